Context: an optimization exercise on an open-source flow, tuned for small area, a short achievable clock period and few clock cycles per item. The choices shown serve that exercise and are no tape-out recipe. Function was checked by simulation only, so behaviour that the tests miss may differ from the original. Runs are listed by start time; runs that overlapped did not see each other's results, and the first one shown may already differ from the original design. Some runs may be left out. An edit can pass the tests and still lose a function that they never use. Power is estimated from default activity; no workload was simulated.

[design.v]
`timescale 1ns / 1ps
module fss_add64 (
	input  logic [63:0] a,
	input  logic [63:0] b,
	input  logic        ci,
	output logic [63:0] s,
	output logic        co
);
	logic [63:0] p0, g0;
	logic [6:0][63:0] g;
	logic [6:0][63:0] p;
	assign p0 = a ^ b;
	assign g0 = a & b;
	always_comb begin
		g[0] = g0;
		p[0] = p0;
		g[0][0] = g0[0] | (p0[0] & ci);
		for (int l = 0; l < 6; l++) begin
			for (int i = 0; i < 64; i++) begin
				if (i >= (1 << l)) begin
					g[l+1][i] = g[l][i] | (p[l][i] & g[l][i-(1<<l)]);
					p[l+1][i] = p[l][i] & p[l][i-(1<<l)];
				end else begin
					g[l+1][i] = g[l][i];
					p[l+1][i] = p[l][i];
				end
			end
		end
	end
	assign s  = p0 ^ {g[6][62:0], ci};
	assign co = g[6][63];
endmodule
`timescale 1ns / 1ps
module fss_lane (
	input  logic        clk,
	input  logic [3:0]  asel,    
	input  logic [5:0]  bsel,    
	input  logic [4:0]  isel_n,  
	input  logic [6:0]  rsel,    
	input  logic [5:0]  qsel,    
	input  logic [2:0]  msel,    
	input  logic [2:0]  nsel,    
	input  logic        mul_first,
	input  logic        s_we,
	input  logic        sg_we,
	input  logic        ng_we,
	input  logic        first,
	input  logic [63:0] r_oth,
	input  logic [63:0] dv,
	input  logic [63:0] r_in,
	input  logic [30:0] m_in,
	input  logic [23:0] ms,
	output logic [63:0] r,
	output logic [31:0] q,
	output logic [30:0] m,
	output logic        carry
);
	logic [47:0] s;
	logic        sg, ng;
	logic [32:0] cx, cy, cz, cs;
	logic [31:0] cm;
	logic [30:0] clo;
	logic [63:0] a, b, bx, sum, rnorm, rn;
	logic        inv, a47, m_nx30, s_nx47, ng_nx, sg_nx;
	logic        ovf, pos_sat, neg_sat, hi, use_sum;
	logic [23:0] oc;
	assign cx  = mul_first ? 33'd0 : r[63:31];
	assign clo = mul_first ? 31'd0 : r[30:0];
	assign cy  = q[0] ? {2'b00, m} : 33'd0;
	assign cz  = q[1] ? {1'b0, m, 1'b0} : 33'd0;
	assign cs  = cx ^ cy ^ cz;
	assign cm  = (cx[31:0] & cy[31:0]) | (cx[31:0] & cz[31:0]) | (cy[31:0] & cz[31:0]);
	assign a47 = !first & s[47];
	assign a = ({64{asel[0]}} & r)
		| ({64{asel[1]}} & {r[62:0], 1'b0})
		| ({64{asel[2]}} & {cs[32:0], clo})
		| ({64{asel[3] & !first}} & {{16{s[47]}}, s});
	assign b = ({64{bsel[0]}} & {cm, 32'd0})
		| ({64{bsel[1]}} & r_oth)
		| ({64{bsel[2]}} & dv)
		| ({64{bsel[3]}} & {32'd0, q})
		| ({64{bsel[4]}} & {{16{s[47]}}, s})
		| ({64{bsel[5]}} & {{2{m[30]}}, m, 31'd0});
	assign m_nx30 = msel[1] ? sum[61] : msel[0] ? m_in[30] : msel[2] ? r[30] : m[30];
	assign s_nx47 = s_we ? (sum[47] ^ ovf) : s[47];
	assign ng_nx  = ng_we ? !m[30] : ng;
	assign sg_nx  = sg_we ? s[47] : sg;
	assign bx = b ^ {64{inv}};
	fss_add64 u_add (.a(a), .b(bx), .ci(inv), .s(sum), .co(carry));
	assign ovf = (!a47 & !ng & sum[47]) | (a47 & ng & !sum[47]);
	assign hi = |q[31:24];
	assign pos_sat = hi | q[23];
	assign neg_sat = hi | (q[23] & (|q[22:0]));
	assign oc = sg ? (neg_sat ? 24'h800000 : sum[23:0]) : (pos_sat ? 24'h7FFFFF : sum[23:0]);
	assign rnorm = nsel[0] ? {r[59:0], 4'd0} : nsel[1] ? {r[62:0], 1'b0}
		: nsel[2] ? {2'b00, r[63:2]} : r;
	assign use_sum = rsel[0] | (rsel[2] & carry);
	assign rn = ({64{rsel[1]}} & {2'b00, sum[63:2]})
		| ({64{rsel[2]}} & a)
		| ({64{rsel[3]}} & {5'd0, m, 28'd0})
		| ({64{rsel[4]}} & rnorm)
		| ({64{rsel[5]}} & r_in)
		| ({64{rsel[6]}} & {sum[63:24], oc});
	always_ff @(posedge clk) begin
		if (|rsel) r <= use_sum ? sum : rn;
		case (1'b1)
			qsel[0]: q <= {2'b00, q[31:2]};
			qsel[1]: q <= {q[30:0], carry};
			qsel[2]: q <= sum[62:31];
			qsel[3]: q <= {r[30:0], 1'b0};
			qsel[4]: q <= {8'd0, ms};
			qsel[5]: q <= 32'h8000_0000;
			default: ;
		endcase
		case (1'b1)
			msel[0]: m <= m_in;
			msel[1]: m <= sum[61:31];
			msel[2]: m <= r[30:0];
			default: ;
		endcase
		if (s_we) s <= ovf ? (sum[47] ? 48'h7FFF_FFFF_FFFF : 48'h8000_0000_0000) : sum[47:0];
		if (sg_we) sg <= s[47];
		if (ng_we) ng <= !m[30];
		inv <= isel_n[0] | (isel_n[1] & m_nx30) | (isel_n[2] & ng_nx) | (isel_n[3] & s_nx47)
			| (isel_n[4] & sg_nx);
	end
endmodule
`timescale 1ns / 1ps
module flock_separation_steer #(
	parameter int SUM_WIDTH = 48
) (
	input  logic        clk,
	input  logic        arst_n,
	input  logic        nbr_valid,
	output logic        nbr_ready,
	input  logic [23:0] agent_x,
	input  logic [23:0] agent_y,
	input  logic [23:0] neighbor_x,
	input  logic [23:0] neighbor_y,
	input  logic        last_neighbor,
	input  logic        no_neighbors,
	output logic        steer_valid,
	input  logic        steer_ready,
	output logic [23:0] vel_x,
	output logic [23:0] vel_y,
	output logic        valid_res,
	input  logic        cfg_valid,
	output logic        cfg_ready,
	input  logic        cfg_index,
	input  logic [23:0] cfg_data
);
	localparam logic [4:0] S_IDLE = 5'd0, S_CFGA = 5'd1, S_CFGB = 5'd2, S_MULC = 5'd3,
		S_MD2W = 5'd4, S_L2 = 5'd5, S_L3 = 5'd6, S_MULN = 5'd7, S_ADD = 5'd8, S_CMP = 5'd9,
		S_DIVN = 5'd10, S_ACC = 5'd11, S_FIN1 = 5'd12, S_NORM = 5'd13, S_SQS = 5'd14,
		S_MULS = 5'd15, S_SQADD = 5'd16, S_SQRT = 5'd17, S_NLOAD = 5'd18, S_MULP = 5'd19,
		S_DIVP = 5'd20, S_OCALC = 5'd21, S_ZERO = 5'd22, S_OUT = 5'd23;
	localparam int A_R = 0, A_R1 = 1, A_CSA = 2, A_S = 3;
	localparam int B_CSA = 0, B_OTH = 1, B_D = 2, B_Q = 3, B_S = 4, B_M = 5;
	localparam int I_1 = 0, I_M = 1, I_NG = 2, I_S = 3, I_SG = 4;
	localparam int R_SUM = 0, R_SUM2 = 1, R_REST = 2, R_M28 = 3, R_NORM = 4, R_IN = 5,
		R_OC = 6;
	localparam int Q_SR2 = 0, Q_DIV = 1, Q_SUM = 2, Q_R2X = 3, Q_MS = 4, Q_SENT = 5;
	localparam int M_IN = 0, M_SUM = 1, M_R = 2;
	localparam int D_MD2 = 0, D_SR2 = 1, D_SQRT = 2, D_RX = 3, D_ZERO = 4, D_SL31 = 5;
	localparam int C_CLR = 0, C_INC2 = 1, C_INC1 = 2, C_DEC1 = 3;
	logic [4:0]  st, st_n;
	logic [5:0]  cnt;
	logic [63:0] d;
	logic [23:0] ms_q;
	logic [31:0] md2_q;
	logic        first, skip, sv, vres, f_last, f_empty, nrdy, crdy;
	logic [3:0]  asel, asel_n;
	logic [5:0]  bsel, bsel_n;
	logic [4:0]  isel_n;
	logic [6:0]  rxs, rxs_n, rys, rys_n;
	logic [5:0]  qxs, qxs_n, qys, qys_n;
	logic [2:0]  msel, msel_n;
	logic [5:0]  dop, dop_n;
	logic [3:0]  cop, cop_n;
	logic        mulf, mulf_n, c_acc, c_acc_n, c_sg, c_sg_n, c_ng, c_ng_n, c_cap, c_cap_n;
	logic [63:0] rx, ry, bitv, dvx;
	logic [31:0] qx, qy;
	logic [30:0] mx, my;
	logic        cx, cy;
	logic [30:0] mx_in, my_in;
	logic [47:0] mor;
	logic [2:0]  nsel;
	logic        mul_last, is_mul, n_zero, n_done, skip_n;
	assign mx_in    = (st == S_CFGA) ? {15'd0, cfg_data[15:0]} : {{7{agent_x[23]}}, agent_x};
	assign my_in    = (st == S_CFGA) ? 31'd0 : {{7{agent_y[23]}}, agent_y};
	assign mul_last = ~|(qx[31:2] | qy[31:2]);
	assign is_mul   = (st == S_MULC) || (st == S_MULN) || (st == S_MULS) || (st == S_MULP);
	assign bitv     = dop[D_SQRT] ? (64'd1 << (7'd62 - {cnt, 1'b0})) : 64'd0;
	assign dvx      = d | bitv;
	assign skip_n   = !cx || (mx == 31'd0 && my == 31'd0);
	assign mor     = rx[47:0] | ry[47:0];
	assign nsel[2] = |mor[47:32];
	assign nsel[0] = !(|mor[47:26]);
	assign nsel[1] = !nsel[2] && (mor[31] || (!mor[30] && (|mor[29:26])));
	assign n_zero  = (mor == 48'd0);
	assign n_done  = (!nsel[2] && !mor[31] && mor[30])
		|| (nsel[0] && mor[26])
		|| (nsel[1] && !mor[31] && mor[29])
		|| (mor[32] && !(|mor[47:33]));
	assign nbr_ready   = nrdy;
	assign cfg_ready   = crdy;
	assign steer_valid = sv;
	assign vel_x       = rx[23:0];
	assign vel_y       = ry[23:0];
	assign valid_res   = vres;
	fss_lane u_lx (
		.clk(clk), .asel(asel), .bsel(bsel), .isel_n(isel_n), .rsel(rxs), .qsel(qxs),
		.msel(msel), .nsel(nsel), .mul_first(mulf), .s_we(c_acc && !skip), .sg_we(c_sg),
		.ng_we(c_ng), .first(first), .r_oth(ry), .dv(dvx),
		.r_in({{9{neighbor_x[23]}}, neighbor_x, 31'd0}), .m_in(mx_in), .ms(ms_q),
		.r(rx), .q(qx), .m(mx), .carry(cx)
	);
	fss_lane u_ly (
		.clk(clk), .asel(asel), .bsel(bsel), .isel_n(isel_n), .rsel(rys), .qsel(qys),
		.msel(msel), .nsel(nsel), .mul_first(mulf), .s_we(c_acc && !skip), .sg_we(c_sg),
		.ng_we(c_ng), .first(first), .r_oth(64'd0), .dv(d),
		.r_in({{9{neighbor_y[23]}}, neighbor_y, 31'd0}), .m_in(my_in), .ms(ms_q),
		.r(ry), .q(qy), .m(my), .carry(cy)
	);
	always_comb begin
		st_n = st;
		case (st)
			S_IDLE: begin
				if (nbr_valid) st_n = S_L2;
				else if (cfg_valid) st_n = S_CFGA;
			end
			S_CFGA:  st_n = cfg_index ? S_CFGB : S_IDLE;
			S_CFGB:  st_n = S_MULC;
			S_MULC:  if (mul_last) st_n = S_MD2W;
			S_MULN:  if (mul_last) st_n = S_ADD;
			S_MULS:  if (mul_last) st_n = S_SQADD;
			S_MULP:  if (mul_last) st_n = S_DIVP;
			S_MD2W:  st_n = S_IDLE;
			S_L2:    st_n = f_empty ? S_ZERO : S_L3;
			S_L3:    st_n = S_MULN;
			S_ADD:   st_n = S_CMP;
			S_CMP:   st_n = S_DIVN;
			S_DIVN:  if (cnt == 6'd26 || skip) st_n = S_ACC;
			S_ACC: begin
				if (f_last) st_n = S_FIN1;
				else st_n = nbr_valid ? S_L2 : S_IDLE;
			end
			S_FIN1:  st_n = first ? S_ZERO : S_NORM;
			S_NORM: begin
				if (n_zero) st_n = S_ZERO;
				else if (n_done) st_n = S_SQS;
			end
			S_SQS:   st_n = S_MULS;
			S_SQADD: st_n = S_SQRT;
			S_SQRT:  if (cnt == 6'd31) st_n = S_NLOAD;
			S_NLOAD: st_n = S_MULP;
			S_DIVP:  if (cnt == 6'd1) st_n = S_OCALC;
			S_OCALC: st_n = S_OUT;
			S_ZERO:  st_n = S_OUT;
			S_OUT:   if (steer_ready) st_n = S_IDLE;
			default: st_n = S_IDLE;
		endcase
	end
	always_comb begin
		asel_n = '0; bsel_n = '0; isel_n = '0; rxs_n = '0; rys_n = '0; qxs_n = '0;
		qys_n = '0; msel_n = '0; dop_n = '0; cop_n = '0;
		mulf_n = 1'b0; c_acc_n = 1'b0; c_sg_n = 1'b0; c_ng_n = 1'b0; c_cap_n = 1'b0;
		case (st_n)
			S_IDLE: c_cap_n = 1'b1;
			S_CFGA: msel_n[M_IN] = 1'b1;
			S_CFGB: begin
				bsel_n[B_M] = 1'b1; isel_n[I_M] = 1'b1; msel_n[M_SUM] = 1'b1;
				qxs_n[Q_SUM] = 1'b1; qys_n[Q_SENT] = 1'b1; cop_n[C_CLR] = 1'b1;
			end
			S_MULC, S_MULN, S_MULS, S_MULP: begin
				asel_n[A_CSA] = 1'b1; bsel_n[B_CSA] = 1'b1;
				rxs_n[R_SUM2] = 1'b1; rys_n[R_SUM2] = 1'b1;
				qxs_n[Q_SR2] = 1'b1; qys_n[Q_SR2] = 1'b1;
				cop_n[C_INC2] = 1'b1;
				dop_n[D_SR2] = (st_n == S_MULN);
				mulf_n = !is_mul;
			end
			S_L2: begin
				asel_n[A_R] = 1'b1; bsel_n[B_M] = 1'b1; isel_n[I_1] = 1'b1;
				msel_n[M_SUM] = 1'b1;
			end
			S_L3: begin
				bsel_n[B_M] = 1'b1; isel_n[I_M] = 1'b1; msel_n[M_SUM] = 1'b1;
				qxs_n[Q_SUM] = 1'b1; qys_n[Q_SUM] = 1'b1;
				c_ng_n = 1'b1; dop_n[D_MD2] = 1'b1; cop_n[C_CLR] = 1'b1;
			end
			S_ADD: begin
				asel_n[A_R] = 1'b1; bsel_n[B_OTH] = 1'b1; rxs_n[R_SUM] = 1'b1;
			end
			S_CMP: begin
				asel_n[A_R] = 1'b1; bsel_n[B_D] = 1'b1; isel_n[I_1] = 1'b1;
				rxs_n[R_M28] = 1'b1; rys_n[R_M28] = 1'b1; dop_n[D_RX] = 1'b1;
			end
			S_DIVN, S_DIVP: begin
				asel_n[A_R1] = 1'b1; bsel_n[B_D] = 1'b1; isel_n[I_1] = 1'b1;
				rxs_n[R_REST] = 1'b1; rys_n[R_REST] = 1'b1;
				qxs_n[Q_DIV] = 1'b1; qys_n[Q_DIV] = 1'b1;
				if (st_n == S_DIVN) cop_n[C_INC1] = 1'b1;
				else cop_n[C_DEC1] = 1'b1;
			end
			S_ACC: begin
				asel_n[A_S] = 1'b1; bsel_n[B_Q] = 1'b1; isel_n[I_NG] = 1'b1;
				c_acc_n = 1'b1;
				c_cap_n = !f_last;
			end
			S_FIN1: begin
				bsel_n[B_S] = 1'b1; isel_n[I_S] = 1'b1;
				rxs_n[R_SUM] = 1'b1; rys_n[R_SUM] = 1'b1; c_sg_n = 1'b1;
			end
			S_NORM: begin
				rxs_n[R_NORM] = 1'b1; rys_n[R_NORM] = 1'b1;
			end
			S_SQS: begin
				msel_n[M_R] = 1'b1; qxs_n[Q_R2X] = 1'b1; qys_n[Q_R2X] = 1'b1;
				cop_n[C_CLR] = 1'b1;
			end
			S_SQADD: begin
				asel_n[A_R] = 1'b1; bsel_n[B_OTH] = 1'b1; rxs_n[R_SUM] = 1'b1;
				dop_n[D_ZERO] = 1'b1; cop_n[C_CLR] = 1'b1;
			end
			S_SQRT: begin
				asel_n[A_R] = 1'b1; bsel_n[B_D] = 1'b1; isel_n[I_1] = 1'b1;
				rxs_n[R_REST] = 1'b1; dop_n[D_SQRT] = 1'b1; cop_n[C_INC1] = 1'b1;
			end
			S_NLOAD: begin
				dop_n[D_SL31] = 1'b1; qxs_n[Q_MS] = 1'b1; qys_n[Q_MS] = 1'b1;
				cop_n[C_CLR] = 1'b1;
			end
			S_OCALC: begin
				bsel_n[B_Q] = 1'b1; isel_n[I_SG] = 1'b1;
				rxs_n[R_OC] = 1'b1; rys_n[R_OC] = 1'b1;
			end
			S_ZERO: begin
				rxs_n[R_SUM] = 1'b1; rys_n[R_SUM] = 1'b1;
			end
			default: ;
		endcase
		if (c_cap_n) begin
			rxs_n[R_IN] = 1'b1; rys_n[R_IN] = 1'b1; msel_n[M_IN] = 1'b1;
		end
	end
	always_ff @(posedge clk or negedge arst_n) begin
		if (!arst_n) begin
			st    <= S_IDLE;
			sv    <= 1'b0;
			nrdy  <= 1'b1;
			crdy  <= 1'b0;
			first <= 1'b1;
			ms_q  <= 24'd256;
			md2_q <= 32'd1;
			c_acc <= 1'b0;
			c_cap <= 1'b1;
		end else begin
			st    <= st_n;
			nrdy  <= (st_n == S_IDLE) || (st_n == S_ACC && !f_last);
			crdy  <= (st_n == S_CFGA);
			c_acc <= c_acc_n;
			c_cap <= c_cap_n;
			if (st == S_CFGA && !cfg_index) ms_q <= cfg_data;
			if (st == S_MD2W) md2_q <= {rx[30:0], mx[0]};
			if (st == S_OCALC || st == S_ZERO) sv <= 1'b1;
			else if (st == S_OUT && steer_ready) sv <= 1'b0;
			if (c_acc && !skip) first <= 1'b0;
			else if (st == S_FIN1 || st == S_ZERO) first <= 1'b1;
		end
	end
	always_ff @(posedge clk) begin
		asel <= asel_n; bsel <= bsel_n; rxs <= rxs_n; rys <= rys_n;
		qxs  <= qxs_n; qys <= qys_n; msel <= msel_n; dop <= dop_n; cop <= cop_n;
		mulf <= mulf_n; c_sg <= c_sg_n; c_ng <= c_ng_n;
		case (1'b1)
			cop[C_CLR]:  cnt <= 6'd0;
			cop[C_INC2]: cnt <= cnt + 6'd2;
			cop[C_INC1]: cnt <= cnt + 6'd1;
			cop[C_DEC1]: cnt <= cnt - 6'd1;
			default: ;
		endcase
		case (1'b1)
			dop[D_MD2]:  d <= {1'b0, md2_q, 31'd0};
			dop[D_SR2]:  d <= {2'b00, d[63:2]};
			dop[D_SQRT]: d <= {1'b0, d[63:1]} | (cx ? bitv : 64'd0);
			dop[D_RX]:   d <= rx;
			dop[D_ZERO]: d <= 64'd0;
			dop[D_SL31]: d <= {d[32:0], 31'd0};
			default: ;
		endcase
		if (c_cap) begin
			f_last  <= last_neighbor;
			f_empty <= no_neighbors;
		end
		if (st == S_CMP) skip <= skip_n;
		if (st == S_OCALC) vres <= 1'b1;
		else if (st == S_ZERO) vres <= 1'b0;
	end
endmodule
[run.sh]
#!/bin/bash
# synth_recipe.tcl (not shown) runs the flow's synth.tcl, then flattens the netlist and writes it again
# the make line also repeats each setting of config.mk as NAME=value (left out here)
make -C /OpenROAD-flow-scripts/flow DESIGN_CONFIG=/design/flow/config.mk WORK_HOME=/design/flow/orfs CLKGATE_MAP_FILE= SYNTH_SCRIPT=/design/flow/synth_recipe.tcl finish
[config.mk]
export PLATFORM = sky130hd
export DESIGN_NAME = flock_separation_steer
export DESIGN_NICKNAME = flock_separation_steer
export VERILOG_FILES = /design/flow/design.v
export SDC_FILE = /design/flow/constraint.sdc
export NUM_CORES = 4
export LEC_CHECK = 0
export CAP_MARGIN = 20
export CORE_MARGIN = 2
export CORE_UTILIZATION = 40
export SETUP_SLACK_MARGIN = 5
export SLEW_MARGIN = 20
[constraint.sdc]
create_clock -name core_clock -period 11.0 [get_ports {clk}]
set_input_delay 2.2000 -clock core_clock [delete_from_list [all_inputs] [get_ports {clk}]]
set_output_delay 2.2000 -clock core_clock [all_outputs]
set_load 0.01 [all_outputs]
==> impl_results.md, run 1 <==
- Clock Latency Late Sink: 0.69 ns
- Non-filler instance count after layout: 7,122
- CP cell instances: buf_4 -> and2_1 -> fa_1 -> a222oi_1 -> nand2_1 -> a21oi_1 -> xnor2_1 -> ha_1 -> and3_1 -> nand2_1 -> or4_1 -> o21a_1 -> xnor2_1 -> inv_1 -> a211oi_2 -> a21oi_1 -> o21ai_0
- CP max FO: 32
- Critical Path RT: 11.49 ns
- Most used DFF post-synth: edfxtp_1
- Fin crit period: 6.08 ns
- Setup crit end kind: register
- Post-DRT Antenna Nets: 0
- DP Area: 0.0496 mm2
- Crit-path slowest cell: or4_1
- Core footprint: 0.116 mm2
- Remaining global-route overflow: 0
- Global-route wire length before repair: 383,000 um
- Initial drt markers: 11,400
- Total Routed Length: 279,000 um
- GPL Wtd Cong: 1.08
- Core Rows: 125
- Syn_nets: 6,042
- Synth warnings: 3
- Worst hold path type: register to register
- Max cap viols: 0
- Fin crit share: 0.553
- Max incr delay on CP: 0.67 ns
- Netlist Area Pre-Place: 0.0469 mm2
- Largest area contributor in the netlist: edfxtp_1
- CTS root buffer: clkbuf_16
- Clk pin slew, worst setup/hold paths: 0.06 ns
- Worst rel slew slack: 0.112
- Final nets: 5,857
- Post-synthesis async set-or-reset flop share: 0.127
- Most frequent cells after synthesis: nand2_1, a21oi_1, clkbuf_1
- Synth cell types: 85
- IO Port Bufs: 179
- Fillers: 11,500
- CTS Buf Count: 71
- Vias: 52,600
- FF+latch count, synth: 526
- DRC: 0
- CTS tree: built
- Max Clock Freq: 0.164 GHz
- H-tree depth: 3
- Sequential fraction of the synthesis area: 0.313
- Fin Setup TNS: 0 ns
- Die width: 346 um
- Worst-case clock buffer depth: 3
- Synth-to-Final Area Change: 12.5%
- Clock skew: 0.0269 ns
- Status: complete, no violations
- Synth Instances: 5,712
- Synth area leaders: edfxtp_1, nand2_1, a21oi_1
- Placed instance count: 6,957
- Die area: 0.120 mm2
- Average wire per standard cell: 39.2 um
- GR Util All Layers: 0.444
- RSZ-0062 raised after global routing: yes
- Die Y: 346 um
- EDFF count, synth: 381
- Fraction of layout cells with a size suffix above 1: 0.0908
- Dpl hpwl: 196,000 um
- Setup Viol. Count Final: 0
- Crit path DAT: 6.57 ns
- Starting Density: 0.403
- I/O Pins: 180
- DR vias/cell: 7.38
- Slew Limit Fails: 0
- Clock sinks: 526
- Kind of critical path: register to register
- Final hold vios: 0
- Pin count of the biggest net entering global routing: 131
- Post-route cell area: 0.0527 mm2
- Mean area per synthesized cell: 8.20 um2
- DRT Pass-1 Iters: 14
- CP Launch Type: register
- Initial antenna violation count: 31
- Vias in the first global route: 48,000
- Post-synth top area share: 0.244
- Top-count cell post-synth: nand2_1
- Worst Tran Pin Value: 1.32 ns
## metal layers
layer	track usage	part of all wire	vias to the layer above
met5	0.0136	0.0013	-
met4	0.341	0.095	24
met3	0.181	0.16	1244
met2	0.603	0.39	5054
met1	0.553	0.36	25100
li1	-	-	21100
## cell families after synthesis
family / Yosys count / synth area share
XOR/XNOR: 263 / 0.0492
adder cells (fa/ha/maj): 202 / 0.0639
buffers and inverters: 763 / 0.0652
AO/OA/AOI/OAI: 2065 / 0.297
multiplexers: 205 / 0.0453
flip-flops: 526 / 0.313
AND/OR/NAND/NOR: 1688 / 0.166
## critical path: cells and delay by family (launching register included)
family / cells / cell delay (ns)
compound gates: 6 / 1.69
simple gates: 5 / 1.38
fa+ha+maj: 2 / 0.87
xor+xnor: 2 / 0.74
buf+inv: 2 / 0.68
flops: 1 / 0.49
## through the flow
stage,hold slack [ns],setup WS (ns),utilization
after CTS,0.500,5.01,0.449
after floorplan,0.448,5.85,-
after global routing,0.510,4.96,0.453
after global placement,0.473,3.41,0.426
after detailed placement,0.486,3.55,0.427
final,0.498,4.92,0.454
## state kept, by name (all words and copies together), names as in the netlist, 3 cells and up
name / cells
cop: 3
bsel: 4
rys: 4
ms_q: 24
u_lx.r: 64
d: 64
qys: 6
u_lx.s: 48
cnt: 6
u_lx.m: 31
u_ly.s: 48
u_ly.m: 31
u_ly.q: 32
rxs: 3
u_lx.q: 32
dop: 3
u_ly.r: 64
md2_q: 32
st: 5
## final cells by class
cell class	instances	area, um2	area share
clock inverters	28	255	0.00484
flip-flops and latches	526	14700	0.280
multi-input cells	4426	29800	0.566
well taps	1524	1910	0.0362
clock buffers	102	2030	0.0384
repair buffers	369	3430	0.0651
diodes	14	35.0	0.000665
inverters	133	504	0.00957
## path summary, 6_finish.rpt
kind | startpoint | slack, ns | to | cells after the start
min reg2reg | vres$_SDFFE_PN1P_ | 0.50 | vres$_SDFFE_PN1P_ | 2
min in group asynchronous | arst_n | 1.48 | ms_q[2]$_DFFE_PN0P_ | 1
max | u_lx.q[1]$_DFFE_PP_ | 4.92 | u_lx.q[12]$_DFFE_PP_ | 17
max reg2reg | u_lx.q[1]$_DFFE_PP_ | 4.92 | u_lx.q[12]$_DFFE_PP_ | 17
max in group asynchronous | arst_n | 8.28 | ms_q[23]$_DFFE_PN0P_ | 2
min | vres$_SDFFE_PN1P_ | 0.50 | vres$_SDFFE_PN1P_ | 2
## cell usage in the layout, fill, tap and decap left out, types with 133 or more instances in the layout
master	synthesis	layout
mux2i_1	147	147
clkdlybuf4s50_1	0	178
xnor2_1	189	180
a21oi_1	518	513
nor2_1	323	315
edfxtp_1	381	381
a22oi_1	188	188
nand2_1	743	741
buf_4	48	166
o21ai_0	447	440
ha_1	140	133
a222oi_1	184	184
## timing repair
action                     CTS  global route
setup buffers                4            13
pin swaps                    2             7
hold buffers                 0             0
setup endpoints to repair  338           300
gates resized for setup     55            67
gates cloned                 3             1
Testbench counts, summed over its fixed seeds: cycles 146,910, items 800.
Power of run 1 is not shown: default switching activity piles up to over one toggle a cycle in this logic, so the estimate is an artifact.
==> run 2, diff against run 1 <==
--- a/design.v
+++ b/design.v
@@ -1,12 +1,11 @@
 `timescale 1ns / 1ps
-module fss_add64 (
-	input  logic [63:0] a,
-	input  logic [63:0] b,
+module fss_add65 (
+	input  logic [64:0] a,
+	input  logic [64:0] b,
 	input  logic        ci,
-	output logic [63:0] s,
-	output logic        co
+	output logic [64:0] s
 );
-	logic [63:0] p0, g0;
-	logic [6:0][63:0] g;
-	logic [6:0][63:0] p;
+	logic [64:0] p0, g0;
+	logic [7:0][64:0] g;
+	logic [7:0][64:0] p;
 	assign p0 = a ^ b;
@@ -17,4 +16,4 @@
 		g[0][0] = g0[0] | (p0[0] & ci);
-		for (int l = 0; l < 6; l++) begin
-			for (int i = 0; i < 64; i++) begin
+		for (int l = 0; l < 7; l++) begin
+			for (int i = 0; i < 65; i++) begin
 				if (i >= (1 << l)) begin
@@ -29,4 +28,3 @@
 	end
-	assign s  = p0 ^ {g[6][62:0], ci};
-	assign co = g[6][63];
+	assign s = p0 ^ {g[7][63:0], ci};
 endmodule
@@ -36,7 +34,7 @@
 	input  logic [3:0]  asel,    
-	input  logic [5:0]  bsel,    
+	input  logic [4:0]  bsel,    
 	input  logic [4:0]  isel_n,  
-	input  logic [6:0]  rsel,    
-	input  logic [5:0]  qsel,    
-	input  logic [2:0]  msel,    
+	input  logic [4:0]  rsel,    
+	input  logic [4:0]  qsel,    
+	input  logic [1:0]  msel,    
 	input  logic [2:0]  nsel,    
@@ -49,4 +47,5 @@
 	input  logic [63:0] dv,
-	input  logic [63:0] r_in,
 	input  logic [30:0] m_in,
+	input  logic [31:0] q_in,
+	input  logic        ng_in,
 	input  logic [23:0] ms,
@@ -55,5 +54,5 @@
 	output logic [30:0] m,
-	output logic        carry
+	output logic        neg     
 );
-	logic [47:0] s;
+	logic [39:0] s;
 	logic        sg, ng;
@@ -62,5 +61,6 @@
 	logic [30:0] clo;
-	logic [63:0] a, b, bx, sum, rnorm, rn;
-	logic        inv, a47, m_nx30, s_nx47, ng_nx, sg_nx;
-	logic        ovf, pos_sat, neg_sat, hi, use_sum;
+	logic [64:0] a, b, bx, sum65;
+	logic [63:0] sum, rnorm, rn;
+	logic        inv, s_nx47, ng_nx, sg_nx;
+	logic        pos_sat, neg_sat, hi;
 	logic [23:0] oc;
@@ -72,20 +72,18 @@
 	assign cm  = (cx[31:0] & cy[31:0]) | (cx[31:0] & cz[31:0]) | (cy[31:0] & cz[31:0]);
-	assign a47 = !first & s[47];
-	assign a = ({64{asel[0]}} & r)
-		| ({64{asel[1]}} & {r[62:0], 1'b0})
-		| ({64{asel[2]}} & {cs[32:0], clo})
-		| ({64{asel[3] & !first}} & {{16{s[47]}}, s});
-	assign b = ({64{bsel[0]}} & {cm, 32'd0})
-		| ({64{bsel[1]}} & r_oth)
-		| ({64{bsel[2]}} & dv)
-		| ({64{bsel[3]}} & {32'd0, q})
-		| ({64{bsel[4]}} & {{16{s[47]}}, s})
-		| ({64{bsel[5]}} & {{2{m[30]}}, m, 31'd0});
-	assign m_nx30 = msel[1] ? sum[61] : msel[0] ? m_in[30] : msel[2] ? r[30] : m[30];
-	assign s_nx47 = s_we ? (sum[47] ^ ovf) : s[47];
-	assign ng_nx  = ng_we ? !m[30] : ng;
-	assign sg_nx  = sg_we ? s[47] : sg;
-	assign bx = b ^ {64{inv}};
-	fss_add64 u_add (.a(a), .b(bx), .ci(inv), .s(sum), .co(carry));
-	assign ovf = (!a47 & !ng & sum[47]) | (a47 & ng & !sum[47]);
+	assign a = ({65{asel[0]}} & {r[63], r})
+		| ({65{asel[1]}} & {r, 1'b0})
+		| ({65{asel[2]}} & {1'b0, cs[32:0], clo})
+		| ({65{asel[3] & !first}} & {{25{s[39]}}, s});
+	assign b = ({65{bsel[0]}} & {1'b0, cm, 32'd0})
+		| ({65{bsel[1]}} & {1'b0, r_oth})
+		| ({65{bsel[2]}} & {1'b0, dv})
+		| ({65{bsel[3]}} & {33'd0, q})
+		| ({65{bsel[4]}} & {{25{s[39]}}, s});
+	assign s_nx47 = s_we ? sum[39] : s[39];
+	assign ng_nx  = ng_we ? ng_in : ng;
+	assign sg_nx  = sg_we ? s[39] : sg;
+	assign bx = b ^ {65{inv}};
+	fss_add65 u_add (.a(a), .b(bx), .ci(inv), .s(sum65));
+	assign sum = sum65[63:0];
+	assign neg = sum65[64];
 	assign hi = |q[31:24];
@@ -96,18 +94,15 @@
 		: nsel[2] ? {2'b00, r[63:2]} : r;
-	assign use_sum = rsel[0] | (rsel[2] & carry);
-	assign rn = ({64{rsel[1]}} & {2'b00, sum[63:2]})
-		| ({64{rsel[2]}} & a)
-		| ({64{rsel[3]}} & {5'd0, m, 28'd0})
-		| ({64{rsel[4]}} & rnorm)
-		| ({64{rsel[5]}} & r_in)
-		| ({64{rsel[6]}} & {sum[63:24], oc});
+	assign rn = ({64{rsel[0]}} & sum)
+		| ({64{rsel[1]}} & {2'b00, sum[63:2]})
+		| ({64{rsel[2]}} & {5'd0, m, 28'd0})
+		| ({64{rsel[3]}} & rnorm)
+		| ({64{rsel[4]}} & {sum[63:24], oc});
 	always_ff @(posedge clk) begin
-		if (|rsel) r <= use_sum ? sum : rn;
+		if (|rsel) r <= rn;
 		case (1'b1)
 			qsel[0]: q <= {2'b00, q[31:2]};
-			qsel[1]: q <= {q[30:0], carry};
-			qsel[2]: q <= sum[62:31];
+			qsel[1]: q <= {q[30:0], !neg};
+			qsel[2]: q <= q_in;
 			qsel[3]: q <= {r[30:0], 1'b0};
 			qsel[4]: q <= {8'd0, ms};
-			qsel[5]: q <= 32'h8000_0000;
 			default: ;
@@ -116,11 +111,10 @@
 			msel[0]: m <= m_in;
-			msel[1]: m <= sum[61:31];
-			msel[2]: m <= r[30:0];
+			msel[1]: m <= r[30:0];
 			default: ;
 		endcase
-		if (s_we) s <= ovf ? (sum[47] ? 48'h7FFF_FFFF_FFFF : 48'h8000_0000_0000) : sum[47:0];
-		if (sg_we) sg <= s[47];
-		if (ng_we) ng <= !m[30];
-		inv <= isel_n[0] | (isel_n[1] & m_nx30) | (isel_n[2] & ng_nx) | (isel_n[3] & s_nx47)
-			| (isel_n[4] & sg_nx);
+		if (s_we) s <= sum[39:0];
+		if (sg_we) sg <= s[39];
+		if (ng_we) ng <= ng_in;
+		inv <= isel_n[0] | (isel_n[1] & ng_nx) | (isel_n[2] & s_nx47) | (isel_n[3] & sg_nx)
+			| (isel_n[4] & !neg);
 	end
@@ -155,10 +149,10 @@
 		S_MULS = 5'd15, S_SQADD = 5'd16, S_SQRT = 5'd17, S_NLOAD = 5'd18, S_MULP = 5'd19,
-		S_DIVP = 5'd20, S_OCALC = 5'd21, S_ZERO = 5'd22, S_OUT = 5'd23;
+		S_DIVP = 5'd20, S_OCALC = 5'd21, S_ZERO = 5'd22, S_OUT = 5'd23,
+		S_OUTW = 5'd24;
 	localparam int A_R = 0, A_R1 = 1, A_CSA = 2, A_S = 3;
-	localparam int B_CSA = 0, B_OTH = 1, B_D = 2, B_Q = 3, B_S = 4, B_M = 5;
-	localparam int I_1 = 0, I_M = 1, I_NG = 2, I_S = 3, I_SG = 4;
-	localparam int R_SUM = 0, R_SUM2 = 1, R_REST = 2, R_M28 = 3, R_NORM = 4, R_IN = 5,
-		R_OC = 6;
-	localparam int Q_SR2 = 0, Q_DIV = 1, Q_SUM = 2, Q_R2X = 3, Q_MS = 4, Q_SENT = 5;
-	localparam int M_IN = 0, M_SUM = 1, M_R = 2;
+	localparam int B_CSA = 0, B_OTH = 1, B_D = 2, B_Q = 3, B_S = 4;
+	localparam int I_1 = 0, I_NG = 1, I_S = 2, I_SG = 3, I_NR = 4;
+	localparam int R_SUM = 0, R_SUM2 = 1, R_M28 = 2, R_NORM = 3, R_OC = 4;
+	localparam int Q_SR2 = 0, Q_DIV = 1, Q_IN = 2, Q_R2X = 3, Q_MS = 4;
+	localparam int M_IN = 0, M_R = 1;
 	localparam int D_MD2 = 0, D_SR2 = 1, D_SQRT = 2, D_RX = 3, D_ZERO = 4, D_SL31 = 5;
@@ -170,9 +164,9 @@
 	logic [31:0] md2_q;
-	logic        first, skip, sv, vres, f_last, f_empty, nrdy, crdy;
+	logic        first, skip, sv, vres, f_last, f_empty, nrdy, crdy, sb;
 	logic [3:0]  asel, asel_n;
-	logic [5:0]  bsel, bsel_n;
+	logic [4:0]  bsel, bsel_n;
 	logic [4:0]  isel_n;
-	logic [6:0]  rxs, rxs_n, rys, rys_n;
-	logic [5:0]  qxs, qxs_n, qys, qys_n;
-	logic [2:0]  msel, msel_n;
+	logic [4:0]  rxs, rxs_n, rys, rys_n;
+	logic [4:0]  qxs, qxs_n, qys, qys_n;
+	logic [1:0]  msel, msel_n;
 	logic [5:0]  dop, dop_n;
@@ -185,2 +179,4 @@
 	logic [30:0] mx_in, my_in;
+	logic [24:0] dx_in, dy_in, adx, ady;
+	logic [31:0] qx_in, qy_in;
 	logic [47:0] mor;
@@ -188,4 +184,10 @@
 	logic        mul_last, is_mul, n_zero, n_done, skip_n;
-	assign mx_in    = (st == S_CFGA) ? {15'd0, cfg_data[15:0]} : {{7{agent_x[23]}}, agent_x};
-	assign my_in    = (st == S_CFGA) ? 31'd0 : {{7{agent_y[23]}}, agent_y};
+	assign dx_in    = {neighbor_x[23], neighbor_x} - {agent_x[23], agent_x};
+	assign dy_in    = {neighbor_y[23], neighbor_y} - {agent_y[23], agent_y};
+	assign adx      = dx_in[24] ? {agent_x[23], agent_x} - {neighbor_x[23], neighbor_x} : dx_in;
+	assign ady      = dy_in[24] ? {agent_y[23], agent_y} - {neighbor_y[23], neighbor_y} : dy_in;
+	assign mx_in    = (st == S_CFGA) ? {15'd0, cfg_data[15:0]} : {6'd0, adx};
+	assign my_in    = (st == S_CFGA) ? 31'd0 : {6'd0, ady};
+	assign qx_in    = (st == S_CFGA) ? {16'd0, cfg_data[15:0]} : {7'd0, adx};
+	assign qy_in    = (st == S_CFGA) ? 32'h8000_0000 : {7'd0, ady};
 	assign mul_last = ~|(qx[31:2] | qy[31:2]);
@@ -193,5 +195,6 @@
 	assign bitv     = dop[D_SQRT] ? (64'd1 << (7'd62 - {cnt, 1'b0})) : 64'd0;
-	assign dvx      = d | bitv;
-	assign skip_n   = !cx || (mx == 31'd0 && my == 31'd0);
-	assign mor     = rx[47:0] | ry[47:0];
+	assign dvx      = d | bitv | (rx[63] ? {bitv[62:0], 1'b0} : 64'd0)
+		| (sb ? {bitv[61:0], 2'b00} : 64'd0);
+	assign skip_n   = cx || (mx == 31'd0 && my == 31'd0);
+	assign mor     = {8'd0, rx[39:0] | ry[39:0]};
 	assign nsel[2] = |mor[47:32];
@@ -214,4 +217,4 @@
 		.ng_we(c_ng), .first(first), .r_oth(ry), .dv(dvx),
-		.r_in({{9{neighbor_x[23]}}, neighbor_x, 31'd0}), .m_in(mx_in), .ms(ms_q),
-		.r(rx), .q(qx), .m(mx), .carry(cx)
+.m_in(mx_in), .q_in(qx_in), .ng_in(!dx_in[24]), .ms(ms_q),
+		.r(rx), .q(qx), .m(mx), .neg(cx)
 	);
@@ -221,4 +224,4 @@
 		.ng_we(c_ng), .first(first), .r_oth(64'd0), .dv(d),
-		.r_in({{9{neighbor_y[23]}}, neighbor_y, 31'd0}), .m_in(my_in), .ms(ms_q),
-		.r(ry), .q(qy), .m(my), .carry(cy)
+.m_in(my_in), .q_in(qy_in), .ng_in(!dy_in[24]), .ms(ms_q),
+		.r(ry), .q(qy), .m(my), .neg(cy)
 	);
@@ -228,7 +231,6 @@
 			S_IDLE: begin
-				if (nbr_valid) st_n = S_L2;
+				if (nbr_valid) st_n = no_neighbors ? S_ZERO : S_MULN;
 				else if (cfg_valid) st_n = S_CFGA;
 			end
-			S_CFGA:  st_n = cfg_index ? S_CFGB : S_IDLE;
-			S_CFGB:  st_n = S_MULC;
+			S_CFGA:  st_n = cfg_index ? S_MULC : S_IDLE;
 			S_MULC:  if (mul_last) st_n = S_MD2W;
@@ -238,4 +240,2 @@
 			S_MD2W:  st_n = S_IDLE;
-			S_L2:    st_n = f_empty ? S_ZERO : S_L3;
-			S_L3:    st_n = S_MULN;
 			S_ADD:   st_n = S_CMP;
@@ -245,3 +245,4 @@
 				if (f_last) st_n = S_FIN1;
-				else st_n = nbr_valid ? S_L2 : S_IDLE;
+				else if (nbr_valid) st_n = no_neighbors ? S_ZERO : S_MULN;
+				else st_n = S_IDLE;
 			end
@@ -259,3 +260,7 @@
 			S_ZERO:  st_n = S_OUT;
-			S_OUT:   if (steer_ready) st_n = S_IDLE;
+			S_OUT: begin
+				if (nbr_valid) st_n = !steer_ready ? S_OUTW : no_neighbors ? S_ZERO : S_MULN;
+				else if (steer_ready) st_n = S_IDLE;
+			end
+			S_OUTW:  if (steer_ready) st_n = f_empty ? S_ZERO : S_MULN;
 			default: st_n = S_IDLE;
@@ -268,7 +273,6 @@
 		case (st_n)
-			S_IDLE: c_cap_n = 1'b1;
-			S_CFGA: msel_n[M_IN] = 1'b1;
-			S_CFGB: begin
-				bsel_n[B_M] = 1'b1; isel_n[I_M] = 1'b1; msel_n[M_SUM] = 1'b1;
-				qxs_n[Q_SUM] = 1'b1; qys_n[Q_SENT] = 1'b1; cop_n[C_CLR] = 1'b1;
+			S_IDLE, S_OUT: c_cap_n = 1'b1;
+			S_CFGA: begin
+				msel_n[M_IN] = 1'b1; qxs_n[Q_IN] = 1'b1; qys_n[Q_IN] = 1'b1;
+				cop_n[C_CLR] = 1'b1;
 			end
@@ -282,11 +286,2 @@
 			end
-			S_L2: begin
-				asel_n[A_R] = 1'b1; bsel_n[B_M] = 1'b1; isel_n[I_1] = 1'b1;
-				msel_n[M_SUM] = 1'b1;
-			end
-			S_L3: begin
-				bsel_n[B_M] = 1'b1; isel_n[I_M] = 1'b1; msel_n[M_SUM] = 1'b1;
-				qxs_n[Q_SUM] = 1'b1; qys_n[Q_SUM] = 1'b1;
-				c_ng_n = 1'b1; dop_n[D_MD2] = 1'b1; cop_n[C_CLR] = 1'b1;
-			end
 			S_ADD: begin
@@ -299,4 +294,6 @@
 			S_DIVN, S_DIVP: begin
-				asel_n[A_R1] = 1'b1; bsel_n[B_D] = 1'b1; isel_n[I_1] = 1'b1;
-				rxs_n[R_REST] = 1'b1; rys_n[R_REST] = 1'b1;
+				asel_n[A_R1] = 1'b1; bsel_n[B_D] = 1'b1;
+				if (st == st_n) isel_n[I_NR] = 1'b1;
+				else isel_n[I_1] = 1'b1;
+				rxs_n[R_SUM] = 1'b1; rys_n[R_SUM] = 1'b1;
 				qxs_n[Q_DIV] = 1'b1; qys_n[Q_DIV] = 1'b1;
@@ -326,4 +323,6 @@
 			S_SQRT: begin
-				asel_n[A_R] = 1'b1; bsel_n[B_D] = 1'b1; isel_n[I_1] = 1'b1;
-				rxs_n[R_REST] = 1'b1; dop_n[D_SQRT] = 1'b1; cop_n[C_INC1] = 1'b1;
+				asel_n[A_R] = 1'b1; bsel_n[B_D] = 1'b1;
+				if (st == st_n) isel_n[I_NR] = 1'b1;
+				else isel_n[I_1] = 1'b1;
+				rxs_n[R_SUM] = 1'b1; dop_n[D_SQRT] = 1'b1; cop_n[C_INC1] = 1'b1;
 			end
@@ -343,3 +342,4 @@
 		if (c_cap_n) begin
-			rxs_n[R_IN] = 1'b1; rys_n[R_IN] = 1'b1; msel_n[M_IN] = 1'b1;
+			msel_n[M_IN] = 1'b1; qxs_n[Q_IN] = 1'b1; qys_n[Q_IN] = 1'b1;
+			c_ng_n = 1'b1; dop_n[D_MD2] = 1'b1; cop_n[C_CLR] = 1'b1;
 		end
@@ -359,3 +359,3 @@
 			st    <= st_n;
-			nrdy  <= (st_n == S_IDLE) || (st_n == S_ACC && !f_last);
+			nrdy  <= (st_n == S_IDLE) || (st_n == S_OUT) || (st_n == S_ACC && !f_last);
 			crdy  <= (st_n == S_CFGA);
@@ -366,3 +366,3 @@
 			if (st == S_OCALC || st == S_ZERO) sv <= 1'b1;
-			else if (st == S_OUT && steer_ready) sv <= 1'b0;
+			else if ((st == S_OUT || st == S_OUTW) && steer_ready) sv <= 1'b0;
 			if (c_acc && !skip) first <= 1'b0;
@@ -385,6 +385,6 @@
 			dop[D_SR2]:  d <= {2'b00, d[63:2]};
-			dop[D_SQRT]: d <= {1'b0, d[63:1]} | (cx ? bitv : 64'd0);
+			dop[D_SQRT]: d <= {1'b0, d[63:1]} | (sb ? {bitv[62:0], 1'b0} : 64'd0);
 			dop[D_RX]:   d <= rx;
 			dop[D_ZERO]: d <= 64'd0;
-			dop[D_SL31]: d <= {d[32:0], 31'd0};
+			dop[D_SL31]: d <= {d[32:1], d[0] | sb, 31'd0};
 			default: ;
@@ -396,2 +396,3 @@
 		if (st == S_CMP) skip <= skip_n;
+		sb <= dop[D_SQRT] && !cx;
 		if (st == S_OCALC) vres <= 1'b1;
==> flow/run.sh (new file) <==
#!/bin/bash
set -euo pipefail
bash standard.sh SETUP_SLACK_MARGIN=7 finish > make.log 2>&1
==> standard.sh (new file) <==
#!/bin/bash
# synth_recipe.tcl (not shown) runs the flow's synth.tcl, then flattens the netlist and writes it again
# the make line also repeats each setting of config.mk as NAME=value (left out here)
make -C /OpenROAD-flow-scripts/flow DESIGN_CONFIG=/design/flow/config.mk WORK_HOME=/design/flow/orfs CLKGATE_MAP_FILE= SYNTH_SCRIPT=/design/flow/synth_recipe.tcl "${@:-finish}"
--- a/config.mk
+++ b/config.mk
@@ -10,3 +10,2 @@
 export CORE_UTILIZATION = 40
-export SETUP_SLACK_MARGIN = 5
 export SLEW_MARGIN = 20
removed: run.sh
==> run 2 against run 1 <==
Sequential share of layout area fell by 6.3 points. Global-route usage down 3.3 points. Utilization grew 8.4 points. First-iteration DRC count down 5.0%. Cell area increased by 24%. Cell count increased by 14%. Sequential cell count decreased by 20. Critical path depth is the same. Register-to-register slack better by 1.1 ns. Worst hold slack lost 0.0019 ns. Count of clock-buffer cells in the layout decreased by 5.
==> impl_results.md, run 2 <==
- Die area: 0.125 mm2 (was 0.120 mm2)
- Post-cts hold buffer count: 0 (unchanged)
- DRT Pass-1 Iters: 15 (was 14)
- Syn_nets: 6,474 (was 6,042)
- Mean area per synthesized cell: 8.10 um2 (was 8.20 um2)
- CTS tree: built (unchanged)
- Initial antenna violation count: 20 (was 31)
- EDFF count, synth: 365 (was 381)
- Post-synth top area share: 0.224 (was 0.244)
- Max cap viols: 0 (unchanged)
- Slew Limit Fails: 0 (unchanged)
- Fin crit share: 0.457 (was 0.553)
- Synth warnings: 3 (unchanged)
- Vias in the first global route: 52,300 (was 48,000)
- Setup crit end kind: register (unchanged)
- Global-route wire length before repair: 380,000 um (was 383,000 um)
- Remaining global-route overflow: 0 (unchanged)
- CTS Buf Count: 68 (was 71)
- Worst setup path startpoint: u_lx.r[63]$_DFFE_PP_ (was u_lx.q[1]$_DFFE_PP_)
- GPL Wtd Cong: 1.07 (was 1.08)
- GR Util All Layers: 0.411 (was 0.444)
- Vias: 56,000 (was 52,600)
- Most frequent cells after synthesis: nand2_1, a21oi_1, clkbuf_1 (unchanged)
- Dpl hpwl: 183,000 um (was 196,000 um)
- Synth-to-Final Area Change: 33.5% (was 12.5%)
- CP Launch Type: register (unchanged)
- FF+latch count, synth: 506 (was 526)
- CTS root buffer: clkbuf_16 (unchanged)
- Largest area contributor in the netlist: edfxtp_1 (unchanged)
- Clk pin slew, worst setup/hold paths: 0.07 ns (was 0.06 ns)
- Final nets: 6,846 (was 5,857)
- Most frequent cells in the layout: nand2_1, buf_4, a21oi_1 (was nand2_1, a21oi_1, o21ai_0)
- IO Port Bufs: 179 (unchanged)
- Fin Setup TNS: 0 ns (unchanged)
- Clock skew: 0.0345 ns (was 0.0269 ns)
- Synth Instances: 6,044 (was 5,712)
- Kind of critical path: register to register (unchanged)
- FF-to-FF Start: u_lx.r[63]$_DFFE_PP_ (was u_lx.q[1]$_DFFE_PP_)
- Initial drt markers: 10,800 (was 11,400)
- I/O Pins: 180 (unchanged)
- Top-count cell post-synth: nand2_1 (unchanged)
- Setup Viol. Count Final: 0 (unchanged)
- Fraction of layout cells with a size suffix above 1: 0.287 (was 0.0908)
- Die Y: 354 um (was 346 um)
- H-tree depth: 3 (unchanged)
- Worst hold path type: register to register (unchanged)
- Post-DRT Antenna Nets: 0 (unchanged)
- Util after Layout: 0.538 (was 0.454)
- Fin crit period: 5.03 ns (was 6.08 ns)
- Starting Density: 0.403 (about the same)
- Core Rows: 128 (was 125)
- Pwr per Cell Area: 299 mW/mm2
- Synth cell types: 96 (was 85)
- Worst ir drop on vdd: 0.000207 V
- Total Routed Length: 272,000 um (was 279,000 um)
- Average wire per standard cell: 33.6 um (was 39.2 um)
- Clock sinks: 506 (was 526)
- Hold path startpoint: md2_q[19]$_DFFE_PN0N_ (was vres$_SDFFE_PN1P_)
- Most used DFF post-synth: edfxtp_1 (unchanged)
- Worst Tran Pin Value: 1.19 ns (was 1.32 ns)
- Crit path DAT: 5.45 ns (was 6.57 ns)
- Final hold vios: 0 (unchanged)
- Core footprint: 0.122 mm2 (was 0.116 mm2)
- DR vias/cell: 6.91 (was 7.38)
- Synth area leaders: edfxtp_1, ha_1, a21oi_1 (was edfxtp_1, nand2_1, a21oi_1)
- Worst-case clock buffer depth: 3 (unchanged)
- Max Clock Freq: 0.199 GHz (was 0.164 GHz)
- Leak Pwr: 26.5 nW
- Commonest non-fill, non-tap cell in the layout: nand2_1 (unchanged)
- Post-synthesis async set-or-reset flop share: 0.132 (was 0.127)
- Pin count of the biggest net entering global routing: 95 (was 131)
- Sequential fraction of the synthesis area: 0.288 (was 0.313)
- DRC: 0 (unchanged)
- Die width: 354 um (was 346 um)
- Clock Latency Late Sink: 0.69 ns (about the same)
- Worst rel slew slack: 0.210 (was 0.112)
- Top flop regs: d x64, u_lx.r x64, u_ly.r x64 (unchanged)
- CP max FO: 7 (was 32)
- Minimum hold slack: 0.496 ns (was 0.498 ns)
- Status: complete, no violations (unchanged)
- Netlist Area Pre-Place: 0.0490 mm2 (was 0.0469 mm2)
- Critical Path RT: 11.42 ns (was 11.49 ns)
- RSZ-0062 raised after global routing: yes (unchanged)
==> run 2: cell types whose count changed in the layout (fill, tap and decap cells not counted), sizes merged, moves of 50 or more <==
cell           before  now
a21o               75  155
a222oi            184  257
a22oi             188  100
buf               189  765
clkdlybuf4s50     178   40
dlygate4sd2         0   50
ha                140  236
inv               136  308
nand2             744  664
nor2              326  429
o21ai             449  384
xnor2             189  246
==> run 2: per-layer routing <==
metal / vias up / share of wire / global-route usage / routed length, um
met3: 1263 / 0.14 / 0.116 / 36800
met4: 20 / 0.099 / 0.312 / 26800
met1: 27000 / 0.35 / 0.513 / 96200
met5: - / 0.00061 / 0.00113 / 166
li1: 23100 / - / - / -
met2: 4630 / 0.41 / 0.600 / 112000
==> run 2: critical path, stage by stage (launching register included) <==
cell and delay [ns]:
edfxtp_1 0.57, and2_4 0.27, nand2_2 0.14, o211ai_1 0.16, xnor2_1 0.45, ha_4 0.25, and4_4 0.26, nand4bb_4 0.13
a311oi_4 0.28, a211oi_4 0.10, nor3_4 0.28, o21ai_4 0.13, o41a_1 0.53, buf_4 0.18, o41ai_4 0.35, a41oi_2 0.19
xnor2_2 0.17, a221o_1 0.31
==> run 2: layout make-up <==
class                           count  area (um2)
Sequential cell                   506       14200
Multi-Input combinational cell   4624       37000
Tap cell                         1625        2030
Clock inverter                     26         262
Clock buffer                       97        2000
Antenna cell                        9        22.5
Inverter                          306        1220
Timing Repair Buffer              910        8620
Fill cell                       11000       56200
==> run 2: power by group <==
| part | total (W) | internal [W] | switching, W | leakage (nW) |
|---|---|---|---|---|
| clock network | 0.00235 | 0.00133 | 0.00102 | 1.10 |
| registers | 0.00494 | 0.00322 | 0.00172 | 4.93 |
| logic | 0.0123 | 0.00491 | 0.00735 | 20.5 |
==> run 2: per-stage QoR <==
step                setup slack, ns  area, um2  std cells  total power (W)
finish                         5.97      65400       8103           0.0195
global route                   5.87      65400       8098           0.0200
CTS                            6.15      62400       7930           0.0181
detailed placement             4.52      52200       7345           0.0139
global placement               4.55      52200       7344           0.0139
floorplan                      6.01      50300       6044           0.0102
==> run 2: timing repair <==
action | 4_1_cts | 5_1_grt
gates resized for setup | 1190 | 427
cloned | 16 | 4
pin swaps | 403 | 325
setup endpoints to repair | 467 | 265
setup buffers | 446 | 160
==> run 2: cells by family (layout without fill, tap and decap cells) <==
group / Yosys count / after routing / synth area share
fa+ha+maj: 302 / 302 / 0.0873
mux: 181 / 181 / 0.0387
buf+inv: 919 / 1339 / 0.0745
simple gates: 1805 / 1810 / 0.173
flops: 506 / 506 / 0.288
other cells: 0 / 9 / 0
xor+xnor: 302 / 302 / 0.0540
compound gates: 2029 / 2029 / 0.283
==> run 2: worst paths after layout <==
path | cells past startpoint | slack, ns | endpoint
max in group asynchronous | 2 | 8.28 | md2_q[28]$_DFFE_PN0N_
setup reg to reg | 17 | 5.97 | u_lx.r[59]$_DFFE_PP_
hold / removal | 2 | 0.50 | md2_q[19]$_DFFE_PN0N_
min in group asynchronous | 1 | 1.40 | crdy$_DFF_PN0_
hold reg to reg | 2 | 0.50 | md2_q[19]$_DFFE_PN0N_
setup / recovery | 17 | 5.97 | u_lx.r[59]$_DFFE_PP_
Testbench counts for the RTL of run 2, summed over its fixed seeds: cycles 139,210, items 800.
==> run 3, diff against run 2 <==
--- a/design.v
+++ b/design.v
@@ -161,2 +161,3 @@
 	logic [5:0]  cnt;
+	logic [31:0] bv;       
 	logic [63:0] d;
@@ -194,3 +195,6 @@
 	assign is_mul   = (st == S_MULC) || (st == S_MULN) || (st == S_MULS) || (st == S_MULP);
-	assign bitv     = dop[D_SQRT] ? (64'd1 << (7'd62 - {cnt, 1'b0})) : 64'd0;
+	always_comb for (int j = 0; j < 32; j++) begin
+		bitv[2*j]   = bv[j];
+		bitv[2*j+1] = 1'b0;
+	end
 	assign dvx      = d | bitv | (rx[63] ? {bitv[62:0], 1'b0} : 64'd0)
@@ -357,3 +361,6 @@
 			c_cap <= 1'b1;
+			bv    <= 32'd0;
 		end else begin
+			if (st_n == S_SQRT && st != S_SQRT) bv <= 32'h8000_0000;
+			else bv <= {1'b0, bv[31:1]};
 			st    <= st_n;
==> flow/run.sh (replaced) <==
#!/bin/bash
set -euo pipefail
bash standard.sh SETUP_SLACK_MARGIN=6 finish > make.log 2>&1
==> run 3 against run 2 <==
Still clean on timing, DRC and antenna. Clock power hardly changed. Sequential power decreased by 0.8%. Critical path depth fell by 2. Utilization fell by 6.5 points. Sequential share of layout area up 3.8 points. Count of clock-buffer cells in the layout fell by 1. First-iteration DRC count shrank 18%. Via count shrank 5.3%. Worst setup slack lost 0.039 ns. Combinational power fell by 28%. Synthesized cell count rose by 3.2%. Largest cell class unchanged. Largest power group unchanged.
==> impl_results.md, run 3 <==
- Fin crit share: 0.460 (was 0.457)
- DRC: 0 (unchanged)
- Pin count of the biggest net entering global routing: 144 (was 95)
- Non-filler instance count after layout: 7,843 (was 8,103)
- Crit path DAT: 5.45 ns (about the same)
- Sequential fraction of the synthesis area: 0.297 (was 0.288)
- Total Routed Length: 241,000 um (was 272,000 um)
- Vias in the first global route: 49,500 (was 52,300)
- Setup crit end kind: register (unchanged)
- Initial drt markers: 8,901 (was 10,800)
- Core Rows: 129 (was 128)
- Most frequent cells after synthesis: nand2_1, a21oi_1, clkbuf_1 (unchanged)
- Xor/xnor share of the synthesized area: 0.0522 (was 0.0540)
- Mean area per synthesized cell: 8.04 um2 (was 8.10 um2)
- Max cap viols: 0 (unchanged)
- Setup Viol. Count Final: 0 (unchanged)
- Worst rel slew slack: 0.228 (was 0.210)
- Max incr delay on CP: 0.70 ns (was 0.57 ns)
- DR vias/cell: 6.76 (was 6.91)
- Simple-gate share of the synthesized area: 0.185 (was 0.173)
- RSZ-0062 raised after global routing: yes (unchanged)
- CTS Buf Count: 70 (was 68)
- Synth Instances: 6,238 (was 6,044)
- Top-count cell post-synth: nand2_1 (unchanged)
- GPL Wtd Cong: 1.02 (was 1.07)
- Synth cell types: 102 (was 96)
- Fin crit period: 5.06 ns (was 5.03 ns)
- Status: complete, no violations (unchanged)
- Clock skew: 0.0311 ns (was 0.0345 ns)
- Max Clock Freq: 0.197 GHz (was 0.199 GHz)
- Flop-to-flop setup slack: 5.94 ns (was 5.97 ns)
- Fillers: 12,000 (was 11,000)
- Remaining global-route overflow: 0 (unchanged)
- EDFF count, synth: 365 (unchanged)
- Fin Setup TNS: 0 ns (unchanged)
- Multiplexer share of the synthesized area: 0.0203 (was 0.0387)
- WP depth: 15 (was 17)
- Initial antenna violation count: 13 (was 20)
- Die area: 0.128 mm2 (was 0.125 mm2)
- CTS root buffer: clkbuf_16 (unchanged)
- DP Area: 0.0526 mm2 (was 0.0522 mm2)
- Worst Tran Pin Value: 1.15 ns (was 1.19 ns)
- H-tree depth: 3 (unchanged)
- Post-route cell area: 0.0587 mm2 (was 0.0654 mm2)
- I/O Pins: 180 (unchanged)
- Pwr per Cell Area: 274 mW/mm2 (was 299 mW/mm2)
- Hold Path End: ms_q[13]$_DFFE_PN0P_ (was md2_q[19]$_DFFE_PN0N_)
- Minimum hold slack: 0.509 ns (was 0.496 ns)
- Commonest non-fill, non-tap cell in the layout: nand2_1 (unchanged)
- Clock sinks: 538 (was 506)
- Worst hold path type: register to register (unchanged)
- CTS tree: built (unchanged)
- IO Port Bufs: 179 (unchanged)
- Kind of critical path: register to register (unchanged)
- Synth-to-Final Area Change: 16.9% (was 33.5%)
- Worst r2r dst: skip$_DFFE_PP_ (was u_lx.r[59]$_DFFE_PP_)
- Post-synth top area share: 0.218 (was 0.224)
- Core footprint: 0.124 mm2 (was 0.122 mm2)
- Final hold vios: 0 (unchanged)
- Final nets: 6,572 (was 6,846)
- Starting Density: 0.404 (was 0.403)
- Worst-case clock buffer depth: 3 (unchanged)
- Post-DRT Antenna Nets: 0 (unchanged)
- Placed instance count: 7,531 (was 7,345)
- Syn_nets: 6,665 (was 6,474)
- FF+latch count, synth: 538 (was 506)
- Hold path startpoint: ms_q[13]$_DFFE_PN0P_ (was md2_q[19]$_DFFE_PN0N_)
- Worst ir drop on vdd: 0.000157 V (was 0.000207 V)
- CP max FO: 8 (was 7)
- Post-synthesis compound-gate area fraction: 0.286 (was 0.283)
- Die Y: 358 um (was 354 um)
- Most used DFF post-synth: edfxtp_1 (unchanged)
- Util after Layout: 0.473 (was 0.538)
- Leak Pwr: 24.1 nW (was 26.5 nW)
- Hold Path Depth: 1 (was 2)
- Worst reg-to-reg path cell count: 15 (was 17)
- Vias: 53,000 (was 56,000)
- Clk pin slew, worst setup/hold paths: 0.06 ns (was 0.07 ns)
- CP Launch Type: register (unchanged)
- DRT Pass-1 Iters: 13 (was 15)
- Global-route wire length before repair: 343,000 um (was 380,000 um)
- Top flop regs: d x64, u_lx.r x64, u_ly.r x64 (unchanged)
- Largest family of logic cells by synthesized area: compound AO/OA/AOI/OAI gates (unchanged)
- Die width: 358 um (was 354 um)
- Dpl hpwl: 167,000 um (was 183,000 um)
- Largest area contributor in the netlist: edfxtp_1 (unchanged)
- Synth warnings: 3 (unchanged)
- GR Util All Layers: 0.361 (was 0.411)
- Critical Path RT: 11.39 ns (was 11.42 ns)
- Clock Latency Late Sink: 0.66 ns (was 0.69 ns)
- Post-synthesis async set-or-reset flop share: 0.184 (was 0.132)
- CP delay by family, top: compound AO/OA/AOI/OAI gates (unchanged)
- Slew Limit Fails: 0 (unchanged)
- Average wire per standard cell: 30.7 um (was 33.6 um)
- FF-to-FF Start: u_lx.m[2]$_DFFE_PP_ (was u_lx.r[63]$_DFFE_PP_)
- Netlist Area Pre-Place: 0.0502 mm2 (was 0.0490 mm2)
- Crit-path slowest cell: edfxtp_1 (unchanged)
- Adder-cell share of the synthesized area: 0.0844 (was 0.0873)
- Fraction of layout cells with a size suffix above 1: 0.135 (was 0.287)
- CP cell instances: nand2_1 -> fa_1 -> o21ai_0 -> a221o_1 -> ha_2 -> a21o_1 -> or2_2 -> or3_1 -> or3_4 -> a31oi_4 -> o31ai_4 -> a31oi_2 -> o31a_1 -> xor2_4 -> o41ai_2 (was and2_4 -> nand2_2 -> o211ai_1 -> xnor2_1 -> ha_4 -> and4_4 -> nand4bb_4 -> a311oi_4 -> a211oi_4 -> nor3_4 -> o21ai_4 -> o41a_1 -> buf_4 -> o41ai_4 -> a41oi_2 -> xnor2_2 -> a221o_1)
- Buf/Inv on CP: 0 (was 1)
- Most frequent cells in the layout: nand2_1, a21oi_1, o21ai_0 (was nand2_1, buf_4, a21oi_1)
- Synth area leaders: edfxtp_1, nand2_1, ha_1 (was edfxtp_1, ha_1, a21oi_1)
- Post-cts hold buffer count: 0 (unchanged)
[run 3: changes by cell type in the layout (fill, tap and decap cells not counted), sizes merged, moves of 51 or more]
| cell | previous run | this run |
|---|---|---|
| nor2 | 429 | 359 |
| mux2i | 115 | 32 |
| clkdlybuf4s50 | 40 | 123 |
| a311oi | 7 | 58 |
| nand2 | 664 | 861 |
| buf | 765 | 292 |
[run 3: metrics by stage]
step,setup slack [ns],power (W)
after floorplan,5.99,0.00942
after global placement,4.44,0.0126
after detailed placement,4.18,0.0126
after CTS,6.00,0.0153
after global routing,5.88,0.0167
final,5.94,0.0161
[run 3: worst reg2reg max path, delay by kind of cell (launching register included)]
kind	cells	cell delay, ns
DFF	1	0.70
xor gates and xnor gates	1	0.32
AOI/OAI and AO/OA	8	1.67
adders and majority gates	2	0.87
and+or+nand+nor	4	1.24
[run 3: report_power, final]
group	switching [W]	leakage (nW)	internal (W)
Sequential	0.00164	5.37	0.00326
Clock	0.00101	1.10	0.00132
Combinational	0.00562	17.7	0.00325
[run 3: cell families after synthesis]
group | count (synthesis)
AOI/OAI and AO/OA | 2102
adders and majority gates | 299
muxes | 94
and+or+nand+nor | 1973
DFF | 538
buffers and inverters | 933
xor gates and xnor gates | 299
[run 3: repair_timing]
| action | in CTS | in global routing |
|---|---|---|
| pin swaps | 87 | 141 |
| gates cloned | 5 | 3 |
| setup endpoints to repair | 225 | 139 |
| gates resized for setup | 291 | 252 |
| setup buffers | 88 | 83 |
| hold endpoints to repair | 0 | 0 |
[run 3: how the worst max path moves through the flow]
stage	end	from
2_1_floorplan	u_ly.m[18]$_DFFE_PP_	agent_y[21]
3_3_place_gp	skip$_DFFE_PP_	mulf$_SDFF_PN0_
3_5_place_dp	skip$_DFFE_PP_	mulf$_SDFF_PN0_
4_1_cts	skip$_DFFE_PP_	u_lx.m[1]$_DFFE_PP_
5_1_grt	u_ly.r[50]$_DFFE_PP_	bsel[3]$_DFF_P_
6_report	skip$_DFFE_PP_	u_lx.m[2]$_DFFE_PP_
[run 3: layer usage]
metal  up-vias  part of all wire  GRT usage
met3       873              0.13      0.102
met2      3823              0.42      0.538
met4         8             0.082      0.250
met1     25600              0.36      0.451
met5         -           0.00024          0
li1      22700                 -          -
[run 3: final cells by class]
class	instances	area, um2	share of cell area
timing repair buffer	477	4590	0.0782
multi-input combinational	4768	33700	0.575
tap	1637	2050	0.0349
clock inverter	32	278	0.00473
inverter	290	1090	0.0186
clock buffer	96	1950	0.0333
sequential	538	15000	0.255
antenna	5	12.5	0.000213
Testbench counts for the RTL of run 3, summed over its fixed seeds: cycles 139,210, items 800.
==> run 4, diff against run 3 <==
==> flow/run.sh (replaced) <==
#!/bin/bash
set -euo pipefail
bash standard.sh SETUP_SLACK_MARGIN=6.5 finish > make.log 2>&1
==> run 4 against run 3 <==
Worst hold slack got worse by 0.0086 ns. Register-to-register slack improved by 0.20 ns. Sequential power fell by 2%. Area after synthesis did not move. Clock skew rose by 0.00070 ns. Global-route usage rose by 0.58 points. Count of clock-buffer cells in the layout fell by 9. Combinational power rose by 16%. Worst setup slack improved by 0.20 ns. Sequential cell count did not move.
==> impl_results.md, run 4 <==
- Status: complete, no violations (unchanged)
- Synth-to-Final Area Change: 25.4% (was 16.9%)
- Crit path DAT: 5.28 ns (was 5.45 ns)
- Worst setup path startpoint: mulf$_SDFF_PN0_ (was u_lx.m[2]$_DFFE_PP_)
- Slew Limit Fails: 0 (unchanged)
- Clock sinks: 538 (unchanged)
- IO Port Bufs: 179 (unchanged)
- Crit-path slowest cell: dfxtp_4 (was edfxtp_1)
- CP Launch Type: register (unchanged)
- Vias: 54,500 (was 53,000)
- Die width: 358 um (unchanged)
- Synth Instances: 6,238 (unchanged)
- Clk pin slew, worst setup/hold paths: 0.06 ns (about the same)
- Leak Pwr: 25.6 nW (was 24.1 nW)
- Average wire per standard cell: 30.7 um (about the same)
- Most frequent cell on the critical path: buf_12
- Hold Path Depth: 1 (unchanged)
- I/O Pins: 180 (unchanged)
- Multiplexer share of the synthesized area: 0.0203 (unchanged)
- Vias in the first global route: 50,500 (was 49,500)
- CTS root buffer: clkbuf_16 (unchanged)
- Remaining global-route overflow: 0 (unchanged)
- CTS Buf Count: 68 (was 70)
- RSZ-0062 raised after global routing: yes (unchanged)
- Starting Density: 0.404 (unchanged)
- Setup Viol. Count Final: 0 (unchanged)
- DRC: 0 (unchanged)
- Minimum hold slack: 0.501 ns (was 0.509 ns)
- Final hold vios: 0 (unchanged)
- Post-synthesis async set-or-reset flop share: 0.184 (unchanged)
- Flop-to-flop setup slack: 6.14 ns (was 5.94 ns)
- Simple-gate share of the synthesized area: 0.185 (unchanged)
- Initial antenna violation count: 6 (was 13)
- Kind of critical path: register to register (unchanged)
- Core footprint: 0.124 mm2 (unchanged)
- Worst hold path type: register to register (unchanged)
- CP max FO: 6 (was 8)
- Setup crit end kind: register (unchanged)
- GPL Wtd Cong: 1.02 (about the same)
- Largest area contributor in the netlist: edfxtp_1 (unchanged)
- Die area: 0.128 mm2 (unchanged)
- CP delay by family, top: compound AO/OA/AOI/OAI gates (unchanged)
- Fraction of layout cells with a size suffix above 1: 0.222 (was 0.135)
- CP cell instances: buf_12 -> nor2b_4 -> or2_4 -> buf_12 -> a222oi_1 -> inv_1 -> ha_4 -> a21oi_4 -> o21ai_2 -> a221o_1 -> or3_1 -> or3_4 -> a31oi_4 -> o31ai_4 -> a31oi_2 -> o31a_1 -> xor2_1 -> buf_4 -> o221a_2 (was nand2_1 -> fa_1 -> o21ai_0 -> a221o_1 -> ha_2 -> a21o_1 -> or2_2 -> or3_1 -> or3_4 -> a31oi_4 -> o31ai_4 -> a31oi_2 -> o31a_1 -> xor2_4 -> o41ai_2)
- Core Rows: 129 (unchanged)
- Synth warnings: 3 (unchanged)
- Largest family of logic cells by synthesized area: compound AO/OA/AOI/OAI gates (unchanged)
- Top flop regs: d x64, u_lx.r x64, u_ly.r x64 (unchanged)
- Worst rel slew slack: 0.203 (was 0.228)
- Clock skew: 0.0318 ns (was 0.0311 ns)
- Seq. cell area: 0.0150 mm2 (about the same)
- Commonest non-fill, non-tap cell in the layout: nand2_1 (unchanged)
- Dpl hpwl: 167,000 um (about the same)
- Fillers: 11,600 (was 12,000)
- DR vias/cell: 6.76 (about the same)
- Fin crit share: 0.442 (was 0.460)
- Top-count cell post-synth: nand2_1 (unchanged)
- Most frequent cells in the layout: nand2_1, a21oi_1, buf_4 (was nand2_1, a21oi_1, o21ai_0)
- Worst ir drop on vdd: 0.000134 V (was 0.000157 V)
- Mean area per synthesized cell: 8.04 um2 (unchanged)
- Total Routed Length: 248,000 um (was 241,000 um)
- Post-synth top area share: 0.218 (unchanged)
- Synth cell types: 102 (unchanged)
- Post-DRT Antenna Nets: 0 (unchanged)
- Max cap viols: 0 (unchanged)
- Most used DFF post-synth: edfxtp_1 (unchanged)
- Worst-case clock buffer depth: 3 (unchanged)
- FF-to-FF Start: mulf$_SDFF_PN0_ (was u_lx.m[2]$_DFFE_PP_)
- Area of the multi-input gates: 0.0360 mm2 (was 0.0337 mm2)
- Xor/xnor share of the synthesized area: 0.0522 (unchanged)
- Syn_nets: 6,665 (unchanged)
- DRT Pass-1 Iters: 14 (was 13)
- Critical Path RT: 11.41 ns (was 11.39 ns)
- Pin count of the biggest net entering global routing: 90 (was 144)
- Max Clock Freq: 0.206 GHz (was 0.197 GHz)
- Die Y: 358 um (unchanged)
- Global-route wire length before repair: 349,000 um (was 343,000 um)
- Synth area leaders: edfxtp_1, nand2_1, ha_1 (unchanged)
- Buf/Inv on CP: 4 (was 0)
- Sequential fraction of the synthesis area: 0.297 (unchanged)
- Max incr delay on CP: 0.41 ns (was 0.70 ns)
- EDFF count, synth: 365 (unchanged)
- FF+latch count, synth: 538 (unchanged)
- Hold path startpoint: ms_q[13]$_DFFE_PN0P_ (unchanged)
- Worst Tran Pin Value: 1.19 ns (was 1.15 ns)
- Post-synthesis compound-gate area fraction: 0.286 (unchanged)
- GR Util All Layers: 0.367 (was 0.361)
- Most frequent cells after synthesis: nand2_1, a21oi_1, clkbuf_1 (unchanged)
- Adder-cell share of the synthesized area: 0.0844 (unchanged)
- WP depth: 19 (was 15)
- Netlist Area Pre-Place: 0.0502 mm2 (unchanged)
- Clock Latency Late Sink: 0.67 ns (was 0.66 ns)
- Worst reg-to-reg path cell count: 19 (was 15)
- Pwr per Cell Area: 277 mW/mm2 (was 274 mW/mm2)
- Fin Setup TNS: 0 ns (unchanged)
- Final nets: 6,796 (was 6,572)
- H-tree depth: 3 (unchanged)
- Fin crit period: 4.86 ns (was 5.06 ns)
- CTS tree: built (unchanged)
- Initial drt markers: 8,812 (was 8,901)
## run 4: cell counts after synthesis
No cell type changed its count.
## run 4: metrics by stage
stage          power [W]  instance area, um2  setup slack [ns]  utilization  instances
3_3_place_gp      0.0126               52900              4.58        0.426       7528
6_report          0.0174               62900              6.14        0.507       8067
3_5_place_dp      0.0127               52900              4.49        0.426       7528
4_1_cts           0.0160               59900              6.15        0.483       7915
2_1_floorplan    0.00950               50800              5.97            -       6238
5_1_grt           0.0179               62900              6.04        0.507       8062
## run 4: layout make-up
type	count	area share
Antenna cell	5	0.000199
Clock buffer	87	0.0297
Clock inverter	39	0.00511
Inverter	290	0.0183
Multi-Input combinational cell	4768	0.572
Sequential cell	538	0.238
Tap cell	1637	0.0326
Timing Repair Buffer	703	0.104
## run 4: worst paths after layout
| kind | end |
|---|---|
| min in group asynchronous | sv$_DFFE_PN0P_ |
| setup reg to reg | u_lx.q[0]$_DFFE_PP_ |
| setup / recovery | u_lx.q[0]$_DFFE_PP_ |
| max in group asynchronous | md2_q[30]$_DFFE_PN0N_ |
| hold / removal | ms_q[13]$_DFFE_PN0P_ |
| hold reg to reg | ms_q[13]$_DFFE_PN0P_ |
## run 4: metal layers
layer | track usage | share of wire
met1 | 0.453 | 0.36
met2 | 0.547 | 0.42
met3 | 0.107 | 0.13
met4 | 0.261 | 0.086
met5 | 0 | 0.00028
## run 4: logic make-up (layout without fill, tap and decap cells)
| kind of cell | Yosys count | in the layout |
|---|---|---|
| xor+xnor | 299 | 299 |
| simple gates | 1973 | 1974 |
| buf+inv | 933 | 1119 |
| mux | 94 | 94 |
| compound gates | 2102 | 2102 |
| fa+ha+maj | 299 | 299 |
| other cells | 0 | 5 |
| flops | 538 | 538 |
## run 4: worst register-to-register path, delay by kind of cell, from the launching register on
kind,cells,cell delay [ns]
buffers and inverters,4,0.65
AND/OR/NAND/NOR,4,1.16
flip-flops,1,0.41
XOR/XNOR,1,0.10
adder cells (fa/ha/maj),1,0.27
AO/OA/AOI/OAI,9,2.04
## run 4: timing repair
item                                    4_1_cts  5_1_grt
gates resized for setup                     735      433
setup buffers                               248      144
endpoints found under the setup margin      272      190
hold buffers                                  0        0
pin swaps                                   227      308
gates cloned                                 13        3
## run 4: power by group
part / leakage, nW / internal [W] / total (W) / switching, W
Clock: 1.08 / 0.00127 / 0.00230 / 0.00104
Combinational: 19.1 / 0.00402 / 0.0103 / 0.00625
Sequential: 5.37 / 0.00325 / 0.00482 / 0.00157

separate check: timing with driven ports:
No port has a modelled driver above. Below, the same layouts with a new extraction and two added sets of constraints. Step 1 assumes that a clkbuf_16 drives the clock port and a buf_2 every other input. Step 2 times the ports against the registers' clock, not the clock port: input delays grow and output delays shrink by t, the midpoint of the rising clock arrivals with the driver on. Slacks: ideal ports / drivers / drivers and shift; pairs: ideal ports / drivers.
run | t, ns | setup slack, ns | worst data-port slew with drivers (ns)
run 1 | 0.750 | 4.919 / 4.919 / 4.919 | 0.09
run 2 | 0.750 | 5.975 / 5.975 / 5.422 | 0.10
run 3 | 0.737 | 5.936 / 5.936 / 5.398 | 0.07
run 4 | 0.747 | 6.135 / 6.135 / 5.484 | 0.07
After both steps every run listed still meets setup and hold. The setup slack of run 4, which loses most, moves by 0.000 ns with the drivers and by -0.651 ns with both steps.
